Source: an optimization exercise on an open RTL-to-GDS flow (aim: small area and a short achievable clock period). Production flows keep margins and buffers that such runs may drop.
In this exercise RTL edits were held to simulation tests only and were not proved equivalent to the original.
Order is by start time. A run may have started before the one above it ended, and the first run may already hold edits.
Not every run is shown, and edits may drop behaviour that the tests do not exercise.

==> design/flow/design.v <==
package coeff_loader_pkg;
  localparam int DEFAULT_TAPS = 128;
  localparam int DEFAULT_BW   = 16;
  typedef enum logic [2:0] {
    IDLE = 3'd0,
    SYNC = 3'd1,
    SEND = 3'd2,
    WAIT = 3'd3,
    ACK  = 3'd4
  } state_t;
endpackage
module coeff_loader #(
  parameter int TAPS    = coeff_loader_pkg::DEFAULT_TAPS,
  parameter int BW      = coeff_loader_pkg::DEFAULT_BW,
  parameter int TIMEOUT = 16
) (
  input  logic                        clk,
  input  logic                        rst,
  input  logic                        wr_en,
  input  logic [$clog2(TAPS)-1:0]     wr_addr,
  input  logic signed [BW-1:0]        wr_data,
  input  logic                        start,
  input  logic                        abort,
  output logic                        cfg_vld,
  output logic signed [BW-1:0]        cfg_data,
  output logic                        cfg_done_in,
  input  logic                        cfg_done_out,
  output logic                        busy,
  output logic                        done,
  output logic                        err
);
  localparam int AW = $clog2(TAPS);
  localparam int IW = AW + 1;
  localparam int TW = $clog2(TIMEOUT + 1);
  coeff_loader_pkg::state_t state, state_d;
  logic [IW-1:0]         idx, idx_d;
  logic [TW-1:0]         tcnt, tcnt_d;
  logic                  err_d;
  logic                  cfg_vld_d, cfg_done_in_d, busy_d, done_d;
  logic signed [BW-1:0]  cfg_data_d;
  logic [BW-1:0]         coeff_mem [TAPS];
  always_ff @(posedge clk) begin
    if (wr_en && state == coeff_loader_pkg::IDLE) begin
      coeff_mem[wr_addr] <= wr_data;
    end
  end
  always_ff @(posedge clk or posedge rst) begin
    if (rst) begin
      state       <= coeff_loader_pkg::IDLE;
      idx         <= '0;
      tcnt        <= '0;
      err         <= 1'b0;
      cfg_vld     <= 1'b0;
      cfg_data    <= '0;
      cfg_done_in <= 1'b0;
      busy        <= 1'b0;
      done        <= 1'b0;
    end else begin
      state       <= state_d;
      idx         <= idx_d;
      tcnt        <= tcnt_d;
      err         <= err_d;
      cfg_vld     <= cfg_vld_d;
      cfg_data    <= cfg_data_d;
      cfg_done_in <= cfg_done_in_d;
      busy        <= busy_d;
      done        <= done_d;
    end
  end
  always_comb begin
    state_d = state;
    idx_d   = idx;
    tcnt_d  = tcnt;
    err_d   = err;
    if (abort) begin
      state_d = coeff_loader_pkg::IDLE;
    end else begin
      case (state)
        coeff_loader_pkg::IDLE: begin
          if (start) begin
            state_d = coeff_loader_pkg::SYNC;
            err_d   = 1'b0;
          end
        end
        coeff_loader_pkg::SYNC: begin
          state_d = coeff_loader_pkg::SEND;
          idx_d   = '0;
        end
        coeff_loader_pkg::SEND: begin
          idx_d = idx + IW'(1);
          if (idx == IW'(TAPS - 1)) begin
            state_d = coeff_loader_pkg::WAIT;
            tcnt_d  = '0;
          end
        end
        coeff_loader_pkg::WAIT: begin
          if (cfg_done_out) begin
            state_d = coeff_loader_pkg::ACK;
          end else if (tcnt == TW'(TIMEOUT - 1)) begin
            state_d = coeff_loader_pkg::IDLE;
            err_d   = 1'b1;
          end else begin
            tcnt_d = tcnt + TW'(1);
          end
        end
        coeff_loader_pkg::ACK:     state_d = coeff_loader_pkg::IDLE;
        default: state_d = coeff_loader_pkg::IDLE;
      endcase
    end
  end
  always_comb begin
    cfg_vld_d     = (state_d == coeff_loader_pkg::SEND);
    cfg_done_in_d = (state_d == coeff_loader_pkg::SYNC) || (state_d == coeff_loader_pkg::ACK);
    done_d        = (state_d == coeff_loader_pkg::ACK);
    busy_d        = (state_d != coeff_loader_pkg::IDLE);
    cfg_data_d    = cfg_data;
    if (cfg_vld_d) begin
      cfg_data_d = coeff_mem[idx_d[AW-1:0]];
    end
  end
endmodule
==> design/flow/run.sh <==
#!/bin/bash
# synth_recipe.tcl (not shown) runs the flow's synth.tcl, then flattens the netlist and writes it again
# the make line also repeats each setting of config.mk as NAME=value (left out here)
make -C /OpenROAD-flow-scripts/flow DESIGN_CONFIG=/design/flow/config.mk WORK_HOME=/design/flow/orfs CLKGATE_MAP_FILE= SYNTH_SCRIPT=/design/flow/synth_recipe.tcl finish
==> design/flow/config.mk <==
export PLATFORM = sky130hd
export DESIGN_NAME = coeff_loader
export DESIGN_NICKNAME = coeff_loader
export VERILOG_FILES = /design/flow/design.v
export SDC_FILE = /design/flow/constraint.sdc
export NUM_CORES = 4
export LEC_CHECK = 0
export CAP_MARGIN = 20
export CORE_MARGIN = 2
export CORE_UTILIZATION = 40
export SLEW_MARGIN = 20
==> design/flow/constraint.sdc <==
create_clock -name core_clock -period 6.0 [get_ports {clk}]
set_input_delay 1.2000 -clock core_clock [delete_from_list [all_inputs] [get_ports {clk}]]
set_output_delay 1.2000 -clock core_clock [all_outputs]
set_load 0.01 [all_outputs]
==> reports/results.txt, run 1 <==
outcome: no timing/DRC/antenna violations
CP cell instances: clkdlybuf4s50_1, or2_0, o21a_2, nor2_8, inv_8, buf_4, nor2_2, buf_4, a32oi_1, a211oi_1, a211oi_1, buf_4, o31ai_1, nand3_1
EDFF count, synth: 2048
Mapped Area: 82200 um2
first-pass GRT wire length: 365 mm
Clock Tree Buf Depth: 3
initial core utilization: 40.2%
WL per Instance: 32.2 um
library cells used by synthesis: 94
Worst-Skew Late Latency: 0.89 ns
RSZ-0062 raised after global routing: false
Final min period: 5.07 ns
DP HPWL: 160 mm
Crit. End Element: flip-flop
dominant cells by area after synthesis: edfxtp_1 (75%), mux4_2 (5.4%), nand2_1 (3.8%), a21oi_1 (1.1%), dfrtp_1 (1.1%)
final setup margin: 0.932 ns
Setup Slack @ Placement: 0.145 ns
crit-path most repeated cell: buf_4
ys async rst share: 1.77%
share of layout cells above drive strength 1: 16.8%
Area growth syn-to-layout: 14.2%
die width: 457 um
f_max: 0.197 GHz
post-CTS setup buffers: 0
final hold viol count: 0
most frequent cell after synthesis: edfxtp_1
fin nets: 5263
initial antenna violation count: 18
synth cell count leaders: edfxtp_1 (2048), nand2_1 (827), mux4_2 (197)
WP data arrival: 5.77 ns
sequential share of the synthesized area: 76.0%
DRT Wirelength: 261 mm
IO buf count: 49
Post-CTS Hold Buffers: 0
Boundary Pins: 50
Setup TNS: 0 ns
die area: 209000 um2
TritonCTS clock tree: done
Hold Path Class: reg -> reg
total grt overflow: 0
Worst Setup SP: abort
clock-pin slew on the worst setup and hold paths: 0.06 ns
share of the synthesized area in the top cell type: 74.8%
Post-Synthesis Cells: 4948
Startpoint Class: primary input
Via Count: 49351
Vias per Instance: 6.10
Post-Syn Area per Cell: 16.6 um2
TritonCTS Buffers: 206
Die H: 457 um
Synth Flop Type: edfxtp_1
Setup-failing EPs final: 0
syn nets: 4980
Setup CP Type: in -> reg
MaxCap Viol Count: 0
GP Congestion: 0.930
number of gates resized after cts: 0
Pins Over Slew Limit: 0
max incr delay on CP: 0.58 ns
worst min-delay path startpoint: tcnt[3]
H-tree depth: 4
Pre-antenna DRT Iters: 6
critical path's slowest cell: o31ai_1
# DRC: 0
total number of yosys warnings: 1
vias in the first global route: 47123
CP required: 6.70 ns
Initial DRC Count: 7316
largest net degree at the start of global routing: 97
R2R Path Start: state[0]
row count: 166
actual slew at the worst max-slew pin: 1.11 ns
Core Region: 204000 um2
number of clock sinks: 2085
cell taking the most area after synthesis: edfxtp_1
Worst Path Max Fanout: 40
gr usage total: 24.5%
antenna-violating nets left: 0
worst slew margin relative to its limit: 25.7%
Clock Skew: 0.0532 ns
period utilization: 84.5%
Root Buffer Master: clkbuf_16
FF+latch count, synth: 2085
## per-stage QoR
step	utilization [%]	hold slack, ns	instance area (um2)	instances
3_3_place_gp	42.6	0.524	87000	7708
5_1_grt	45.9	0.572	93900	8088
3_5_place_dp	42.6	0.531	87100	7709
4_1_cts	45.9	0.548	93800	8086
2_1_floorplan	-	0.497	82200	4948
6_report	45.9	0.545	93900	8091
## layout by cell type, fill, tap and decap left out, types with 19 or more instances in the layout
cell type / instances
nor2_1: 172
o21ai_0: 55
clkinv_2: 34
buf_12: 35
edfxtp_1: 2048
mux2i_1: 78
clkbuf_16: 207
a211oi_1: 109
nor2_2: 19
a311oi_1: 30
a32oi_1: 85
buf_4: 319
a22oi_1: 66
bufinv_16: 20
a21oi_1: 186
nand3_1: 164
clkbuf_1: 44
a221oi_1: 27
clkinv_1: 51
nand2_1: 825
and3_1: 106
dfrtp_1: 37
clkdlybuf4s50_1: 33
mux4_2: 197
a31oi_1: 84
nor3_1: 33
nand4_1: 38
o22ai_1: 70
## registers in the layout (all words and copies together) (netlist names)
signal / flops
done: 1
busy: 1
cfg_done_in: 1
cfg_vld: 1
coeff_mem: 2048
cfg_data: 16
tcnt: 5
state: 3
err: 1
idx: 8
## area by class of cell
class	count	area, um2
multi-input combinational	2536	17800
timing repair buffer	389	3470
antenna	3	7.51
clock inverter	122	1330
tap	2688	3360
clock buffer	255	5400
sequential	2085	62400
fill	17530	111000
inverter	13	85.1
## logic make-up after synthesis
group / Yosys count / share of synthesized area (%)
AO/OA/AOI/OAI: 814 / 6.88
flip-flops: 2085 / 76.0
multiplexers: 294 / 6.94
adder cells (fa/ha/maj): 3 / 0.0457
AND/OR/NAND/NOR: 1421 / 7.55
XOR/XNOR: 4 / 0.0426
buffers and inverters: 327 / 2.58
## final timing paths
check	to	slack, ns	cells past startpoint
hold reg to reg	tcnt[3]	0.54	2
min in group asynchronous	cfg_vld	0.84	3
setup reg to reg	cfg_data[10]	1.19	13
setup / recovery	cfg_data[10]	0.93	14
max in group asynchronous	cfg_data[3]	4.65	3
hold / removal	tcnt[3]	0.54	2
## worst max-delay path, delay by kind of cell
kind | cells | cell delay (ns)
AND/OR/NAND/NOR | 4 | 1.28
AO/OA/AOI/OAI | 5 | 1.63
buffers and inverters | 5 | 1.59
## routing by layer
layer  GRT usage, %  vias to the layer above  part of all wire, %  wire (um)
li1               -                    20207                    -          -
met2           37.3                     3017                   45     117000
met5              0                        -                0.085        221
met1           33.7                    25531                   38     100000
met4           11.6                       16                  5.4      14100
met3           5.46                      580                   11      28500
Power of run 1 is not shown: the default activity estimate is doubtful for this run.
==> inputs of run 2 (changes only) <==
==> design/flow/design.v (replaced) <==
package coeff_loader_pkg;
  localparam int DEFAULT_TAPS = 128;
  localparam int DEFAULT_BW   = 16;
  typedef enum logic [2:0] {
    IDLE = 3'd0,
    SYNC = 3'd1,
    SEND = 3'd2,
    WAIT = 3'd3,
    ACK  = 3'd4
  } state_t;
endpackage
module coeff_loader #(
  parameter int TAPS    = coeff_loader_pkg::DEFAULT_TAPS,
  parameter int BW      = coeff_loader_pkg::DEFAULT_BW,
  parameter int TIMEOUT = 16
) (
  input  logic                        clk,
  input  logic                        rst,
  input  logic                        wr_en,
  input  logic [$clog2(TAPS)-1:0]     wr_addr,
  input  logic signed [BW-1:0]        wr_data,
  input  logic                        start,
  input  logic                        abort,
  output logic                        cfg_vld,
  output logic signed [BW-1:0]        cfg_data,
  output logic                        cfg_done_in,
  input  logic                        cfg_done_out,
  output logic                        busy,
  output logic                        done,
  output logic                        err
);
  localparam int AW = $clog2(TAPS);
  localparam int TW = $clog2(TIMEOUT);
  logic          s_idle, s_sync, s_send, s_wait, s_ack;
  logic          n_sync, n_send, n_wait, n_ack, n_stay;
  logic [AW-1:0] cnt;
  logic          cnt_one, cnt_to;
  assign s_idle   = !busy;
  assign s_send   = cfg_vld;
  assign s_ack    = done;
  assign s_sync   = cfg_done_in & !done;
  assign s_wait   = busy & !cfg_vld & !cfg_done_in;
  assign cnt_one  = (cnt == AW'(1));
  assign cnt_to   = (cnt[TW-1:0] == TW'(TIMEOUT - 1));
  assign n_sync = !abort & s_idle & start;
  assign n_send = !abort & (s_sync | (s_send & !cnt_one));
  assign n_stay = !abort & s_wait & !cfg_done_out & !cnt_to;
  assign n_wait = (!abort & s_send & cnt_one) | n_stay;
  assign n_ack  = !abort & s_wait & cfg_done_out;
  always_ff @(posedge clk or posedge rst) begin
    if (rst) begin
      busy        <= 1'b0;
      cfg_vld     <= 1'b0;
      cfg_done_in <= 1'b0;
      done        <= 1'b0;
      err         <= 1'b0;
      cnt         <= '0;
    end else begin
      busy        <= n_sync | n_send | n_wait | n_ack;
      cfg_vld     <= n_send;
      cfg_done_in <= n_sync | n_ack;
      done        <= n_ack;
      if (n_sync)
        err <= 1'b0;
      else if (!abort & s_wait & !cfg_done_out & cnt_to)
        err <= 1'b1;
      if (n_sync)
        cnt <= AW'(1);
      else if (n_send | n_stay)
        cnt <= cnt + AW'(1);
      else
        cnt <= '0;
    end
  end
  logic          par;                
  logic          wv;                 
  logic [AW-1:0] wa;                 
  logic [BW-1:0] wd;                 
  logic          wz;                 
  logic          wh;                 
  always_ff @(posedge clk) begin
    par <= !par;
    wv  <= wr_en & s_idle;
    wz  <= wr_en & s_idle & (wr_addr == '0);
    wh  <= wr_en & s_idle & (wr_addr == {{(AW-1){1'b0}}, n_sync});
    wa  <= wr_addr;
    wd  <= wr_data ^ {BW{!par}};
  end
  logic [TAPS-1:0] we, hold;
  coeff_loader_dec  #(.AW(AW), .N(TAPS)) u_we   (.a(wa), .en(wv), .y(we));
  coeff_loader_decn #(.AW(AW), .N(TAPS)) u_hold (.a(wa), .en(wv), .yn(hold));
  logic [BW-1:0] mem [TAPS];
  always_ff @(posedge clk) begin
    for (int i = 0; i < TAPS; i++)
      mem[i] <= ~((mem[i] & {BW{hold[i]}}) | (wd & {BW{we[i]}}));
  end
  logic [TAPS-1:0]    rsel, rdec;
  logic [BW-1:0]      rd, rq;
  logic [TAPS*BW-1:0] mem_flat;
  always_comb
    for (int i = 0; i < TAPS; i++)
      mem_flat[i*BW +: BW] = mem[i];
  coeff_loader_dec #(.AW(AW), .N(TAPS)) u_rdec (.a(cnt), .en(1'b1), .y(rdec));
  assign rsel = {rdec[TAPS-1:2], rdec[1:0] & {2{!wh}}};
  coeff_loader_rdmux #(.BW(BW), .N(TAPS)) u_rd (.sel(rsel), .d(mem_flat), .fsel(wh), .fd(wd), .y(rd));
  always_ff @(posedge clk)
    rq <= rd;
  always_ff @(posedge clk or posedge rst) begin
    if (rst)
      cfg_data <= '0;
    else if (n_send)
      cfg_data <= ((s_sync & wz) ? wd : ~rq) ^ {BW{par}};
  end
endmodule
module coeff_loader_dec #(
  parameter int AW = 7,
  parameter int N  = 128
) (
  input  logic [AW-1:0] a,
  input  logic          en,
  output logic [N-1:0]  y
);
  always_comb
    for (int i = 0; i < N; i++)
      y[i] = en & (a == AW'(i));
endmodule
module coeff_loader_decn #(
  parameter int AW = 7,
  parameter int N  = 128
) (
  input  logic [AW-1:0] a,
  input  logic          en,
  output logic [N-1:0]  yn
);
  always_comb
    for (int i = 0; i < N; i++)
      yn[i] = !(en & (a == AW'(i)));
endmodule
module coeff_loader_rdmux #(
  parameter int BW = 16,
  parameter int N  = 128
) (
  input  logic [N-1:0]  sel,
  input  logic [N*BW-1:0] d,
  input  logic          fsel,
  input  logic [BW-1:0] fd,
  output logic [BW-1:0] y
);
  always_comb begin
    y = fd & {BW{fsel}};
    for (int i = 0; i < N; i++)
      y = y | (d[i*BW +: BW] & {BW{sel[i]}});
  end
endmodule
--- a/design/flow/config.mk
+++ b/design/flow/config.mk
@@ -8,4 +8,7 @@
 export CAP_MARGIN = 20
 export CORE_MARGIN = 2
-export CORE_UTILIZATION = 40
+export CORE_UTILIZATION = 55
+export SETUP_SLACK_MARGIN = 3.0
 export SLEW_MARGIN = 20
+export SYNTH_HIERARCHICAL = 1
+export SYNTH_MINIMUM_KEEP_SIZE = 0
==> run 2 against run 1 <==
Against the previous run: the flow now stops in 5_1_grt; area after synthesis shrank 7.2%; synthesized cell count up 46%.
==> reports/results.txt, run 2 <==
outcome: stopped before the end
Halt Stage: 5_1_grt
Error: [ERROR GRT-0116] Global routing finished with congestion. Check the congestion regions in the DRC Viewer.
most frequent cell after synthesis: a22oi_1
die width: 376 um (-18%)
FF+latch count, synth: 2119 (+1.6%)
EDFF count, synth: 0 (-100%)
Synth Flop Type: dfxtp_1
sequential share of the synthesized area: 55.8% (-20 points)
initial core utilization: 55.5% (+15 points)
Boundary Pins: 50 (unchanged)
library cells used by synthesis: 54 (-43%)
DP HPWL: 361 mm (+130%)
vias in the first global route: 80968
Post-Synthesis Cells: 7212 (+46%)
largest net degree at the start of global routing: 112
total grt overflow: 13
TritonCTS Buffers: 206 (unchanged)
Post-CTS Hold Buffers: 0 (unchanged)
number of clock sinks: 2119 (+1.6%)
synth cell count leaders: a22oi_1 (2636), dfxtp_1 (2091), clkbuf_1 (955)
IO buf count: 49 (unchanged)
gr usage total: 81.7%
Clock Tree Buf Depth: 3 (unchanged)
GP Congestion: 1.29 (+39%)
dominant cells by area after synthesis: dfxtp_1 (55%), a22oi_1 (26%), clkbuf_1 (4.7%), a22o_1 (2.4%), a221oi_1 (2.3%)
share of the synthesized area in the top cell type: 54.9% (-20 points)
total number of yosys warnings: 11 (+10)
ys async rst share: 1.32% (-0.45 points)
cell taking the most area after synthesis: dfxtp_1
Root Buffer Master: clkbuf_16
Post-Syn Area per Cell: 10.6 um2 (-36%)
Mapped Area: 76300 um2 (-7.2%)
row count: 136 (-18%)
syn nets: 7243 (+45%)
first-pass GRT wire length: 785 mm
H-tree depth: 4 (unchanged)
Die H: 376 um (-18%)
==> run 2: per-layer routing <==
layer | GRT overflow | GRT usage [%]
met5 | 0 | 56.5
met4 | 8 | 74.5
met3 | 1 | 74.4
met2 | 3 | 89.7
met1 | 1 | 84.7
==> run 2: through the flow <==
step           cells  hold WS, ns  setup WS [ns]  utilization [%]  area (um2)
4_1_cts         8966        0.438           2.72             65.8       90500
3_5_place_dp    8411        0.429           1.19             58.0       79700
3_3_place_gp    8394        0.424          0.619             57.7       79400
2_1_floorplan   7212        0.414           3.45                -       76300
==> run 2: how the worst min path moves through the flow <==
stage                 end  slack, ns  depth (start not counted)
4_1_cts        mem[61][3]       0.44                          1
3_5_place_dp   mem[42][3]       0.43                          1
3_3_place_gp   mem[91][4]       0.42                          1
2_1_floorplan  mem[13][1]       0.41                          1
==> run 2: timing repair <==
item / in CTS
resized for setup: 370
pin swaps: 114
setup endpoints to repair: 888
cloned: 2
setup buffers: 179
==> run 2: logic make-up after synthesis <==
| kind of cell | share of synthesized area [%] |
|---|---|
| flops | 55.8 |
| simple gates | 6.23 |
| compound gates | 31.1 |
| other cells | 0.00492 |
| fa+ha+maj | 0.0328 |
| buf+inv | 5.92 |
| mux | 0.490 |
| xor+xnor | 0.436 |
==> inputs of run 3 (changes only) <==
--- a/design/flow/config.mk
+++ b/design/flow/config.mk
@@ -9,5 +9,5 @@
 export CORE_MARGIN = 2
 export CORE_UTILIZATION = 55
-export SETUP_SLACK_MARGIN = 3.0
+export SETUP_SLACK_MARGIN = 3.4
 export SLEW_MARGIN = 20
 export SYNTH_HIERARCHICAL = 1
==> run 3 against run 2 <==
Against the previous run: the run again fails in 5_1_grt; area after synthesis is the same; synthesized cell count is the same.
==> reports/results.txt, run 3 <==
outcome: stopped before the end
Halt Stage: 5_1_grt
Error: [ERROR GRT-0116] Global routing finished with congestion. Check the congestion regions in the DRC Viewer.
largest family of logic cells by synthesized area: compound AO/OA/AOI/OAI gates
Die H: 376 um (unchanged)
FF+latch count, synth: 2119 (unchanged)
IO buf count: 49 (unchanged)
dominant cells by area after synthesis: dfxtp_1 (55%), a22oi_1 (26%), clkbuf_1 (4.7%), a22o_1 (2.4%), a221oi_1 (2.3%)
Root Buffer Master: clkbuf_16
DP HPWL: 361 mm (unchanged)
post-synthesis xor/xnor area fraction: 0.436% (unchanged)
synth cell count leaders: a22oi_1 (2636), dfxtp_1 (2091), clkbuf_1 (955)
share of the synthesized area in the top cell type: 54.9% (unchanged)
ys async rst share: 1.32% (unchanged)
number of clock sinks: 2119 (unchanged)
row count: 136 (unchanged)
Simple-Gate Fraction of Synth Area: 6.23% (unchanged)
Compound-Gate Fraction of Synth Area: 31.1% (unchanged)
Clock Tree Buf Depth: 3 (unchanged)
vias in the first global route: 81491
Mapped Area: 76300 um2 (unchanged)
total grt overflow: 37
first-pass GRT wire length: 793 mm
Post-CTS Hold Buffers: 0 (unchanged)
gr usage total: 82.6%
Post-Synthesis Cells: 7212 (unchanged)
area share of fa/ha/maj cells after synthesis: 0.0328% (unchanged)
largest net degree at the start of global routing: 112
sequential share of the synthesized area: 55.8% (unchanged)
most frequent cell after synthesis: a22oi_1
mux contribution to synthesized area: 0.490% (unchanged)
syn nets: 7243 (unchanged)
Post-Syn Area per Cell: 10.6 um2 (unchanged)
library cells used by synthesis: 54 (unchanged)
total number of yosys warnings: 11 (unchanged)
die width: 376 um (unchanged)
H-tree depth: 4 (unchanged)
Boundary Pins: 50 (unchanged)
initial core utilization: 55.5% (unchanged)
EDFF count, synth: 0 (unchanged)
cell taking the most area after synthesis: dfxtp_1
GP Congestion: 1.29 (unchanged)
TritonCTS Buffers: 206 (unchanged)
Synth Flop Type: dfxtp_1
-- run 3: through the flow --
step                worst slack, ns  cell area (um2)  hold WS (ns)  utilization [%]  cells
global placement              0.619            79400         0.424             57.7   8394
CTS                            2.84            92300         0.438             67.2   9052
floorplan                      3.45            76300         0.414                -   7212
detailed placement             1.19            79700         0.429             58.0   8411
-- run 3: cell families after synthesis --
kind of cell,Yosys count
flops,2119
buf+inv,1116
simple gates,828
xor+xnor,38
other cells,1
compound gates,3076
mux,32
fa+ha+maj,2
-- run 3: worst max-delay path by stage --
| stage | from | end | cells past startpoint |
|---|---|---|---|
| after global placement | cnt[0] | rq[7] | 8 |
| after CTS | cnt[6] | rq[13] | 9 |
| after floorplan | cnt[4] | rq[14] | 11 |
| after detailed placement | cnt[1] | rq[6] | 8 |
-- run 3: timing repair --
| action | in CTS |
|---|---|
| gates cloned | 2 |
| setup endpoints to repair | 1944 |
| resized for setup | 664 |
| setup buffers | 265 |
| pin swaps | 179 |
-- run 3: layer usage --
layer  track usage [%]  GRT overflow
met1              85.0             0
met2              90.2            19
met3              76.0             0
met4              75.4            18
met5              62.6             0
==> inputs of run 4 (changes only) <==
==> design/flow/design.v (replaced) <==
package coeff_loader_pkg;
  localparam int DEFAULT_TAPS = 128;
  localparam int DEFAULT_BW   = 16;
  typedef enum logic [2:0] {
    IDLE = 3'd0,
    SYNC = 3'd1,
    SEND = 3'd2,
    WAIT = 3'd3,
    ACK  = 3'd4
  } state_t;
endpackage
module coeff_loader #(
  parameter int TAPS    = coeff_loader_pkg::DEFAULT_TAPS,
  parameter int BW      = coeff_loader_pkg::DEFAULT_BW,
  parameter int TIMEOUT = 16
) (
  input  logic                        clk,
  input  logic                        rst,
  input  logic                        wr_en,
  input  logic [$clog2(TAPS)-1:0]     wr_addr,
  input  logic signed [BW-1:0]        wr_data,
  input  logic                        start,
  input  logic                        abort,
  output logic                        cfg_vld,
  output logic signed [BW-1:0]        cfg_data,
  output logic                        cfg_done_in,
  input  logic                        cfg_done_out,
  output logic                        busy,
  output logic                        done,
  output logic                        err
);
  localparam int AW = $clog2(TAPS);
  localparam int TW = $clog2(TIMEOUT);
  logic          i_idle, i_sync, i_nsend, i_wait;
  logic          s_idle, s_sync, s_send, s_wait;
  logic          n_sync, n_send, n_wait, n_ack, n_stay, n_to, go;
  logic [TW-1:0] tcnt;      
  localparam int LW = 4;
  localparam int NL = 1 << LW;
  localparam int NH = TAPS / NL;
  logic [NL-1:0] rlo_n;     
  logic [NH-1:0] rhi_n;     
  logic          r_one;     
  assign s_idle = i_idle;
  assign s_sync = i_sync;
  assign s_send = !i_nsend;
  assign s_wait = i_wait;
  assign n_sync = !abort & s_idle & start;
  assign r_one  = !(rlo_n[1] | rhi_n[0]);
  assign n_send = !abort & (s_sync | (s_send & !r_one));
  assign n_stay = !abort & s_wait & !cfg_done_out & (tcnt != TW'(TIMEOUT - 1));
  assign n_to   = !abort & s_wait & !cfg_done_out & (tcnt == TW'(TIMEOUT - 1));
  assign n_wait = (!abort & s_send & r_one) | n_stay;
  assign n_ack  = !abort & s_wait & cfg_done_out;
  assign go     = n_sync | n_send;
  always_ff @(posedge clk or posedge rst) begin
    if (rst) begin
      i_idle      <= 1'b1;
      i_sync      <= 1'b0;
      i_nsend     <= 1'b1;
      i_wait      <= 1'b0;
      tcnt        <= '0;
      rlo_n       <= {{(NL-1){1'b1}}, 1'b0};
      rhi_n       <= {{(NH-1){1'b1}}, 1'b0};
      busy        <= 1'b0;
      cfg_vld     <= 1'b0;
      cfg_done_in <= 1'b0;
      done        <= 1'b0;
      err         <= 1'b0;
    end else begin
      i_idle      <= !(go | n_wait | n_ack);
      i_sync      <= n_sync;
      i_nsend     <= !n_send;
      i_wait      <= n_wait;
      tcnt        <= n_stay ? tcnt + TW'(1) : '0;
      rlo_n       <= go ? {rlo_n[NL-2:0], rlo_n[NL-1]} : {{(NL-1){1'b1}}, 1'b0};
      if (!go)
        rhi_n <= {{(NH-1){1'b1}}, 1'b0};
      else if (!rlo_n[NL-1])
        rhi_n <= {rhi_n[NH-2:0], rhi_n[NH-1]};
      busy        <= go | n_wait | n_ack;
      cfg_vld     <= n_send;
      cfg_done_in <= n_sync | n_ack;
      done        <= n_ack;
      if (n_sync)
        err <= 1'b0;
      else if (n_to)
        err <= 1'b1;
    end
  end
  logic          par;                
  logic          wen;                
  logic [BW-1:0] wd;                 
  logic          wh;                 
  always_ff @(posedge clk)
    par <= !par;
  assign wen = wr_en & s_idle;
  assign wd  = wr_data ^ {BW{par}};
  assign wh  = wen & (wr_addr == '0);
  logic [TAPS-1:0] we, hold;
  coeff_loader_dec  #(.AW(AW), .N(TAPS)) u_we   (.a(wr_addr), .en(wen), .y(we));
  coeff_loader_decn #(.AW(AW), .N(TAPS)) u_hold (.a(wr_addr), .en(wen), .yn(hold));
  logic [BW-1:0] mem [TAPS];
  always_ff @(posedge clk) begin
    for (int i = 0; i < TAPS; i++)
      mem[i] <= ~((mem[i] & {BW{hold[i]}}) | (wd & {BW{we[i]}}));
  end
  localparam int NG = 4;
  localparam int GN = TAPS / NG;
  logic [TAPS-1:0]    rsel, sel;
  logic [BW-1:0]      rd;
  logic [NG*BW-1:0]   rp, rq;
  logic [TAPS*BW-1:0] mem_flat;
  always_comb
    for (int i = 0; i < TAPS; i++)
      mem_flat[i*BW +: BW] = mem[i];
  coeff_loader_dec2 #(.NL(NL), .NH(NH)) u_rdec (.lo_n(rlo_n), .hi_n(rhi_n), .y(rsel));
  assign sel = {rsel[TAPS-1:1], rsel[0] & !wh};
  coeff_loader_rdfwd #(.BW(BW), .N(GN)) u_rd0 (
    .sel(sel[GN-1:0]), .d(mem_flat[GN*BW-1:0]), .fsel(wh), .fd(wd), .y(rp[BW-1:0]));
  for (genvar g = 1; g < NG; g++) begin : g_rd
    coeff_loader_rdmux #(.BW(BW), .N(GN)) u_rd (
      .sel(sel[g*GN +: GN]), .d(mem_flat[g*GN*BW +: GN*BW]), .y(rp[g*BW +: BW]));
  end
  always_ff @(posedge clk)
    rq <= rp;
  always_comb begin
    rd = '0;
    for (int g = 0; g < NG; g++)
      rd = rd | rq[g*BW +: BW];
  end
  always_ff @(posedge clk or posedge rst) begin
    if (rst)
      cfg_data <= '0;
    else if (n_send)
      cfg_data <= ~rd ^ {BW{par}};
  end
endmodule
module coeff_loader_dec #(
  parameter int AW = 7,
  parameter int N  = 128
) (
  input  logic [AW-1:0] a,
  input  logic          en,
  output logic [N-1:0]  y
);
  always_comb
    for (int i = 0; i < N; i++)
      y[i] = en & (a == AW'(i));
endmodule
module coeff_loader_dec2 #(
  parameter int NL = 16,
  parameter int NH = 8
) (
  input  logic [NL-1:0]    lo_n,
  input  logic [NH-1:0]    hi_n,
  output logic [NL*NH-1:0] y
);
  always_comb
    for (int h = 0; h < NH; h++)
      for (int l = 0; l < NL; l++)
        y[h*NL + l] = !(hi_n[h] | lo_n[l]);
endmodule
module coeff_loader_decn #(
  parameter int AW = 7,
  parameter int N  = 128
) (
  input  logic [AW-1:0] a,
  input  logic          en,
  output logic [N-1:0]  yn
);
  always_comb
    for (int i = 0; i < N; i++)
      yn[i] = !(en & (a == AW'(i)));
endmodule
module coeff_loader_rdmux #(
  parameter int BW = 16,
  parameter int N  = 32
) (
  input  logic [N-1:0]    sel,
  input  logic [N*BW-1:0] d,
  output logic [BW-1:0]   y
);
  always_comb begin
    y = '0;
    for (int i = 0; i < N; i++)
      y = y | (d[i*BW +: BW] & {BW{sel[i]}});
  end
endmodule
module coeff_loader_rdfwd #(
  parameter int BW = 16,
  parameter int N  = 32
) (
  input  logic [N-1:0]    sel,
  input  logic [N*BW-1:0] d,
  input  logic            fsel,
  input  logic [BW-1:0]   fd,
  output logic [BW-1:0]   y
);
  always_comb begin
    y = fd & {BW{fsel}};
    for (int i = 0; i < N; i++)
      y = y | (d[i*BW +: BW] & {BW{sel[i]}});
  end
endmodule
--- a/design/flow/config.mk
+++ b/design/flow/config.mk
@@ -8,5 +8,7 @@
 export CAP_MARGIN = 20
 export CORE_MARGIN = 2
-export CORE_UTILIZATION = 55
+export CORE_UTILIZATION = 40
+export CTS_CLUSTER_DIAMETER = 100
+export CTS_CLUSTER_SIZE = 30
 export SETUP_SLACK_MARGIN = 3.4
 export SLEW_MARGIN = 20
==> run 4 against run 3 <==
Against the previous run: the run now finishes clean; area after synthesis is 2.7% higher; synthesized cell count rose by 0.73%.
==> reports/results.txt, run 4 <==
outcome: no timing/DRC/antenna violations
WP data arrival: 3.45 ns
Met1 Wirelength: 112 mm
TritonCTS clock tree: done
Post-CTS Hold Buffers: 0 (unchanged)
number of clock sinks: 2166 (+2.2%)
gr usage total: 27.9%
Worst R2R Path Depth: 7
TritonCTS Buffers: 85 (-59%)
Mapped Area: 78300 um2 (+2.7%)
R2R Path Start: rhi_n[1]
CP endpoint: rq[14]
Core Region: 195000 um2
reg2reg end: rq[4]
FF+latch count, synth: 2166 (+2.2%)
dominant cells by area after synthesis: dfxtp_1 (54%), a22oi_1 (29%), buf_6 (2.2%), nand4_1 (2.0%), clkbuf_1 (1.7%)
DP HPWL: 183 mm (-49%)
period utilization: 46.9%
Post-Synthesis Cells: 7265 (+0.73%)
Pre-antenna DRT Iters: 9
IO buf count: 49 (unchanged)
Vias per Instance: 6.85
initial antenna violation count: 11
vias in the first global route: 58679
Hold Slack: 0.460 ns
Via Count: 64010
share of layout cells above drive strength 1: 14.2%
commonest non-fill, non-tap cell in the layout: a22oi_1
Startpoint Class: primary input
Worst-Skew Late Latency: 0.78 ns
syn nets: 7295 (+0.72%)
first-pass GRT wire length: 416 mm
most frequent cells in the layout: a22oi_1 (2999), dfxtp_1 (2112), buf_4 (293)
Hold Path Class: reg -> reg
total grt overflow: 0
Boundary Pins: 50 (unchanged)
top sig layer: met5
DRT Wirelength: 296 mm
largest net degree at the start of global routing: 130
biggest regs: mem (2048), rq (64)
initial core utilization: 40.2% (-15 points)
Die H: 447 um (+19%)
post-layout util: 43.3%
WL met2: 131 mm
GP Congestion: 0.941 (-27%)
f_max: 0.355 GHz
worst slew margin relative to its limit: 16.6%
Pins Over Slew Limit: 0
reg2reg setup slack: 3.20 ns
Setup-failing EPs final: 0
max FFs per register: 2048
Post-Syn Area per Cell: 10.8 um2 (+2.0%)
Worst Path Max Fanout: 16
ys async rst share: 2.45% (+1.1 points)
Clock Tree Buf Depth: 3 (unchanged)
Root Buffer Master: clkbuf_16
met3 wire len: 32.2 mm
die area: 199000 um2
fin cells: 9341
synth cell count leaders: a22oi_1 (3039), dfxtp_1 (2113), clkbuf_1 (354)
placed cell count: 9047 (+7.6%)
RSZ-0062 raised after global routing: true
Synth Flop Type: dfxtp_1
actual slew at the worst max-slew pin: 1.25 ns
most frequent cell after synthesis: a22oi_1
Worst Setup SP: wr_en
WL per Instance: 31.7 um
EDFF count, synth: 0 (unchanged)
share of the synthesized area in the top cell type: 54.0% (-0.89 points)
row count: 162 (+19%)
final hold viol count: 0
# DRC: 0
final-layout fill cell count: 18376
H-tree depth: 3 (-1)
CP required: 6.63 ns
total number of yosys warnings: 13 (+2)
Crit. End Element: flip-flop
Setup CP Type: in -> reg
Area growth syn-to-layout: 7.66%
Initial DRC Count: 10019
fin nets: 6710
clock-pin slew on the worst setup and hold paths: 0.11 ns
Setup TNS: 0 ns
cell taking the most area after synthesis: dfxtp_1
antenna-violating nets left: 0
Clock Skew: 0.0566 ns
die width: 447 um (+19%)
library cells used by synthesis: 54 (unchanged)
most flop-heavy register: mem
Final min period: 2.81 ns
MaxCap Viol Count: 0
sequential share of the synthesized area: 55.7% (-0.079 points)
run 4: kinds of logic after synthesis:
kind of cell               share of synthesized area, %
AOI/OAI and AO/OA                                  29.7
xor gates and xnor gates                          0.380
adders and majority gates                        0.0160
buffers and inverters                              7.72
DFF                                                55.7
muxes                                             0.334
and+or+nand+nor                                    6.16
run 4: critical path, stage by stage:
cell and delay, ns:
buf_2 0.18, and2_4 0.19, nand2_2 0.07, buf_4 0.11, nor4_2 0.03, buf_6 0.23
a22oi_1 0.38, nand4_1 0.33, nor4_4 0.51, nand2_1 0.19
run 4: cell type report:
class | count | area (um2) | area share [%]
clock buffers | 99 | 2270 | 2.70
well taps | 2624 | 3280 | 3.89
clock inverters | 15 | 210 | 0.249
repair buffers | 425 | 4120 | 4.88
flip-flops and latches | 2166 | 43700 | 51.9
diodes | 10 | 25.0 | 0.0297
inverters | 4 | 15.0 | 0.0178
multi-input cells | 3998 | 30700 | 36.4
run 4: metal layers:
| layer | vias to the layer above | GRT usage (%) |
|---|---|---|
| met5 | - | 0 |
| met4 | 12 | 16.5 |
| met3 | 932 | 6.40 |
| met2 | 3896 | 42.4 |
| met1 | 32341 | 36.1 |
| li1 | 26829 | - |
run 4: repair_timing:
| item | CTS | global route |
|---|---|---|
| resized for setup | 384 | 116 |
| gates cloned | 3 | 7 |
| pin swaps | 51 | 44 |
| endpoints found under the setup margin | 2133 | 1178 |
| setup buffers | 87 | 72 |
run 4: stage by stage:
step                instance area (um2)  setup WS (ns)
floorplan                         79000           3.20
global placement                  78200          0.972
detailed placement                78300           1.00
CTS                               82900           3.12
global route                      84300           3.20
finish                            84300           3.19
run 4: worst min path at each step:
stage                            from           to  slack [ns]  cells past startpoint
after detailed placement  mem[29][15]  mem[29][15]        0.45                      1
after CTS                  mem[80][9]   mem[80][9]        0.46                      1
after global routing      mem[117][5]  mem[117][5]        0.47                      1
after floorplan               tcnt[0]      tcnt[0]        0.43                      1
after global placement      mem[1][8]    mem[1][8]        0.44                      1
final                      mem[62][0]   mem[62][0]        0.46                      1
Power of run 4 is not shown: the default activity estimate is doubtful for this run.
==> inputs of run 5 (changes only) <==
--- a/design/flow/design.v
+++ b/design/flow/design.v
@@ -102,9 +102,16 @@
   coeff_loader_decn #(.AW(AW), .N(TAPS)) u_hold (.a(wr_addr), .en(wen), .yn(hold));
   logic [BW-1:0] mem [TAPS];
+  logic [BW-1:0] mem_d [TAPS];
+  for (genvar i = 0; i < TAPS; i++) begin : g_word
+    for (genvar b = 0; b < BW; b++) begin : g_bit
+      coeff_loader_oai22 u (
+        .a1(mem[i][b]), .a2(we[i]), .b1(hold[i]), .b2(wd[b]), .y(mem_d[i][b]));
+    end
+  end
   always_ff @(posedge clk) begin
     for (int i = 0; i < TAPS; i++)
-      mem[i] <= ~((mem[i] & {BW{hold[i]}}) | (wd & {BW{we[i]}}));
-  end
-  localparam int NG = 4;
+      mem[i] <= mem_d[i];
+  end
+  localparam int NG = 8;
   localparam int GN = TAPS / NG;
   logic [TAPS-1:0]    rsel, sel;
@@ -117,9 +124,9 @@
   coeff_loader_dec2 #(.NL(NL), .NH(NH)) u_rdec (.lo_n(rlo_n), .hi_n(rhi_n), .y(rsel));
   assign sel = {rsel[TAPS-1:1], rsel[0] & !wh};
-  coeff_loader_rdfwd #(.BW(BW), .N(GN)) u_rd0 (
-    .sel(sel[GN-1:0]), .d(mem_flat[GN*BW-1:0]), .fsel(wh), .fd(wd), .y(rp[BW-1:0]));
+  coeff_loader_rdgrp #(.BW(BW), .N(GN + 1)) u_rd0 (
+    .sel({wh, sel[GN-1:0]}), .d({wd, mem_flat[GN*BW-1:0]}), .y_n(rp[BW-1:0]));
   for (genvar g = 1; g < NG; g++) begin : g_rd
-    coeff_loader_rdmux #(.BW(BW), .N(GN)) u_rd (
-      .sel(sel[g*GN +: GN]), .d(mem_flat[g*GN*BW +: GN*BW]), .y(rp[g*BW +: BW]));
+    coeff_loader_rdgrp #(.BW(BW), .N(GN)) u_rd (
+      .sel(sel[g*GN +: GN]), .d(mem_flat[g*GN*BW +: GN*BW]), .y_n(rp[g*BW +: BW]));
   end
   always_ff @(posedge clk)
@@ -128,5 +135,5 @@
     rd = '0;
     for (int g = 0; g < NG; g++)
-      rd = rd | rq[g*BW +: BW];
+      rd = rd | ~rq[g*BW +: BW];
   end
   always_ff @(posedge clk or posedge rst) begin
@@ -174,5 +181,5 @@
       yn[i] = !(en & (a == AW'(i)));
 endmodule
-module coeff_loader_rdmux #(
+module coeff_loader_rdgrp #(
   parameter int BW = 16,
   parameter int N  = 32
@@ -180,26 +187,45 @@
   input  logic [N-1:0]    sel,
   input  logic [N*BW-1:0] d,
-  output logic [BW-1:0]   y
-);
-  always_comb begin
-    y = '0;
-    for (int i = 0; i < N; i++)
-      y = y | (d[i*BW +: BW] & {BW{sel[i]}});
-  end
-endmodule
-module coeff_loader_rdfwd #(
-  parameter int BW = 16,
-  parameter int N  = 32
-) (
-  input  logic [N-1:0]    sel,
-  input  logic [N*BW-1:0] d,
-  input  logic            fsel,
-  input  logic [BW-1:0]   fd,
-  output logic [BW-1:0]   y
-);
-  always_comb begin
-    y = fd & {BW{fsel}};
-    for (int i = 0; i < N; i++)
-      y = y | (d[i*BW +: BW] & {BW{sel[i]}});
-  end
-endmodule
+  output logic [BW-1:0]   y_n
+);
+  localparam int N3 = N / 3;
+  localparam int NR = N - 3 * N3;
+  localparam int NP = N3 + (NR > 0 ? 1 : 0);
+  for (genvar b = 0; b < BW; b++) begin : g_bit
+    logic [NP-1:0] p_n;
+    for (genvar k = 0; k < N3; k++) begin : g_aoi
+      coeff_loader_aoi222 u (
+        .a1(sel[3*k]),     .a2(d[(3*k)*BW + b]),
+        .b1(sel[3*k + 1]), .b2(d[(3*k + 1)*BW + b]),
+        .c1(sel[3*k + 2]), .c2(d[(3*k + 2)*BW + b]),
+        .y(p_n[k]));
+    end
+    if (NR == 2) begin : g_r2
+      coeff_loader_aoi22 u (
+        .a1(sel[3*N3]),     .a2(d[(3*N3)*BW + b]),
+        .b1(sel[3*N3 + 1]), .b2(d[(3*N3 + 1)*BW + b]),
+        .y(p_n[N3]));
+    end else if (NR == 1) begin : g_r1
+      assign p_n[N3] = !(sel[3*N3] & d[(3*N3)*BW + b]);
+    end
+    assign y_n[b] = &p_n;
+  end
+endmodule
+module coeff_loader_aoi222 (
+  input  logic a1, a2, b1, b2, c1, c2,
+  output logic y
+);
+  assign y = !((a1 & a2) | (b1 & b2) | (c1 & c2));
+endmodule
+module coeff_loader_aoi22 (
+  input  logic a1, a2, b1, b2,
+  output logic y
+);
+  assign y = !((a1 & a2) | (b1 & b2));
+endmodule
+module coeff_loader_oai22 (
+  input  logic a1, a2, b1, b2,
+  output logic y
+);
+  assign y = !((a1 | a2) & (b1 | b2));
+endmodule
==> run 5 against run 4 <==
Against the previous run: critical endpoint is now mem[41][2]; still clean; hold slack got worse by 0.011 ns; area after synthesis fell by 9.2%; design area fell by 3.3%; critical path depth fell by 4; synthesized cell count fell by 16%; routed wire length fell by 7.1%; utilization rose by 2.9 points; first-iteration DRC count rose by 5.2%.
==> reports/results.txt, run 5 <==
Synth Flop Type: dfxtp_1
die width: 426 um (-4.7%)
number of clock sinks: 2230 (+3.0%)
sequential share of the synthesized area: 63.2% (+7.4 points)
Mapped Area: 71200 um2 (-9.2%)
ys async rst share: 2.38% (-0.070 points)
Setup Slack @ Placement: 1.43 ns (+0.431 ns)
Setup TNS: 0 ns (unchanged)
most frequent cells in the layout: dfxtp_1 (2176), o22ai_1 (2036), a222oi_1 (640)
Boundary Pins: 50 (unchanged)
synth cell count leaders: dfxtp_1 (2177), o22ai_1 (2048), a222oi_1 (640)
worst path bufs/invs: 3 (unchanged)
biggest regs: mem (2048), rq (128)
Hold Path Class: reg -> reg
TritonCTS Buffers: 84 (-1.2%)
IO buf count: 49 (unchanged)
DRT Wirelength: 275 mm (-7.1%)
Post-Syn Area per Cell: 11.7 um2 (+8.5%)
largest delay contributor family on the critical path: buffers and inverters
period utilization: 46.5% (-0.43 points)
H-tree depth: 3 (unchanged)
WL per Instance: 31.2 um (-1.8%)
Initial DRC Count: 10541 (+5.2%)
f_max: 0.359 GHz (+0.93%)
CP cell instances: buf_4, buf_4, nor2b_1, buf_4, nand3_2, o22ai_1
Clock Tree Buf Depth: 3 (unchanged)
actual slew at the worst max-slew pin: 1.23 ns (-0.0187 ns)
DP HPWL: 167 mm (-8.9%)
Via Count: 62514 (-2.3%)
MaxCap Viol Count: 0 (unchanged)
worst slew margin relative to its limit: 17.9% (+1.2 points)
CP required: 6.66 ns (+0.03 ns)
antenna-violating nets left: 0 (unchanged)
total grt overflow: 0 (unchanged)
Setup CP Type: in -> reg
final setup margin: 3.21 ns (+0.0258 ns)
commonest non-fill, non-tap cell in the layout: dfxtp_1
Root Buffer Master: clkbuf_16
share of layout cells above drive strength 1: 14.0% (-0.21 points)
crit-path most repeated cell: buf_4
first-pass GRT wire length: 398 mm (-4.2%)
Worst-Skew Late Latency: 0.77 ns (about the same)
outcome: no timing/DRC/antenna violations
initial core utilization: 40.3% (+0.090 points)
critical path's slowest cell: nand3_2
fin nets: 6502 (-3.1%)
final hold viol count: 0 (unchanged)
clock-pin slew on the worst setup and hold paths: 0.11 ns (about the same)
EDFF count, synth: 0 (unchanged)
Crit. End Element: flip-flop
Vias per Instance: 7.07 (+3.2%)
Post-Synthesis Cells: 6083 (-16%)
Worst Path Max Fanout: 34 (+18)
initial antenna violation count: 8 (-3)
library cells used by synthesis: 54 (unchanged)
Final min period: 2.79 ns (-0.0258 ns)
cell taking the most area after synthesis: dfxtp_1
Clock Skew: 0.0308 ns (-0.0258 ns)
Core Region: 176000 um2 (-9.4%)
GP Congestion: 0.936 (-0.58%)
post-layout util: 46.2% (+2.9 points)
TritonCTS clock tree: done
vias in the first global route: 57570 (-1.9%)
Startpoint Class: primary input
most flop-heavy register: mem
RSZ-0062 raised after global routing: true
Die H: 426 um (-4.7%)
max FFs per register: 2048 (unchanged)
# DRC: 0 (unchanged)
Pins Over Slew Limit: 0 (unchanged)
gr usage total: 28.9% (+1.0 points)
row count: 154 (-4.9%)
syn nets: 6113 (-16%)
most frequent cell after synthesis: dfxtp_1
share of the synthesized area in the top cell type: 61.3% (+7.3 points)
FF+latch count, synth: 2230 (+3.0%)
Pre-antenna DRT Iters: 10 (+1)
dominant cells by area after synthesis: dfxtp_1 (61%), o22ai_1 (18%), a222oi_1 (9.0%), nor2_1 (1.5%), a211oi_2 (1.2%)
max incr delay on CP: 0.49 ns (-0.02 ns)
die area: 181000 um2 (-9.1%)
largest net degree at the start of global routing: 130 (unchanged)
WP data arrival: 3.45 ns (about the same)
total number of yosys warnings: 13 (unchanged)
Area growth syn-to-layout: 14.7%
Setup-failing EPs final: 0 (unchanged)
[run 5: cell types whose count changed after synthesis, moves of 112 or more]
cell      previous run  this run
a222oi_1            16       640
a22oi_1           3039         0
buf_1              258         1
buf_2              206        32
buf_6              156        31
clkbuf_1           354        43
nand2_1             99       211
nand4_1            247        55
o22ai_1              0      2048
[run 5: what timing repair did]
| item | in CTS | in global routing |
|---|---|---|
| cloned | 9 | 2 |
| setup buffers | 87 | 19 |
| pin swaps | 41 | 25 |
| hold buffers | 0 | 0 |
| setup endpoints to repair | 2185 | 810 |
| gates resized for setup | 322 | 73 |
[run 5: routing by layer]
| metal | share of wire, % | vias to the layer above | global-route usage, % |
|---|---|---|---|
| li1 | - | 26629 | - |
| met5 | 0.010 | - | 0 |
| met3 | 10 | 604 | 4.96 |
| met1 | 41 | 31571 | 40.3 |
| met2 | 44 | 3706 | 43.4 |
| met4 | 5.4 | 4 | 13.7 |
[run 5: final cells by class]
type                       count  area, um2
inverter                       5       18.8
clock inverter                 7       93.8
sequential                  2230      45000
tap                         2340       2930
clock buffer                 100       2230
antenna                        5       12.5
fill                       16278      94900
multi-input combinational   3731      27200
timing repair buffer         420       4110
[run 5: cells by family after synthesis]
kind of cell	share of synthesized area (%)
AO/OA/AOI/OAI	29.2
AND/OR/NAND/NOR	5.85
XOR/XNOR	0.419
adder cells (fa/ha/maj)	0.0176
buffers and inverters	1.20
flip-flops	63.2
multiplexers	0.113
[run 5: path summary, 6_finish.rpt]
check,to,slack (ns),depth (start not counted),start
max,mem[41][2],3.21,6,wr_addr[0]
min in group asynchronous,cfg_data[0],0.95,3,rst
max reg2reg,rq[29],3.30,5,rlo_n[13]
max in group asynchronous,rhi_n[0],4.33,3,rst
min reg2reg,mem[49][15],0.45,1,mem[49][15]
min,mem[49][15],0.45,1,mem[49][15]
[run 5: Yosys stat by module (local to each module, per instance), a selection]
module / area [um2] / flops+latches
coeff_loader: 46200 / 2230
coeff_loader_aoi22: 12.5 / 0
coeff_loader_aoi222: 10.0 / 0
coeff_loader_oai22: 6.26 / 0
[run 5: metrics by stage]
stage          hold WS [ns]  area [um2]  std cells
6_report              0.449       81600       8838
5_1_grt               0.458       81600       8834
4_1_cts               0.451       81000       8811
3_5_place_dp          0.436       76500       8608
3_3_place_gp          0.428       76400       8603
2_1_floorplan         0.411       71700       6083
Power of run 5 is not shown: the default activity estimate is doubtful for this run.
==> inputs of run 6 (changes only) <==
--- a/design/flow/config.mk
+++ b/design/flow/config.mk
@@ -11,5 +11,5 @@
 export CTS_CLUSTER_DIAMETER = 100
 export CTS_CLUSTER_SIZE = 30
-export SETUP_SLACK_MARGIN = 3.4
+export SETUP_SLACK_MARGIN = 3.6
 export SLEW_MARGIN = 20
 export SYNTH_HIERARCHICAL = 1
==> run 6 against run 5 <==
Against the previous run: flip-flop and latch count stayed put; area after synthesis unchanged; setup slack improved by 0.22 ns; first-iteration DRC count grew 2.0%; critical path depth grew 1; clock skew grew 0.0030 ns; via count up 1.3%; critical path type is now reg -> reg; critical endpoint is now rq[70].
==> reports/results.txt, run 6 <==
initial antenna violation count: 8 (unchanged)
most frequent cells in the layout: dfxtp_1 (2176), o22ai_1 (2021), a222oi_1 (640)
Initial DRC Count: 10756 (+2.0%)
actual slew at the worst max-slew pin: 1.19 ns (-0.0373 ns)
mux contribution to synthesized area: 0.113% (unchanged)
fin nets: 6644 (+2.2%)
Area growth syn-to-layout: 18.0%
Crit. End Element: flip-flop
row count: 154 (unchanged)
Clock Tree Buf Depth: 3 (unchanged)
Pins Over Slew Limit: 0 (unchanged)
ys async rst share: 2.38% (unchanged)
final hold viol count: 0 (unchanged)
most frequent cell after synthesis: dfxtp_1
clock-pin slew on the worst setup and hold paths: 0.12 ns (about the same)
syn nets: 6113 (unchanged)
largest family of logic cells by synthesized area: compound AO/OA/AOI/OAI gates
Placed Area: 76500 um2 (unchanged)
DP HPWL: 167 mm (unchanged)
period utilization: 42.8% (-3.7 points)
Clock Skew: 0.0339 ns (+0.00303 ns)
GP Congestion: 0.936 (unchanged)
Worst-Skew Late Latency: 0.77 ns (about the same)
WP data arrival: 3.20 ns (-0.25 ns)
EDFF count, synth: 0 (unchanged)
Setup CP Type: reg -> reg
WL per Instance: 31.3 um (+0.45%)
Die H: 426 um (unchanged)
Final min period: 2.57 ns (-0.222 ns)
share of layout cells above drive strength 1: 17.2% (+3.2 points)
Hold Path Class: reg -> reg
MaxCap Viol Count: 0 (unchanged)
Post-Synthesis Cells: 6083 (unchanged)
Setup-failing EPs final: 0 (unchanged)
total grt overflow: 0 (unchanged)
Pre-antenna DRT Iters: 10 (unchanged)
most flop-heavy register: mem
Startpoint Class: flip-flop
outcome: no timing/DRC/antenna violations
Post-Syn Area per Cell: 11.7 um2 (unchanged)
largest net degree at the start of global routing: 130 (unchanged)
library cells used by synthesis: 54 (unchanged)
Setup TNS: 0 ns (unchanged)
post-route cell area: 84000 um2 (+2.9%)
Boundary Pins: 50 (unchanged)
vias in the first global route: 58078 (+0.88%)
Simple-Gate Fraction of Synth Area: 5.85% (unchanged)
cell taking the most area after synthesis: dfxtp_1
IO buf count: 49 (unchanged)
max FFs per register: 2048 (unchanged)
worst slew margin relative to its limit: 20.3% (+2.4 points)
H-tree depth: 3 (unchanged)
post-synthesis xor/xnor area fraction: 0.419% (unchanged)
multi-input combinational cell area: 28000 um2 (+2.9%)
total number of yosys warnings: 13 (unchanged)
Worst Path Max Fanout: 8 (-76%)
initial core utilization: 40.3% (unchanged)
Core Region: 176000 um2 (unchanged)
f_max: 0.390 GHz (+8.7%)
gr usage total: 29.1% (+0.26 points)
TritonCTS clock tree: done
RSZ-0062 raised after global routing: true
Mapped Area: 71200 um2 (unchanged)
# DRC: 0 (unchanged)
Vias per Instance: 7.05 (-0.31%)
Post-CTS Hold Buffers: 0 (unchanged)
FF+latch count, synth: 2230 (unchanged)
biggest regs: mem (2048), rq (128)
area share of fa/ha/maj cells after synthesis: 0.0176% (unchanged)
die width: 426 um (unchanged)
first-pass GRT wire length: 401 mm (+0.83%)
final-layout fill cell count: 16021 (-1.6%)
antenna-violating nets left: 0 (unchanged)
Root Buffer Master: clkbuf_16
share of the synthesized area in the top cell type: 61.3% (unchanged)
Compound-Gate Fraction of Synth Area: 29.2% (unchanged)
TritonCTS Buffers: 84 (unchanged)
post-layout util: 47.6% (+1.4 points)
DRT Wirelength: 281 mm (+2.1%)
synth cell count leaders: dfxtp_1 (2177), o22ai_1 (2048), a222oi_1 (640)
Synth Flop Type: dfxtp_1
Via Count: 63329 (+1.3%)
CP required: 6.64 ns (-0.02 ns)
commonest non-fill, non-tap cell in the layout: dfxtp_1
dominant cells by area after synthesis: dfxtp_1 (61%), o22ai_1 (18%), a222oi_1 (9.0%), nor2_1 (1.5%), a211oi_2 (1.2%)
FF+latch area: 45000 um2 (about the same)
number of clock sinks: 2230 (unchanged)
die area: 181000 um2 (unchanged)
sequential share of the synthesized area: 63.2% (unchanged)
==> run 6: changes by cell type in the layout (fill, tap and decap cells not counted), sizes merged <==
cell	change
buf	+139
bufbuf	-2
clkbuf	+2
clkdlybuf4s50	-2
dlymetal6s2s	+2
nand3	+2
clkdlybuf4s15	+1
diode	+1
==> run 6: metrics by stage <==
| stage | cells | hold WS, ns | worst slack (ns) |
|---|---|---|---|
| 2_1_floorplan | 6083 | 0.411 | 2.76 |
| 3_3_place_gp | 8603 | 0.428 | 1.18 |
| 3_5_place_dp | 8608 | 0.436 | 1.43 |
| 4_1_cts | 8899 | 0.451 | 3.44 |
| 5_1_grt | 8976 | 0.458 | 3.43 |
| 6_report | 8981 | 0.448 | 3.43 |
==> run 6: worst max-delay path, cell delays in order (launching register included) <==
cell	delay (ns)
dfstp_4	0.65
buf_12	0.13
buf_12	0.11
nor2_4	0.05
buf_6	0.13
a222oi_1	0.62
nand3_1	0.31
a211oi_4	0.42
==> run 6: worst paths after layout <==
path | cells past startpoint | slack (ns) | from | endpoint
setup / recovery | 7 | 3.43 | rhi_n[4] | rq[70]
hold / removal | 1 | 0.45 | mem[58][10] | mem[58][10]
setup reg to reg | 7 | 3.43 | rhi_n[4] | rq[70]
hold reg to reg | 1 | 0.45 | mem[58][10] | mem[58][10]
max in group asynchronous | 3 | 4.31 | rst | rhi_n[0]
min in group asynchronous | 3 | 0.96 | rst | cfg_data[6]
==> run 6: cells by family (layout without fill, tap and decap cells) <==
kind of cell | after synthesis | after routing
AOI/OAI and AO/OA | 2838 | 2838
DFF | 2230 | 2230
and+or+nand+nor | 845 | 848
buffers and inverters | 127 | 672
xor gates and xnor gates | 34 | 38
muxes | 8 | 8
adders and majority gates | 1 | 1
other | 0 | 6
==> run 6: metal layers <==
metal	wire length [um]	GRT usage, %
met1	113000	40.6
met2	123000	43.7
met5	171	0
met4	15600	14.2
met3	29000	5.01
==> run 6: per-module statistics from Yosys (local to each module, per instance), excerpt <==
module | cells inside | flip-flops and latches
coeff_loader | 2423 | 2230
coeff_loader_aoi22 | 1 | 0
coeff_loader_aoi222 | 1 | 0
coeff_loader_oai22 | 1 | 0
==> run 6: timing repair <==
action,4_1_cts,5_1_grt
setup buffers,176,65
hold endpoints to repair,0,0
pin swaps,89,122
setup endpoints to repair,2196,1122
gates resized for setup,477,160
gates cloned,8,10
==> run 6: layout make-up <==
cell class / instances / share of cell area, %
inverters: 5 / 0.0223
clock buffers: 100 / 2.65
clock inverters: 7 / 0.112
well taps: 2340 / 3.49
flip-flops and latches: 2230 / 53.6
repair buffers: 560 / 6.81
multi-input cells: 3733 / 33.3
diodes: 6 / 0.0179
Power of run 6 is not shown: the default activity estimate is doubtful for this run.
==> inputs of run 7 (changes only) <==
--- a/design/flow/design.v
+++ b/design/flow/design.v
@@ -90,15 +90,22 @@
   end
   logic          par;                
-  logic          wen;                
+  logic          wv;                 
+  logic [AW-1:0] wa;                 
   logic [BW-1:0] wd;                 
+  logic          wz;                 
   logic          wh;                 
-  always_ff @(posedge clk)
+  always_ff @(posedge clk) begin
     par <= !par;
-  assign wen = wr_en & s_idle;
-  assign wd  = wr_data ^ {BW{par}};
-  assign wh  = wen & (wr_addr == '0);
+    wv  <= wr_en & s_idle;
+    wz  <= wr_en & s_idle & (wr_addr == '0);
+    wh  <= wr_en & s_idle & (wr_addr == {{(AW-1){1'b0}}, n_sync});
+    wa  <= wr_addr;
+    wd  <= wr_data ^ {BW{!par}};
+  end
   logic [TAPS-1:0] we, hold;
-  coeff_loader_dec  #(.AW(AW), .N(TAPS)) u_we   (.a(wr_addr), .en(wen), .y(we));
-  coeff_loader_decn #(.AW(AW), .N(TAPS)) u_hold (.a(wr_addr), .en(wen), .yn(hold));
+  coeff_loader_dec #(.AW(AW), .N(TAPS)) u_we (.a(wa), .en(wv), .y(we));
+  for (genvar i = 0; i < TAPS; i++) begin : g_hold
+    coeff_loader_inv u (.a(we[i]), .y(hold[i]));
+  end
   logic [BW-1:0] mem [TAPS];
   logic [BW-1:0] mem_d [TAPS];
@@ -123,5 +130,5 @@
       mem_flat[i*BW +: BW] = mem[i];
   coeff_loader_dec2 #(.NL(NL), .NH(NH)) u_rdec (.lo_n(rlo_n), .hi_n(rhi_n), .y(rsel));
-  assign sel = {rsel[TAPS-1:1], rsel[0] & !wh};
+  assign sel = {rsel[TAPS-1:2], rsel[1:0] & {2{!wh}}};
   coeff_loader_rdgrp #(.BW(BW), .N(GN + 1)) u_rd0 (
     .sel({wh, sel[GN-1:0]}), .d({wd, mem_flat[GN*BW-1:0]}), .y_n(rp[BW-1:0]));
@@ -141,5 +148,5 @@
       cfg_data <= '0;
     else if (n_send)
-      cfg_data <= ~rd ^ {BW{par}};
+      cfg_data <= ((s_sync & wz) ? wd : ~rd) ^ {BW{par}};
   end
 endmodule
@@ -168,16 +175,4 @@
       for (int l = 0; l < NL; l++)
         y[h*NL + l] = !(hi_n[h] | lo_n[l]);
-endmodule
-module coeff_loader_decn #(
-  parameter int AW = 7,
-  parameter int N  = 128
-) (
-  input  logic [AW-1:0] a,
-  input  logic          en,
-  output logic [N-1:0]  yn
-);
-  always_comb
-    for (int i = 0; i < N; i++)
-      yn[i] = !(en & (a == AW'(i)));
 endmodule
 module coeff_loader_rdgrp #(
@@ -230,2 +225,8 @@
   assign y = !((a1 | a2) & (b1 | b2));
 endmodule
+module coeff_loader_inv (
+  input  logic a,
+  output logic y
+);
+  assign y = !a;
+endmodule
--- a/design/flow/config.mk
+++ b/design/flow/config.mk
@@ -8,8 +8,8 @@
 export CAP_MARGIN = 20
 export CORE_MARGIN = 2
-export CORE_UTILIZATION = 40
-export CTS_CLUSTER_DIAMETER = 100
-export CTS_CLUSTER_SIZE = 30
-export SETUP_SLACK_MARGIN = 3.6
+export CORE_UTILIZATION = 50
+export CTS_CLUSTER_DIAMETER = 80
+export CTS_CLUSTER_SIZE = 24
+export SETUP_SLACK_MARGIN = 3.5
 export SLEW_MARGIN = 20
 export SYNTH_HIERARCHICAL = 1
==> run 7 against run 6 <==
Against the previous run: highest routed layer unchanged; non-clock buffer count is 192 lower; still clean; global-route usage is 4.9 points higher; sequential share of layout area increased by 3.3 points; routed wire length fell by 7.0%; critical endpoint is now rq[16].
==> reports/results.txt, run 7 <==
# DRC: 0 (unchanged)
final hold viol count: 0 (unchanged)
period utilization: 43.4% (+0.62 points)
ys async rst share: 2.35% (-0.027 points)
EDFF count, synth: 0 (unchanged)
commonest non-fill, non-tap cell in the layout: dfxtp_1
max incr delay on CP: 0.71 ns (+0.06 ns)
number of clock sinks: 2256 (+1.2%)
Setup TNS: 0 ns (unchanged)
Vias per Instance: 7.25 (+2.9%)
first-pass GRT wire length: 378 mm (-5.9%)
cell taking the most area after synthesis: dfxtp_1
die width: 381 um (-10%)
vias in the first global route: 55313 (-4.8%)
critical path's slowest cell: dfstp_4
biggest regs: mem (2048), rq (128)
Die H: 381 um (-10%)
largest net degree at the start of global routing: 83 (-36%)
fin nets: 6469 (-2.6%)
Area growth syn-to-layout: 12.5%
outcome: no timing/DRC/antenna violations
antenna-violating nets left: 0 (unchanged)
most frequent cells in the layout: dfxtp_1 (2181), o22ai_1 (2048), a222oi_1 (640)
Worst Path Max Fanout: 16 (+8)
Pre-antenna DRT Iters: 8 (-2)
Worst-Skew Late Latency: 0.78 ns (about the same)
Initial DRC Count: 9290 (-14%)
WL per Instance: 31.2 um (-0.32%)
syn nets: 6085 (-0.46%)
RSZ-0062 raised after global routing: true
actual slew at the worst max-slew pin: 1.15 ns (-0.0445 ns)
most flop-heavy register: mem
most frequent cell after synthesis: dfxtp_1
total grt overflow: 0 (unchanged)
gr usage total: 34.0% (+4.9 points)
DP HPWL: 161 mm (-3.2%)
Hold Path Class: reg -> reg
TritonCTS Buffers: 109 (+30%)
DRT Wirelength: 261 mm (-7.0%)
GP Congestion: 0.905 (-3.2%)
worst slew margin relative to its limit: 23.0% (+2.8 points)
Clock Tree Buf Depth: 3 (unchanged)
initial core utilization: 50.3% (+10 points)
initial antenna violation count: 7 (-1)
Setup CP Type: reg -> reg
die area: 145000 um2 (-20%)
Final min period: 2.60 ns (+0.0370 ns)
TritonCTS clock tree: done
Synth Flop Type: dfxtp_1
CP required: 6.64 ns (about the same)
total number of yosys warnings: 12 (-1)
CP cell instances: clkbuf_4, nor2_1, buf_4, a222oi_1, nand3_1, a211oi_2
Pins Over Slew Limit: 0 (unchanged)
max FFs per register: 2048 (unchanged)
IO buf count: 49 (unchanged)
Via Count: 60785 (-4.0%)
share of the synthesized area in the top cell type: 61.9% (+0.69 points)
Post-CTS Hold Buffers: 0 (unchanged)
FF+latch count, synth: 2256 (+1.2%)
Core Region: 141000 um2 (-20%)
Mapped Area: 71200 um2 (about the same)
share of layout cells above drive strength 1: 11.9% (-5.3 points)
sequential share of the synthesized area: 63.9% (+0.69 points)
Startpoint Class: flip-flop
Post-Syn Area per Cell: 11.8 um2 (+0.52%)
dominant cells by area after synthesis: dfxtp_1 (62%), o22ai_1 (18%), a222oi_1 (9.0%), nor2_1 (1.3%), a211oi_2 (1.2%)
f_max: 0.384 GHz (-1.4%)
H-tree depth: 3 (unchanged)
Clock Skew: 0.0353 ns (+0.00140 ns)
synth cell count leaders: dfxtp_1 (2203), o22ai_1 (2048), a222oi_1 (640)
Root Buffer Master: clkbuf_16
Boundary Pins: 50 (unchanged)
library cells used by synthesis: 53 (-1.9%)
row count: 138 (-10%)
clock-pin slew on the worst setup and hold paths: 0.10 ns (-0.02 ns)
WP data arrival: 3.25 ns (+0.05 ns)
Post-Synthesis Cells: 6055 (-0.46%)
Setup-failing EPs final: 0 (unchanged)
MaxCap Viol Count: 0 (unchanged)
Crit. End Element: flip-flop
[run 7: changes by cell type after synthesis, sizes merged, moves of 18 or more]
| cell | delta |
|---|---|
| inv | +127 |
| nand2 | -54 |
| nand3 | -37 |
| nor2 | -37 |
| dfxtp | +26 |
| buf | -24 |
| a21oi | -18 |
[run 7: final timing paths]
| check | startpoint | to | slack, ns | depth (start not counted) |
|---|---|---|---|---|
| setup / recovery | rhi_n[1] | rq[16] | 3.40 | 6 |
| hold / removal | mem[63][12] | rq[60] | 0.42 | 1 |
| setup reg to reg | rhi_n[1] | rq[16] | 3.40 | 6 |
| hold reg to reg | mem[63][12] | rq[60] | 0.42 | 1 |
| max in group asynchronous | rst | rlo_n[0] | 4.47 | 3 |
| min in group asynchronous | rst | err | 0.95 | 3 |
[run 7: layout make-up]
cell class / instances / area [um2]
Fill cell: 12035 / 61300
Sequential cell: 2256 / 45600
Multi-Input combinational cell: 3572 / 25100
Timing Repair Buffer: 368 / 3150
Clock buffer: 136 / 3020
Tap cell: 1890 / 2360
Inverter: 132 / 537
Clock inverter: 23 / 293
Antenna cell: 2 / 5.00
[run 7: layer usage]
layer,vias to the layer above,track usage [%],part of all wire (%)
li1,26454,-,-
met1,30590,48.6,42
met2,3266,51.1,44
met4,4,13.3,4.5
met3,471,6.13,9.7
met5,-,0,0.010
[run 7: kinds of logic (layout without fill, tap and decap cells)]
group                    Yosys count  in the layout  synth area share, %
XOR/XNOR                          35             35                0.431
other                              0              2                    0
AND/OR/NAND/NOR                  676            676                 4.46
AO/OA/AOI/OAI                   2852           2852                 29.5
flip-flops                      2256           2256                 63.9
buffers and inverters            227            659                 1.67
adder cells (fa/ha/maj)            1              1               0.0176
multiplexers                       8              8                0.112
[run 7: what timing repair did]
action | CTS | global route
pin swaps | 10 | 20
setup buffers | 20 | 55
endpoints found under the setup margin | 1615 | 908
cloned | 0 | 0
resized for setup | 174 | 46
[run 7: critical path: cells and delay by family, from the launching register on]
kind	cells	cell delay, ns
AO/OA/AOI/OAI	2	0.96
buffers and inverters	2	0.48
flip-flops	1	0.71
AND/OR/NAND/NOR	2	0.31
[run 7: per-stage QoR]
| stage | setup WS, ns | hold slack, ns | instance area (um2) | utilization [%] | std cells |
|---|---|---|---|---|---|
| after detailed placement | 2.24 | 0.428 | 75500 | 53.4 | 8143 |
| after floorplan | 2.82 | 0.411 | 71300 | - | 6055 |
| after global placement | 2.27 | 0.424 | 75400 | 53.4 | 8141 |
| final | 3.40 | 0.422 | 80100 | 56.6 | 8379 |
| after global routing | 3.30 | 0.456 | 80100 | 56.6 | 8377 |
| after CTS | 3.38 | 0.434 | 79200 | 56.0 | 8322 |
[run 7: modules after synthesis, one instance, submodules excluded, a selection]
module,cell area [um2],flops+latches,times used
coeff_loader,47000,2256,1
coeff_loader_aoi22,12.5,0,16
coeff_loader_aoi222,10.0,0,640
coeff_loader_oai22,6.26,0,2048
coeff_loader_inv,3.75,0,128
Power of run 7 is not shown: the default activity estimate is doubtful for this run.
==> inputs of run 8 (changes only) <==
--- a/design/flow/design.v
+++ b/design/flow/design.v
@@ -120,6 +120,6 @@
       mem[i] <= mem_d[i];
   end
-  localparam int NG = 8;
-  localparam int GN = TAPS / NG;
+  localparam int NG = 6;
+  localparam int G1 = TAPS / NG;
   logic [TAPS-1:0]    rsel, sel;
   logic [BW-1:0]      rd;
@@ -131,9 +131,11 @@
   coeff_loader_dec2 #(.NL(NL), .NH(NH)) u_rdec (.lo_n(rlo_n), .hi_n(rhi_n), .y(rsel));
   assign sel = {rsel[TAPS-1:2], rsel[1:0] & {2{!wh}}};
-  coeff_loader_rdgrp #(.BW(BW), .N(GN + 1)) u_rd0 (
-    .sel({wh, sel[GN-1:0]}), .d({wd, mem_flat[GN*BW-1:0]}), .y_n(rp[BW-1:0]));
+  coeff_loader_rdgrp #(.BW(BW), .N(G1 + 1)) u_rd0 (
+    .sel({wh, sel[G1-1:0]}), .d({wd, mem_flat[G1*BW-1:0]}), .y_n(rp[BW-1:0]));
   for (genvar g = 1; g < NG; g++) begin : g_rd
-    coeff_loader_rdgrp #(.BW(BW), .N(GN)) u_rd (
-      .sel(sel[g*GN +: GN]), .d(mem_flat[g*GN*BW +: GN*BW]), .y_n(rp[g*BW +: BW]));
+    localparam int S = (g * TAPS) / NG;
+    localparam int N = ((g + 1) * TAPS) / NG - (g * TAPS) / NG;
+    coeff_loader_rdgrp #(.BW(BW), .N(N)) u_rd (
+      .sel(sel[S +: N]), .d(mem_flat[S*BW +: N*BW]), .y_n(rp[g*BW +: BW]));
   end
   always_ff @(posedge clk)
--- a/design/flow/config.mk
+++ b/design/flow/config.mk
@@ -8,5 +8,5 @@
 export CAP_MARGIN = 20
 export CORE_MARGIN = 2
-export CORE_UTILIZATION = 50
+export CORE_UTILIZATION = 40
 export CTS_CLUSTER_DIAMETER = 80
 export CTS_CLUSTER_SIZE = 24
==> run 8 against run 7 <==
Against the previous run: still clean; critical path depth fell by 1; clock skew rose by 0.031 ns; non-clock buffer count rose by 36; setup slack got worse by 0.075 ns; critical path type unchanged; largest cell class unchanged.
==> reports/results.txt, run 8 <==
crit-path most repeated cell: nor2_1
Core Region: 174000 um2 (+23%)
Setup-failing EPs final: 0 (unchanged)
WL per Instance: 30.0 um (-3.8%)
Post-Syn Area per Cell: 11.8 um2 (+0.18%)
syn nets: 5965 (-2.0%)
library cells used by synthesis: 52 (-1.9%)
TritonCTS Buffers: 111 (+1.8%)
biggest regs: mem (2048), rq (96)
first-pass GRT wire length: 379 mm (+0.32%)
dominant cells by area after synthesis: dfxtp_1 (62%), o22ai_1 (18%), a222oi_1 (9.6%), nor2_1 (1.5%), dfrtp_1 (1.0%)
H-tree depth: 3 (unchanged)
Mapped Area: 69900 um2 (-1.8%)
GP Congestion: 0.910 (+0.46%)
clock-pin slew on the worst setup and hold paths: 0.10 ns (about the same)
initial antenna violation count: 12 (+5)
Pre-antenna DRT Iters: 14 (+6)
Compound-Gate Fraction of Synth Area: 29.2% (-0.26 points)
Boundary Pins: 50 (unchanged)
total number of yosys warnings: 12 (unchanged)
Worst Path Max Fanout: 18 (+2)
period utilization: 44.6% (+1.3 points)
Startpoint Class: flip-flop
Synth Flop Type: dfxtp_1
Worst R2R Path Depth: 5 (-1)
commonest non-fill, non-tap cell in the layout: dfxtp_1
ys async rst share: 2.38% (+0.034 points)
number of clock sinks: 2224 (-1.4%)
# DRC: 0 (unchanged)
Hold Slack: 0.445 ns (+0.0233 ns)
TritonCTS clock tree: done
CP cell instances: nor2_1, buf_4, a222oi_1, nand3_1, nor2_1
Post-Synthesis Cells: 5935 (-2.0%)
RSZ-0062 raised after global routing: true
Area growth syn-to-layout: 14.2%
die width: 422 um (+11%)
Min-Delay Path Depth: 1 (unchanged)
reg2reg end: rq[19]
DP HPWL: 162 mm (+0.33%)
post-synthesis xor/xnor area fraction: 0.438% (+0.0079 points)
Post-CTS Hold Buffers: 0 (unchanged)
largest family of logic cells by synthesized area: compound AO/OA/AOI/OAI gates
IO buf count: 49 (unchanged)
reg2reg setup slack: 3.32 ns (-0.08 ns)
multi-input combinational cell area: 24500 um2 (-2.4%)
Final min period: 2.68 ns (+0.0753 ns)
row count: 153 (+11%)
Worst-Skew Late Latency: 0.81 ns (+0.03 ns)
cell taking the most area after synthesis: dfxtp_1
final hold viol count: 0 (unchanged)
Root Buffer Master: clkbuf_16
Simple-Gate Fraction of Synth Area: 4.57% (+0.11 points)
max FFs per register: 2048 (unchanged)
outcome: no timing/DRC/antenna violations
largest delay contributor family on the critical path: simple AND/OR/NAND/NOR gates
share of the synthesized area in the top cell type: 62.2% (+0.22 points)
sequential share of the synthesized area: 64.1% (+0.26 points)
worst slew margin relative to its limit: 25.4% (+2.4 points)
initial core utilization: 40.2% (-10 points)
R2R Path Start: rhi_n[1]
Crit. End Element: flip-flop
total grt overflow: 0 (unchanged)
f_max: 0.373 GHz (-2.8%)
Clock Skew: 0.0658 ns (+0.0305 ns)
WP data arrival: 3.33 ns (+0.08 ns)
most frequent cell after synthesis: dfxtp_1
actual slew at the worst max-slew pin: 1.12 ns (-0.0318 ns)
WHS Endpoint: mem[72][9]
fin nets: 6395 (-1.1%)
Pins Over Slew Limit: 0 (unchanged)
Setup TNS: 0 ns (unchanged)
FF+latch area: 45000 um2 (-1.4%)
Initial DRC Count: 10777 (+16%)
CP required: 6.66 ns (+0.02 ns)
share of layout cells above drive strength 1: 11.6% (-0.37 points)
most frequent cells in the layout: dfxtp_1 (2147), o22ai_1 (2048), a222oi_1 (672)
antenna-violating nets left: 0 (unchanged)
die area: 178000 um2 (+22%)
mux contribution to synthesized area: 0.115% (+0.0021 points)
gr usage total: 27.7% (-6.4 points)
worst min-delay path startpoint: mem[72][9]
area share of fa/ha/maj cells after synthesis: 0.0179% (+0.00032 points)
EDFF count, synth: 0 (unchanged)
MaxCap Viol Count: 0 (unchanged)
final-layout fill cell count: 16145 (+34%)
Die H: 422 um (+11%)
most flop-heavy register: mem
vias in the first global route: 55371 (+0.10%)
critical path's slowest cell: dfstp_4
Via Count: 60881 (+0.16%)
max incr delay on CP: 0.82 ns (+0.11 ns)
Hold Path Class: reg -> reg
Vias per Instance: 6.96 (-4.1%)
largest net degree at the start of global routing: 131 (+58%)
Clock Tree Buf Depth: 3 (unchanged)
FF+latch count, synth: 2224 (-1.4%)
worst path bufs/invs: 1 (-1)
Setup CP Type: reg -> reg
synth cell count leaders: dfxtp_1 (2171), o22ai_1 (2048), a222oi_1 (672)
DRT Wirelength: 262 mm (+0.41%)
-- run 8: timing repair --
action	CTS	global route
gates resized for setup	177	44
hold endpoints to repair	0	0
gates cloned	0	1
setup buffers	34	61
endpoints found under the setup margin	1703	548
pin swaps	36	40
-- run 8: worst max path at each step --
stage,start,endpoint,slack (ns),cells past startpoint
2_1_floorplan,wa[4],mem[0][10],2.82,6
3_3_place_gp,wa[5],mem[40][10],2.29,4
3_5_place_dp,wa[4],mem[116][15],2.63,4
4_1_cts,cfg_data[13],cfg_data[13],3.38,1
5_1_grt,cfg_data[6],cfg_data[6],3.40,1
6_report,rhi_n[1],rq[19],3.32,5
-- run 8: stage by stage --
stage	util (%)	cell area [um2]	cells	setup WS, ns
after CTS	45.5	79100	8682	3.38
after floorplan	-	70000	5935	2.82
after global placement	43.1	74900	8474	2.29
final	45.9	79800	8747	3.32
after detailed placement	43.1	75000	8481	2.63
after global routing	45.9	79800	8744	3.40
-- run 8: kinds of logic after synthesis --
group                      Yosys count
AOI/OAI and AO/OA                 2804
muxes                                8
xor gates and xnor gates            35
adders and majority gates            1
DFF                               2224
and+or+nand+nor                    644
buffers and inverters              219
-- run 8: per-layer routing --
metal	up-vias	track usage, %	wire [um]
met5	-	0	75
met2	3576	41.5	115000
met4	12	11.8	13200
met3	530	5.35	27500
li1	26229	-	-
met1	30534	38.8	107000
-- run 8: modules after synthesis, one instance, submodules excluded, excerpt --
module / cells / flip-flops and latches / copies in the design
coeff_loader_inv: 1 / 0 / 128
coeff_loader: 2441 / 2224 / 1
coeff_loader_aoi222: 1 / 0 / 672
coeff_loader_oai22: 1 / 0 / 2048
-- run 8: cell type report --
| class | count | share of cell area, % |
|---|---|---|
| timing repair buffer | 404 | 4.25 |
| clock buffer | 135 | 3.78 |
| sequential | 2224 | 56.3 |
| inverter | 132 | 0.658 |
| antenna | 3 | 0.00941 |
| multi-input combinational | 3492 | 30.7 |
| clock inverter | 32 | 0.618 |
| tap | 2325 | 3.64 |
Power of run 8 is not shown: the default activity estimate is doubtful for this run.
==> inputs of run 9 (changes only) <==
--- a/design/flow/design.v
+++ b/design/flow/design.v
@@ -146,9 +146,14 @@
       rd = rd | ~rq[g*BW +: BW];
   end
+  logic [BW-1:0] cfg_val, cfg_hold_n;
+  assign cfg_val = ((s_sync & wz) ? wd : ~rd) ^ {BW{par}};
   always_ff @(posedge clk or posedge rst) begin
-    if (rst)
-      cfg_data <= '0;
-    else if (n_send)
-      cfg_data <= ((s_sync & wz) ? wd : ~rd) ^ {BW{par}};
+    if (rst) begin
+      cfg_data   <= '0;
+      cfg_hold_n <= '1;
+    end else begin
+      cfg_data   <= n_send ? cfg_val : ~cfg_hold_n;
+      cfg_hold_n <= n_send ? ~cfg_val : cfg_hold_n;
+    end
   end
 endmodule
==> run 9 against run 8 <==
Against the previous run: largest cell class unchanged; flip-flop and latch count up 16; critical endpoint is now cfg_data[6]; still clean on timing, DRC and antenna; routed wire length grew 0.46%; hold slack lost 0.0012 ns; critical path type is now reg -> out.
==> reports/results.txt, run 9 <==
Root Buffer Master: clkbuf_16
syn nets: 6001 (+0.60%)
WP data arrival: 1.47 ns (-1.86 ns)
# DRC: 0 (unchanged)
fin nets: 6425 (+0.47%)
TritonCTS clock tree: done
period utilization: 44.4% (-0.19 points)
max incr delay on CP: 0.50 ns (-0.32 ns)
actual slew at the worst max-slew pin: 1.13 ns (+0.00719 ns)
RSZ-0062 raised after global routing: true
Min-Delay Path Depth: 1 (unchanged)
MaxCap Viol Count: 0 (unchanged)
Vias per Instance: 6.91 (-0.70%)
total number of yosys warnings: 12 (unchanged)
Die H: 424 um (+0.38%)
Boundary Pins: 50 (unchanged)
share of the synthesized area in the top cell type: 61.7% (-0.47 points)
most frequent cell after synthesis: dfxtp_1
IO buf count: 49 (unchanged)
Area growth syn-to-layout: 14.6%
FF+latch count, synth: 2240 (+0.72%)
Crit. End Element: primary output
most frequent cells in the layout: dfxtp_1 (2148), o22ai_1 (2048), a222oi_1 (672)
largest net degree at the start of global routing: 110 (-16%)
Worst R2R Path Depth: 4 (-1)
gr usage total: 27.8% (+0.12 points)
Post-Syn Area per Cell: 11.8 um2 (+0.15%)
synth cell count leaders: dfxtp_1 (2171), o22ai_1 (2048), a222oi_1 (672)
number of clock sinks: 2240 (+0.72%)
Startpoint Class: flip-flop
dominant cells by area after synthesis: dfxtp_1 (62%), o22ai_1 (18%), a222oi_1 (9.5%), nor2_1 (1.6%), dfstp_2 (1.5%)
Worst-Skew Late Latency: 0.81 ns (about the same)
WL per Instance: 30.0 um (about the same)
Synth Flop Type: dfxtp_1
initial core utilization: 40.1% (-0.089 points)
first-pass GRT wire length: 382 mm (+0.86%)
initial antenna violation count: 2 (-10)
vias in the first global route: 56239 (+1.6%)
worst path bufs/invs: 1 (unchanged)
Setup CP Type: reg -> out
DP HPWL: 164 mm (+1.1%)
ys async rst share: 3.08% (+0.70 points)
largest delay contributor family on the critical path: flip-flops
most flop-heavy register: mem
Post-Synthesis Cells: 5971 (+0.61%)
Core Region: 176000 um2 (+0.99%)
outcome: no timing/DRC/antenna violations
sequential share of the synthesized area: 64.2% (+0.11 points)
final hold viol count: 0 (unchanged)
die area: 179000 um2 (+0.76%)
f_max: 0.375 GHz (+0.43%)
Mapped Area: 70400 um2 (+0.76%)
Final min period: 2.67 ns (-0.0114 ns)
Via Count: 60737 (-0.24%)
antenna-violating nets left: 0 (unchanged)
share of layout cells above drive strength 1: 12.2% (+0.61 points)
H-tree depth: 3 (unchanged)
CP required: 4.80 ns (-1.86 ns)
worst slew margin relative to its limit: 24.7% (-0.76 points)
DRT Wirelength: 264 mm (+0.46%)
die width: 424 um (+0.38%)
TritonCTS Buffers: 110 (-0.90%)
commonest non-fill, non-tap cell in the layout: dfxtp_1
total grt overflow: 0 (unchanged)
Hold Path Class: reg -> reg
critical path's slowest cell: dfrtp_2
Crit. path cell count: 1 (-4)
Clock Tree Buf Depth: 3 (unchanged)
Worst Path Max Fanout: 1 (-17)
library cells used by synthesis: 49 (-5.8%)
Pins Over Slew Limit: 0 (unchanged)
GP Congestion: 0.935 (+2.8%)
CP cell instances: buf_6
row count: 154 (+0.65%)
Setup TNS: 0 ns (unchanged)
Initial DRC Count: 10465 (-2.9%)
biggest regs: mem (2048), rq (96)
EDFF count, synth: 0 (unchanged)
Setup-failing EPs final: 0 (unchanged)
Pre-antenna DRT Iters: 10 (-4)
Clock Skew: 0.0579 ns (-0.00792 ns)
max FFs per register: 2048 (unchanged)
cell taking the most area after synthesis: dfxtp_1
clock-pin slew on the worst setup and hold paths: 0.10 ns (about the same)
==> run 9: cell types whose count changed in the layout (fill, tap and decap cells not counted), sizes merged, moves of 16 or more <==
cell   change
a21oi     +18
nor2      +20
a21o      +16
o21ai     -16
dfstp     +16
nand2     -16
==> run 9: layout make-up <==
cell class	instances	area, um2
clock buffer	132	2940
tap	2340	2930
fill	15931	94800
multi-input combinational	3511	24800
inverter	133	548
clock inverter	29	465
antenna	4	10.0
timing repair buffer	399	3610
sequential	2240	45400
==> run 9: path summary, 6_finish.rpt <==
check                        startpoint           to  slack (ns)
min in group asynchronous           rst         done        1.03
max reg2reg                    rlo_n[6]       rq[19]        3.35
min reg2reg                mem[127][14]       rq[94]        0.44
min                        mem[127][14]       rq[94]        0.44
max                         cfg_data[6]  cfg_data[6]        3.33
max in group asynchronous           rst     rlo_n[0]        4.31
==> run 9: repair_timing <==
item                                    4_1_cts  5_1_grt
hold buffers                                  0        0
setup buffers                                70       37
resized for setup                           225       50
endpoints found under the setup margin     1812      953
pin swaps                                    46       37
gates cloned                                  0        1
==> run 9: per-layer routing <==
metal	part of all wire (%)	track usage [%]
met1	41	38.4
met4	5.0	12.7
met3	8.8	4.54
met5	0	0
met2	45	42.6
==> run 9: stage by stage <==
stage	util (%)	hold WS [ns]	setup WS [ns]	cell area, um2	instances
after floorplan	-	0.411	2.82	70500	5971
after global placement	42.9	0.425	2.49	75300	8513
after detailed placement	43.0	0.428	2.55	75400	8515
after CTS	45.6	0.441	3.30	80000	8746
after global routing	46.0	0.455	3.30	80700	8784
final	46.0	0.444	3.33	80700	8788
==> run 9: cell families after synthesis <==
group / Yosys count / synth area share [%]
buf+inv: 220 / 1.52
compound gates: 2822 / 29.2
simple gates: 645 / 4.53
xor+xnor: 35 / 0.435
fa+ha+maj: 1 / 0.0178
flops: 2240 / 64.2
mux: 8 / 0.114
==> run 9: modules after synthesis, one instance, submodules excluded, a selection <==
module               area, um2  flip-flops and latches  copies in the design
coeff_loader_oai22        6.26                       0                  2048
coeff_loader_aoi222       10.0                       0                   672
coeff_loader_inv          3.75                       0                   128
coeff_loader             46800                    2240                     1
Power of run 9 is not shown: the default activity estimate is doubtful for this run.
==> inputs of run 10 (changes only) <==
--- a/design/flow/config.mk
+++ b/design/flow/config.mk
@@ -8,8 +8,8 @@
 export CAP_MARGIN = 20
 export CORE_MARGIN = 2
-export CORE_UTILIZATION = 40
+export CORE_UTILIZATION = 50
 export CTS_CLUSTER_DIAMETER = 80
 export CTS_CLUSTER_SIZE = 24
-export SETUP_SLACK_MARGIN = 3.5
+export SETUP_SLACK_MARGIN = 3.45
 export SLEW_MARGIN = 20
 export SYNTH_HIERARCHICAL = 1
==> run 10 against run 9 <==
Against the previous run: still clean; die area fell by 20%; setup slack worse by 0.029 ns; maximum frequency decreased by 1.1%; largest cell class unchanged; highest routed layer unchanged.
==> reports/results.txt, run 10 <==
cell taking the most area after synthesis: dfxtp_1
Final min period: 2.70 ns (+0.0291 ns)
Post-Synthesis Cells: 5971 (unchanged)
Startpoint Class: flip-flop
die area: 144000 um2 (-20%)
Clock Skew: 0.0336 ns (-0.0242 ns)
number of clock sinks: 2240 (unchanged)
TritonCTS Buffers: 107 (-2.7%)
Clock Tree Buf Depth: 3 (unchanged)
period utilization: 44.9% (+0.48 points)
worst slew margin relative to its limit: 16.2% (-8.4 points)
WL per Instance: 31.8 um (+6.1%)
critical path's slowest cell: dfstp_2
worst min-delay path startpoint: mem[126][9]
die width: 379 um (-10%)
# DRC: 0 (unchanged)
global routing usage on met1: 50.8% (+12 points)
initial core utilization: 50.4% (+10 points)
Hold Path Class: reg -> reg
Die H: 379 um (-10%)
MaxCap Viol Count: 0 (unchanged)
Area growth syn-to-layout: 12.2%
R2R Path Start: rlo_n[5]
gr usage total: 35.1% (+7.3 points)
first-pass GRT wire length: 380 mm (-0.42%)
total number of yosys warnings: 12 (unchanged)
DRT Wirelength: 263 mm (about the same)
initial antenna violation count: 4 (+2)
worst path bufs/invs: 1 (unchanged)
Setup-failing EPs final: 0 (unchanged)
Boundary Pins: 50 (unchanged)
row count: 137 (-11%)
IO buf count: 49 (unchanged)
Post-Syn Area per Cell: 11.8 um2 (unchanged)
Root Buffer Master: clkbuf_16
final-layout fill cell count: 12004 (-25%)
Mapped Area: 70400 um2 (unchanged)
Core Region: 140000 um2 (-20%)
Worst Path Max Fanout: 16 (+15)
Pins Over Slew Limit: 0 (unchanged)
synth cell count leaders: dfxtp_1 (2171), o22ai_1 (2048), a222oi_1 (672)
multi-input combinational cell area: 24600 um2 (-0.76%)
Post-CTS Hold Buffers: 0 (unchanged)
biggest regs: mem (2048), rq (96)
H-tree depth: 3 (unchanged)
crit-path most repeated cell: nor2_1
Setup TNS: 0 ns (unchanged)
library cells used by synthesis: 49 (unchanged)
most frequent cell after synthesis: dfxtp_1
syn nets: 6001 (unchanged)
FF+latch area: 45400 um2 (about the same)
CP cell instances: nor2_1, buf_4, a222oi_1, nand3_1, nor2_1
M3 GR Usage: 6.74% (+2.2 points)
DP HPWL: 162 mm (-0.74%)
dominant cells by area after synthesis: dfxtp_1 (62%), o22ai_1 (18%), a222oi_1 (9.5%), nor2_1 (1.6%), dfstp_2 (1.5%)
GR peak layer: met2
Initial DRC Count: 10631 (+1.6%)
fin nets: 6382 (-0.67%)
FF+latch count, synth: 2240 (unchanged)
Crit. End Element: flip-flop
max FFs per register: 2048 (unchanged)
met2 usage: 51.7% (+9.2 points)
outcome: no timing/DRC/antenna violations
vias in the first global route: 55504 (-1.3%)
f_max: 0.371 GHz (-1.1%)
largest delay contributor family on the critical path: flip-flops
GP Congestion: 0.912 (-2.5%)
antenna-violating nets left: 0 (unchanged)
TritonCTS clock tree: done
RSZ-0062 raised after global routing: true
Worst-Skew Late Latency: 0.78 ns (-0.03 ns)
largest net degree at the start of global routing: 131 (+19%)
Via Count: 60895 (+0.26%)
share of layout cells above drive strength 1: 10.9% (-1.3 points)
WP data arrival: 3.36 ns (+1.89 ns)
ys async rst share: 3.08% (unchanged)
clock-pin slew on the worst setup and hold paths: 0.10 ns (about the same)
Pre-antenna DRT Iters: 10 (unchanged)
Vias per Instance: 7.36 (+6.4%)
Worst Setup SP: rlo_n[5]
Synth Flop Type: dfxtp_1
sequential share of the synthesized area: 64.2% (unchanged)
Setup CP Type: reg -> reg
total grt overflow: 0 (unchanged)
CP required: 6.66 ns (+1.86 ns)
EDFF count, synth: 0 (unchanged)
most frequent cells in the layout: dfxtp_1 (2149), o22ai_1 (2048), a222oi_1 (672)
final hold viol count: 0 (unchanged)
actual slew at the worst max-slew pin: 1.25 ns (+0.126 ns)
max incr delay on CP: 0.86 ns (+0.36 ns)
commonest non-fill, non-tap cell in the layout: dfxtp_1
share of the synthesized area in the top cell type: 61.7% (unchanged)
most flop-heavy register: mem
run 10: cell counts after synthesis:
No cell type changed its count.
run 10: layout make-up:
| class | count | share of cell area [%] |
|---|---|---|
| multi-input cells | 3511 | 31.1 |
| clock buffers | 135 | 3.72 |
| inverters | 133 | 0.655 |
| clock inverters | 20 | 0.302 |
| flip-flops and latches | 2240 | 57.4 |
| repair buffers | 359 | 3.79 |
| well taps | 1876 | 2.97 |
| diodes | 3 | 0.00950 |
run 10: Yosys stat by module (local to each module, per instance), a selection:
module	cell area, um2	copies in the design
coeff_loader_inv	3.75	128
coeff_loader_oai22	6.26	2048
coeff_loader	46800	1
coeff_loader_aoi222	10.0	672
run 10: worst reg2reg max path, cell delays in order (launching register included):
cell and delay, ns:
dfstp_2 0.86, nor2_1 0.20, buf_4 0.25, a222oi_1 0.66, nand3_1 0.27, nor2_1 0.36
run 10: metrics by stage:
step                hold WS, ns  std cells  setup WS (ns)  util (%)  area (um2)
floorplan                 0.411       5971           2.82         -       70500
global placement          0.428       8052           2.21      53.5       74800
detailed placement        0.436       8054           2.28      53.6       74900
CTS                       0.449       8244           3.34      56.3       78700
global route              0.455       8274           3.33      56.6       79100
finish                    0.446       8277           3.30      56.6       79100
run 10: final timing paths:
check / slack [ns] / endpoint / cells past startpoint
worst max-delay path: 3.30 / rq[66] / 5
worst min-delay path: 0.45 / mem[126][9] / 1
worst max register to register: 3.30 / rq[66] / 5
worst min register to register: 0.45 / mem[126][9] / 1
max in group asynchronous: 3.82 / rhi_n[6] / 3
min in group asynchronous: 1.18 / cfg_data[5] / 2
run 10: per-layer routing:
layer | part of all wire [%] | up-vias
met5 | 0 | -
met4 | 4.5 | 0
met3 | 11 | 497
met2 | 43 | 3602
met1 | 41 | 30509
li1 | - | 26287
run 10: repair_timing:
item                                    in CTS  in global routing
setup buffers                               35                 27
pin swaps                                   16                 21
gates resized for setup                    181                 21
endpoints found under the setup margin    1820                498
run 10: kinds of logic (layout without fill, tap and decap cells):
logic type | after synthesis | in the layout | share of synthesized area [%]
simple gates | 645 | 645 | 4.53
flops | 2240 | 2240 | 64.2
xor+xnor | 35 | 35 | 0.435
other cells | 0 | 3 | 0
buf+inv | 220 | 647 | 1.52
mux | 8 | 8 | 0.114
fa+ha+maj | 1 | 1 | 0.0178
compound gates | 2822 | 2822 | 29.2
Power of run 10 is not shown: the default activity estimate is doubtful for this run.
==> inputs of run 11 (changes only) <==
--- a/design/flow/config.mk
+++ b/design/flow/config.mk
@@ -8,5 +8,5 @@
 export CAP_MARGIN = 20
 export CORE_MARGIN = 2
-export CORE_UTILIZATION = 50
+export CORE_UTILIZATION = 55
 export CTS_CLUSTER_DIAMETER = 80
 export CTS_CLUSTER_SIZE = 24
==> run 11 against run 10 <==
Against the previous run: clock skew is 0.00064 ns lower; area after synthesis stayed put; sequential share of layout area is 0.35 points higher; maximum frequency is 2.7% higher; largest cell class unchanged.
==> reports/results.txt, run 11 <==
final setup margin: 3.38 ns (+0.0719 ns)
Pre-antenna DRT Iters: 13 (+3)
number of clock sinks: 2240 (unchanged)
sequential share of the synthesized area: 64.2% (unchanged)
row count: 131 (-4.4%)
clock-pin slew on the worst setup and hold paths: 0.10 ns (about the same)
Post-Syn Area per Cell: 11.8 um2 (unchanged)
commonest non-fill, non-tap cell in the layout: dfxtp_1
worst slew margin relative to its limit: 17.4% (+1.2 points)
M3 GR Usage: 7.21% (+0.47 points)
most flop-heavy register: mem
Worst Path Max Fanout: 16 (unchanged)
Root Buffer Master: clkbuf_16
Clock Tree Buf Depth: 3 (unchanged)
syn nets: 6001 (unchanged)
cell taking the most area after synthesis: dfxtp_1
Mapped Area: 70400 um2 (unchanged)
post-layout util: 61.7% (+5.1 points)
met2 usage: 54.5% (+2.8 points)
gr usage total: 37.7% (+2.6 points)
Worst-Skew Late Latency: 0.76 ns (-0.02 ns)
most frequent cell after synthesis: dfxtp_1
Area growth syn-to-layout: 11.5%
post-synthesis xor/xnor area fraction: 0.435% (unchanged)
TritonCTS Buffers: 106 (-0.93%)
mux contribution to synthesized area: 0.114% (unchanged)
most frequent cells in the layout: dfxtp_1 (2150), o22ai_1 (2048), a222oi_1 (672)
dominant cells by area after synthesis: dfxtp_1 (62%), o22ai_1 (18%), a222oi_1 (9.5%), nor2_1 (1.6%), dfstp_2 (1.5%)
Vias per Instance: 7.55 (+2.6%)
Setup CP Type: reg -> reg
Simple-Gate Fraction of Synth Area: 4.53% (unchanged)
global routing usage on met1: 54.9% (+4.2 points)
period utilization: 43.7% (-1.2 points)
Compound-Gate Fraction of Synth Area: 29.2% (unchanged)
largest net degree at the start of global routing: 125 (-4.6%)
reg2reg setup slack: 3.38 ns (+0.07 ns)
actual slew at the worst max-slew pin: 1.23 ns (-0.0175 ns)
synth cell count leaders: dfxtp_1 (2171), o22ai_1 (2048), a222oi_1 (672)
outcome: no timing/DRC/antenna violations
f_max: 0.381 GHz (+2.7%)
EDFF count, synth: 0 (unchanged)
IO buf count: 49 (unchanged)
biggest regs: mem (2048), rq (96)
fin cells: 8036 (-2.9%)
Via Count: 60652 (-0.40%)
GR peak layer: met1
fin nets: 6365 (-0.27%)
DRT Wirelength: 258 mm (-1.9%)
WP data arrival: 3.27 ns (-0.09 ns)
share of layout cells above drive strength 1: 10.5% (-0.40 points)
vias in the first global route: 55358 (-0.26%)
total number of yosys warnings: 12 (unchanged)
area share of fa/ha/maj cells after synthesis: 0.0178% (unchanged)
Setup Slack @ Placement: 2.21 ns (-0.0757 ns)
Clock Skew: 0.0330 ns (-0.000639 ns)
Post-CTS Hold Buffers: 0 (unchanged)
library cells used by synthesis: 49 (unchanged)
TritonCTS clock tree: done
H-tree depth: 3 (unchanged)
FF+latch count, synth: 2240 (unchanged)
WL per Instance: 32.2 um (+0.99%)
max FFs per register: 2048 (unchanged)
MaxCap Viol Count: 0 (unchanged)
ys async rst share: 3.08% (unchanged)
RSZ-0062 raised after global routing: true
Hold Path Class: reg -> reg
CP required: 6.65 ns (about the same)
placed cell count: 7843 (-2.6%)
Core Region: 127000 um2 (-8.8%)
Pins Over Slew Limit: 0 (unchanged)
first-pass GRT wire length: 376 mm (-1.1%)
Post-Synthesis Cells: 5971 (unchanged)
GP Congestion: 0.918 (+0.70%)
share of the synthesized area in the top cell type: 61.7% (unchanged)
antenna-violating nets left: 0 (unchanged)
Setup TNS: 0 ns (unchanged)
die width: 362 um (-4.6%)
# DRC: 0 (unchanged)
Final min period: 2.62 ns (-0.0719 ns)
Boundary Pins: 50 (unchanged)
Crit. End Element: flip-flop
DP HPWL: 163 mm (+0.43%)
Initial DRC Count: 10320 (-2.9%)
initial core utilization: 55.3% (+4.9 points)
Die H: 362 um (-4.6%)
total grt overflow: 0 (unchanged)
die area: 131000 um2 (-9.0%)
Startpoint Class: flip-flop
final hold viol count: 0 (unchanged)
Synth Flop Type: dfxtp_1
largest family of logic cells by synthesized area: compound AO/OA/AOI/OAI gates
Setup-failing EPs final: 0 (unchanged)
initial antenna violation count: 5 (+1)
run 11: critical path, cell delays in order, from the launching register on:
cell	delay, ns
dfstp_4	0.79
buf_4	0.18
nor2_2	0.15
a222oi_1	0.73
nand4_1	0.28
a211oi_2	0.38
run 11: cells by family after synthesis:
| group | count (synthesis) |
|---|---|
| AOI/OAI and AO/OA | 2822 |
| DFF | 2240 |
| and+or+nand+nor | 645 |
| buffers and inverters | 220 |
| xor gates and xnor gates | 35 |
| muxes | 8 |
| adders and majority gates | 1 |
run 11: final cells by class:
class	instances	area [um2]
sequential	2240	45400
inverter	133	514
clock buffer	132	2880
tap	1662	2080
multi-input combinational	3512	24700
antenna	2	5.00
fill	10457	48800
clock inverter	13	148
timing repair buffer	342	2840
run 11: modules after synthesis (local to each module, per instance), excerpt:
module	area (um2)	times used	cells inside
coeff_loader_aoi222	10.0	672	1
coeff_loader_inv	3.75	128	1
coeff_loader	46800	1	2477
coeff_loader_oai22	6.26	2048	1
run 11: what timing repair did:
| action | in CTS | in global routing |
|---|---|---|
| setup endpoints to repair | 1617 | 508 |
| pin swaps | 21 | 26 |
| hold endpoints to repair | 0 | 0 |
| gates cloned | 0 | 1 |
| gates resized for setup | 174 | 34 |
| setup buffers | 25 | 20 |
run 11: worst paths after layout:
kind / depth (start not counted) / start / to
max: 5 / rlo_n[13] / rq[89]
min: 1 / mem[63][11] / rq[43]
max reg2reg: 5 / rlo_n[13] / rq[89]
min reg2reg: 1 / mem[63][11] / rq[43]
max in group asynchronous: 3 / rst / rlo_n[0]
min in group asynchronous: 3 / rst / done
run 11: layer usage:
layer	vias to the layer above	routed length, um
met5	-	84
met4	4	12000
met3	485	27900
met2	3501	111000
met1	30418	107000
li1	26244	-
run 11: per-stage QoR:
stage	instance area (um2)	hold WS, ns
2_1_floorplan	70500	0.411
3_3_place_gp	74500	0.426
3_5_place_dp	74600	0.432
4_1_cts	78200	0.442
5_1_grt	78500	0.455
6_report	78500	0.429
Power of run 11 is not shown: the default activity estimate is doubtful for this run.

## static timing again, ports no longer ideal
Ports are ideal in the flow. The routed layouts listed here were re-timed in OpenROAD.
Step 1 (the two cells are an assumption about what drives the block):
set clk [get_ports {clk}]
set_driving_cell -lib_cell sky130_fd_sc_hd__clkbuf_16 $clk
set_driving_cell -lib_cell sky130_fd_sc_hd__buf_2 [delete_from_list [all_inputs] $clk]
Step 2, shift: input delay + t, output delay - t, t = (earliest + latest rising clock arrival at the registers) / 2. This alone moves slack from input paths to output paths.
a / b / c = no drivers / after step 1 / after step 2; a / b = the first two.
run	t (ns)	setup slack, ns	slew at the worst register clock pin (ns)
run 1	0.956	0.932 / 0.955 / -0.001	0.07 / 0.07
run 4	0.851	3.186 / 3.106 / 2.255	0.12 / 0.12
run 5	0.841	3.212 / 3.270 / 2.428	0.12 / 0.12
run 6	0.835	3.434 / 3.395 / 2.625	0.12 / 0.12
run 7	0.846	3.397 / 3.342 / 2.830	0.10 / 0.10
run 8	0.863	3.322 / 3.322 / 2.973	0.10 / 0.10
run 9	0.867	3.333 / 3.252 / 2.816	0.10 / 0.10
run 10	0.849	3.304 / 3.274 / 3.027	0.10 / 0.10
run 11	0.824	3.376 / 3.304 / 2.838	0.10 / 0.10
With both steps, setup timing fails in run 1, where it was met with ideal ports. The setup slack of run 1, which loses most, moves by +0.023 ns with the drivers and by -0.933 ns with both steps. Setup slack includes reset recovery checks.
